This is an optimization exercise on Yosys and OpenROAD, whose aim is a short achievable clock period and few clock cycles, not a production implementation.
Only simulation tests tie the RTL to the original design; equivalence was not proved.
Runs are listed by start time; runs that overlapped did not see each other's results, and the first one shown may already differ from the original design.
Not every run is shown, and edits may drop behaviour that the tests do not exercise.
Power is estimated from default activity; no workload was simulated.

--- flow/design.v ---
package nsa_pkg;
    localparam int NUM_SLOTS_DEF = 64;
    localparam int NUM_PORTS     = 2;
    localparam int PORTS_W = 2;
    localparam int CHAN_W  = 4;
    localparam int DATA_W  = 7;
    localparam int SLOT_W  = 6;
    localparam int TIME_W  = 32;
    localparam int INFO_W  = 1 + CHAN_W + DATA_W + 1;
    localparam logic [3:0] CMD_NOTE_ON  = 4'h9;
    localparam logic [3:0] CMD_NOTE_OFF = 4'h8;
    localparam logic [3:0] CMD_CTRL     = 4'hB;
    typedef enum logic [1:0] {
        REQ_PLAY = 2'd0,
        REQ_STOP = 2'd1,
        REQ_CC   = 2'd2,
        REQ_ALL  = 2'd3
    } req_kind_t;
    typedef enum logic [1:0] {
        OC_SENT       = 2'd0,
        OC_PORT_OFF   = 2'd1,
        OC_FULL       = 2'd2,
        OC_NOT_ACTIVE = 2'd3
    } outcome_t;
    typedef enum logic [2:0] {
        ST_INIT,
        ST_IDLE,
        ST_DECIDE,
        ST_REL_A,
        ST_REL_B,
        ST_REL_C
    } state_t;
    typedef struct packed {
        req_kind_t           req_type;
        logic                port;
        logic [CHAN_W-1:0]   channel;
        logic [DATA_W-1:0]   key;
        logic [DATA_W-1:0]   controller;
        logic [DATA_W-1:0]   value;
        logic [SLOT_W-1:0]   slot;
        logic [TIME_W-1:0]   time_stamp;
    } req_t;
    typedef struct packed {
        logic                send_valid;
        logic [7:0]          status_byte;
        logic [DATA_W-1:0]   data_one;
        logic [DATA_W-1:0]   data_two;
        logic                out_port;
        logic [TIME_W-1:0]   out_time;
        logic [SLOT_W-1:0]   handle;
        outcome_t            outcome;
        logic                last;
    } result_t;
    typedef struct packed {
        logic                active;
        logic [CHAN_W-1:0]   channel;
        logic [DATA_W-1:0]   key;
        logic                port;
    } slot_info_t;
endpackage
module nsa_ram #(
    parameter int WIDTH = 8,
    parameter int DEPTH = 64,
    parameter int AW    = 6
) (
    input  logic             clk,
    input  logic             rd_en,
    input  logic [AW-1:0]    rd_addr,
    output logic [WIDTH-1:0] rd_data,
    input  logic             wr_en,
    input  logic [AW-1:0]    wr_addr,
    input  logic [WIDTH-1:0] wr_data
);
    logic [WIDTH-1:0] mem [DEPTH];
    always_ff @(posedge clk)
    begin
        if (rd_en)
        begin
            rd_data <= mem[rd_addr];
        end
    end
    always_ff @(posedge clk)
    begin
        if (wr_en)
        begin
            mem[wr_addr] <= wr_data;
        end
    end
endmodule
module nsa_ctrl #(
    parameter int NUM_SLOTS = nsa_pkg::NUM_SLOTS_DEF
) (
    input  logic                         clk,
    input  logic                         rst_n,
    input  logic                         in_valid,
    output logic                         in_ready,
    input  nsa_pkg::req_t                in_req,
    input  logic [nsa_pkg::PORTS_W-1:0]  port_enabled,
    input  logic                         out_free,
    output logic                         emit,
    output nsa_pkg::result_t             res
);
    localparam int IDX_W = (NUM_SLOTS > 1) ? $clog2(NUM_SLOTS) : 1;
    localparam int CNT_W = $clog2(NUM_SLOTS + 1);
    localparam int CMP_W = ((IDX_W > nsa_pkg::SLOT_W) ? IDX_W : nsa_pkg::SLOT_W) + 1;
    localparam logic [IDX_W-1:0] LAST_IDX = IDX_W'(NUM_SLOTS - 1);
    nsa_pkg::state_t      state_reg, state_next;
    logic [IDX_W-1:0]     front_reg, front_next;
    logic [IDX_W-1:0]     back_reg, back_next;
    logic [IDX_W-1:0]     oldest_reg, oldest_next;
    logic [CNT_W-1:0]     count_reg, count_next;
    logic [IDX_W-1:0]     init_reg, init_next;
    logic [IDX_W-1:0]     cur_reg, cur_next;
    nsa_pkg::req_t        req_reg, req_next;
    logic                 range_reg, range_next;
    logic                 rd_en;
    logic [IDX_W-1:0]     rd_addr;
    nsa_pkg::slot_info_t  info_rd;
    logic [IDX_W-1:0]     link_n, link_p;
    logic                 info_we;
    logic [IDX_W-1:0]     info_waddr;
    nsa_pkg::slot_info_t  info_wdata;
    logic                 nx_we, pv_we;
    logic [IDX_W-1:0]     nx_waddr, nx_wdata, pv_waddr, pv_wdata;
    logic [CMP_W-1:0]     in_slot_wide;
    logic                 in_range;
    logic [CMP_W-1:0]     cur_wide;
    logic                 port_ok;
    logic                 rel_done;
    logic                 play_ok;
    nsa_ram #(.WIDTH(nsa_pkg::INFO_W), .DEPTH(NUM_SLOTS), .AW(IDX_W)) u_info (
        .clk     (clk),
        .rd_en   (rd_en),
        .rd_addr (rd_addr),
        .rd_data (info_rd),
        .wr_en   (info_we),
        .wr_addr (info_waddr),
        .wr_data (info_wdata)
    );
    nsa_ram #(.WIDTH(IDX_W), .DEPTH(NUM_SLOTS), .AW(IDX_W)) u_next (
        .clk     (clk),
        .rd_en   (rd_en),
        .rd_addr (rd_addr),
        .rd_data (link_n),
        .wr_en   (nx_we),
        .wr_addr (nx_waddr),
        .wr_data (nx_wdata)
    );
    nsa_ram #(.WIDTH(IDX_W), .DEPTH(NUM_SLOTS), .AW(IDX_W)) u_prev (
        .clk     (clk),
        .rd_en   (rd_en),
        .rd_addr (rd_addr),
        .rd_data (link_p),
        .wr_en   (pv_we),
        .wr_addr (pv_waddr),
        .wr_data (pv_wdata)
    );
    assign in_slot_wide = CMP_W'(in_req.slot);
    assign in_range     = in_slot_wide < CMP_W'(NUM_SLOTS);
    assign cur_wide     = CMP_W'(cur_reg);
    assign port_ok      = (32'(req_reg.port) < nsa_pkg::NUM_PORTS)
                          && port_enabled[req_reg.port];
    always_ff @(posedge clk or negedge rst_n)
    begin
        if (!rst_n)
        begin
            state_reg  <= nsa_pkg::ST_INIT;
            front_reg  <= '0;
            back_reg   <= LAST_IDX;
            oldest_reg <= '0;
            count_reg  <= '0;
            init_reg   <= '0;
        end
        else
        begin
            state_reg  <= state_next;
            front_reg  <= front_next;
            back_reg   <= back_next;
            oldest_reg <= oldest_next;
            count_reg  <= count_next;
            init_reg   <= init_next;
        end
    end
    always_ff @(posedge clk)
    begin
        cur_reg   <= cur_next;
        req_reg   <= req_next;
        range_reg <= range_next;
    end
    always_comb
    begin
        state_next  = state_reg;
        front_next  = front_reg;
        back_next   = back_reg;
        oldest_next = oldest_reg;
        count_next  = count_reg;
        init_next   = init_reg;
        cur_next    = cur_reg;
        req_next    = req_reg;
        range_next  = range_reg;
        in_ready   = 1'b0;
        emit       = 1'b0;
        res        = '0;
        res.out_time = req_reg.time_stamp;
        res.last   = 1'b1;
        rd_en      = 1'b0;
        rd_addr    = cur_reg;
        info_we    = 1'b0;
        info_waddr = cur_reg;
        info_wdata = '0;
        nx_we      = 1'b0;
        nx_waddr   = cur_reg;
        nx_wdata   = cur_reg;
        pv_we      = 1'b0;
        pv_waddr   = cur_reg;
        pv_wdata   = cur_reg;
        rel_done   = 1'b0;
        play_ok    = 1'b0;
        case (state_reg)
            nsa_pkg::ST_INIT:
            begin
                info_we    = 1'b1;
                info_waddr = init_reg;
                nx_we      = 1'b1;
                nx_waddr   = init_reg;
                nx_wdata   = (init_reg == LAST_IDX) ? '0 : init_reg + 1'b1;
                pv_we      = 1'b1;
                pv_waddr   = init_reg;
                pv_wdata   = (init_reg == '0) ? LAST_IDX : init_reg - 1'b1;
                init_next  = init_reg + 1'b1;
                if (init_reg == LAST_IDX)
                begin
                    state_next = nsa_pkg::ST_IDLE;
                end
            end
            nsa_pkg::ST_IDLE:
            begin
                in_ready = 1'b1;
                if (in_valid)
                begin
                    req_next   = in_req;
                    range_next = in_range;
                    rd_en      = 1'b1;
                    case (in_req.req_type)
                        nsa_pkg::REQ_STOP: rd_addr = in_slot_wide[IDX_W-1:0];
                        nsa_pkg::REQ_ALL:  rd_addr = oldest_reg;
                        default:           rd_addr = front_reg;
                    endcase
                    cur_next   = rd_addr;
                    state_next = nsa_pkg::ST_DECIDE;
                end
            end
            nsa_pkg::ST_DECIDE:
            begin
                case (req_reg.req_type)
                    nsa_pkg::REQ_PLAY:
                    begin
                        if (out_free)
                        begin
                            emit       = 1'b1;
                            state_next = nsa_pkg::ST_IDLE;
                            if (!port_ok)
                            begin
                                res.outcome = nsa_pkg::OC_PORT_OFF;
                            end
                            else if (info_rd.active)
                            begin
                                res.outcome = nsa_pkg::OC_FULL;
                            end
                            else
                            begin
                                play_ok         = 1'b1;
                                res.send_valid  = 1'b1;
                                res.status_byte = {nsa_pkg::CMD_NOTE_ON, req_reg.channel};
                                res.data_one    = req_reg.key;
                                res.data_two    = req_reg.value;
                                res.out_port    = req_reg.port;
                                res.handle      = cur_wide[nsa_pkg::SLOT_W-1:0];
                                res.outcome     = nsa_pkg::OC_SENT;
                                info_we         = 1'b1;
                                info_wdata      = {1'b1, req_reg.channel, req_reg.key, req_reg.port};
                                front_next      = link_n;
                                back_next       = cur_reg;
                                count_next      = count_reg + 1'b1;
                                if (count_reg == '0)
                                begin
                                    oldest_next = cur_reg;
                                end
                            end
                        end
                    end
                    nsa_pkg::REQ_CC:
                    begin
                        if (out_free)
                        begin
                            emit       = 1'b1;
                            state_next = nsa_pkg::ST_IDLE;
                            if (port_ok)
                            begin
                                res.send_valid  = 1'b1;
                                res.status_byte = {nsa_pkg::CMD_CTRL, req_reg.channel};
                                res.data_one    = req_reg.controller;
                                res.data_two    = req_reg.value;
                                res.out_port    = req_reg.port;
                                res.outcome     = nsa_pkg::OC_SENT;
                            end
                            else
                            begin
                                res.outcome = nsa_pkg::OC_PORT_OFF;
                            end
                        end
                    end
                    nsa_pkg::REQ_STOP:
                    begin
                        if (range_reg && info_rd.active)
                        begin
                            state_next = nsa_pkg::ST_REL_A;
                        end
                        else if (out_free)
                        begin
                            emit        = 1'b1;
                            res.handle  = req_reg.slot;
                            res.outcome = nsa_pkg::OC_NOT_ACTIVE;
                            state_next  = nsa_pkg::ST_IDLE;
                        end
                    end
                    default:
                    begin
                        if (count_reg != '0)
                        begin
                            state_next = nsa_pkg::ST_REL_A;
                        end
                        else if (out_free)
                        begin
                            emit        = 1'b1;
                            res.outcome = nsa_pkg::OC_SENT;
                            state_next  = nsa_pkg::ST_IDLE;
                        end
                    end
                endcase
            end
            nsa_pkg::ST_REL_A:
            begin
                if (out_free)
                begin
                    emit            = 1'b1;
                    res.send_valid  = 1'b1;
                    res.status_byte = {nsa_pkg::CMD_NOTE_OFF, info_rd.channel};
                    res.data_one    = info_rd.key;
                    res.data_two    = '0;
                    res.out_port    = info_rd.port;
                    res.handle      = cur_wide[nsa_pkg::SLOT_W-1:0];
                    res.outcome     = nsa_pkg::OC_SENT;
                    res.last        = (req_reg.req_type == nsa_pkg::REQ_STOP)
                                      || (count_reg == CNT_W'(1));
                    info_we         = 1'b1;
                    if ((cur_reg != front_reg) && (cur_reg != back_reg))
                    begin
                        nx_we      = 1'b1;
                        nx_waddr   = link_p;
                        nx_wdata   = link_n;
                        pv_we      = 1'b1;
                        pv_waddr   = link_n;
                        pv_wdata   = link_p;
                        state_next = nsa_pkg::ST_REL_B;
                    end
                    else
                    begin
                        if (cur_reg != front_reg)
                        begin
                            front_next = cur_reg;
                            back_next  = link_p;
                        end
                        rel_done = 1'b1;
                    end
                end
            end
            nsa_pkg::ST_REL_B:
            begin
                nx_we      = 1'b1;
                nx_waddr   = back_reg;
                nx_wdata   = cur_reg;
                pv_we      = 1'b1;
                pv_waddr   = cur_reg;
                pv_wdata   = back_reg;
                state_next = nsa_pkg::ST_REL_C;
            end
            nsa_pkg::ST_REL_C:
            begin
                nx_we      = 1'b1;
                nx_waddr   = cur_reg;
                nx_wdata   = front_reg;
                pv_we      = 1'b1;
                pv_waddr   = front_reg;
                pv_wdata   = cur_reg;
                front_next = cur_reg;
                rel_done   = 1'b1;
            end
            default:
            begin
                state_next = nsa_pkg::ST_IDLE;
            end
        endcase
        if (rel_done)
        begin
            count_next = count_reg - 1'b1;
            if (cur_reg == oldest_reg)
            begin
                oldest_next = link_n;
            end
            if ((req_reg.req_type == nsa_pkg::REQ_ALL) && (count_reg > CNT_W'(1)))
            begin
                rd_en      = 1'b1;
                rd_addr    = link_n;
                cur_next   = link_n;
                state_next = nsa_pkg::ST_REL_A;
            end
            else
            begin
                state_next = nsa_pkg::ST_IDLE;
            end
        end
    end
endmodule
module midi_note_slot_allocator #(
    parameter int NUM_SLOTS = nsa_pkg::NUM_SLOTS_DEF
) (
    input  logic        clk,
    input  logic        rst_n,
    input  logic        s_tvalid,
    output logic        s_tready,
    input  logic [63:0] s_tdata,
    input  logic [1:0]  s_tuser,
    output logic        m_tvalid,
    input  logic        m_tready,
    output logic [63:0] m_tdata,
    output logic [0:0]  m_tuser,
    output logic        m_tlast,
    input  logic        cfg_we,
    input  logic [1:0]  cfg_wdata
);
    logic [nsa_pkg::PORTS_W-1:0] port_en_reg;
    logic                        out_valid_reg;
    nsa_pkg::result_t            out_reg;
    nsa_pkg::req_t               in_req;
    nsa_pkg::result_t            res;
    logic                        emit;
    logic                        out_free;
    assign in_req.req_type   = nsa_pkg::req_kind_t'(s_tuser);
    assign in_req.port       = s_tdata[0];
    assign in_req.channel    = s_tdata[4:1];
    assign in_req.key        = s_tdata[11:5];
    assign in_req.controller = s_tdata[18:12];
    assign in_req.value      = s_tdata[25:19];
    assign in_req.slot       = s_tdata[31:26];
    assign in_req.time_stamp = s_tdata[63:32];
    assign out_free = !out_valid_reg || m_tready;
    nsa_ctrl #(.NUM_SLOTS(NUM_SLOTS)) u_ctrl (
        .clk          (clk),
        .rst_n        (rst_n),
        .in_valid     (s_tvalid),
        .in_ready     (s_tready),
        .in_req       (in_req),
        .port_enabled (port_en_reg),
        .out_free     (out_free),
        .emit         (emit),
        .res          (res)
    );
    always_ff @(posedge clk or negedge rst_n)
    begin
        if (!rst_n)
        begin
            port_en_reg   <= '0;
            out_valid_reg <= 1'b0;
        end
        else
        begin
            if (cfg_we)
            begin
                port_en_reg <= cfg_wdata;
            end
            if (emit)
            begin
                out_valid_reg <= 1'b1;
            end
            else if (m_tready)
            begin
                out_valid_reg <= 1'b0;
            end
        end
    end
    always_ff @(posedge clk)
    begin
        if (emit)
        begin
            out_reg <= res;
        end
    end
    assign m_tvalid = out_valid_reg;
    assign m_tdata  = {1'b0, out_reg.outcome, out_reg.handle, out_reg.out_time,
                       out_reg.out_port, out_reg.data_two, out_reg.data_one,
                       out_reg.status_byte};
    assign m_tuser  = out_reg.send_valid;
    assign m_tlast  = out_reg.last;
endmodule
--- flow/run.sh ---
#!/bin/bash
# synth_recipe.tcl (not shown) runs the flow's synth.tcl, then flattens the netlist and writes it again
# the make line also repeats each setting of config.mk as NAME=value (left out here)
make -C /OpenROAD-flow-scripts/flow DESIGN_CONFIG=/design/flow/config.mk WORK_HOME=/design/flow/orfs CLKGATE_MAP_FILE= SYNTH_SCRIPT=/design/flow/synth_recipe.tcl finish
--- flow/config.mk ---
export PLATFORM = sky130hd
export DESIGN_NAME = midi_note_slot_allocator
export DESIGN_NICKNAME = midi_note_slot_allocator
export VERILOG_FILES = /design/flow/design.v
export SDC_FILE = /design/flow/constraint.sdc
export NUM_CORES = 4
export LEC_CHECK = 0
export CAP_MARGIN = 20
export CORE_MARGIN = 2
export CORE_UTILIZATION = 40
export SLEW_MARGIN = 20
--- flow/constraint.sdc ---
create_clock -name core_clock -period 7.5 [get_ports {clk}]
set_input_delay 1.5000 -clock core_clock [delete_from_list [all_inputs] [get_ports {clk}]]
set_output_delay 1.5000 -clock core_clock [all_outputs]
set_load 0.01 [all_outputs]
==> results by group, run 1 <==
Yosys
  • Post-synth ARST share: about 2.1%
  • Sequential share of the synthesized area: 74.2%
  • FF+latch count, synth: 1797
  • Main synth FF type: edfxtp_1
  • Post-Syn Instances: 5054
  • Area leader, netlist: edfxtp_1
  • Synthesized cell area: 0.0724 sq mm
  • Area share of the leading cell type in the synthesized netlist: 72.8%
  • Synthesized area per cell: 14.3 sq um
  • Ys Warns: 4
  • Unique masters post-synth: 78
  • EDFF count, synth: 1754
  • Synth top area cells: edfxtp_1 (73%), mux2i_1 (5.9%), nand2_1 (5.0%), nand3_1 (2.9%), nor2_1 (1.3%)

Layout
  • Nets: 5321
  • Fill count: around 16000
  • Most frequent cells in the layout: edfxtp_1 (1754), nand2_1 (972), nand3_1 (426)
  • Commonest non-fill, non-tap cell in the layout: edfxtp_1
  • Syn-to-layout area delta: 13.7%
  • Largest reg by FF count: u_ctrl.u_info.mem
  • Multi-input logic area: between 0.015 and 0.02 sq mm
  • FF/Latch Area: between 0.05 and 0.06 sq mm
  • ANT cells: 0
  • Fraction of layout cells with a size suffix above 1: under 10%
  • Max reg flops: 832
  • Non-Filler Instances: 7745
  • Top flop regs: u_ctrl.u_info.mem x832, u_ctrl.u_next.mem x384, u_ctrl.u_prev.mem x384

Place
  • PortBufs: 138
  • RePlAce Congestion: between 0.8 and 0.9
  • Placed Instances: 7431
  • Hpwl dp: 120 mm

CTS
  • CTS Buf Count: 178
  • Post-CTS setup buffer count: 0
  • TritonCTS clock tree: built
  • H-tree lvl count: 4
  • Clock-pin slew on the worst setup and hold paths: 0.06 ns
  • Post-CTS resize count: 0
  • CTS Sinks: around 1800
  • Hold Buf Count CTS: 0
  • Worst skew pair latency: 0.82 ns
  • CTS max path bufs: 3
  • Root Buffer: clkbuf_16

Worst setup path
  • Worst EP arrival: about 6.5 ns
  • Crit Path Category: primary input to flop
  • CP endpoint kind: flop
  • Cell depth of the worst flop-to-flop path: 10
  • Worst flop-to-flop path startpoint: u_ctrl.state_reg[0]
  • Critical Path RT: 8.01 ns
  • Crit path to: u_ctrl.u_info.rd_data[10]
  • R2R Setup Slk: 1.64 ns
  • Worst setup SP type: primary input
  • Reg2Reg Capture Point: u_ctrl.u_info.rd_data[10]
  • Worst-path maximum fanout: between 100 and 150
  • Critical path launch point: m_tready

Floorplan
  • Die Height: 429 um
  • Initial Utilization: 40.1%
  • Ports: 141
  • Core box area: ~0.18 sq mm
  • Num rows: 156
  • Die extent in x: 429 um
  • Die area: roughly 0.18 sq mm

STA
  • Slew at the pin with the worst max-slew slack: 1.04 ns
  • Final TNS setup: 0 ns
  • RSZ-0062 raised after global routing: no
  • Final hold violation count: 0
  • Fmax: 168 MHz
  • Setup Skew: 0.0219 ns
  • Slew Limit Fails: 0
  • Final setup vio count: 0
  • Period utilization: 79.4%
  • Max_slew headroom: between 20 and 30%
  • Tmin final: about 6.0 ns

Pwr
  • Switching share of total power: 40.8%
  • Clk pwr share: 21.8%
  • Sw power: about 16 mW
  • PwrDens: 468 mW/mm^2
  • P_int: 22.8 mW
  • Comb pwr share: 41.1%
  • Leakage: 27.5 nW
  • IR drop worst, VDD: 842 uV
  • Reg power frac: between 30% and 40%

Detailed routing
  • Via/cell ratio: 5.70
  • Drt first-iter violations: 5446
  • DRC errors left: 0
  • Drt pass-1 iters: 7
  • WL final: 197 mm
  • Antenna viol nets, final: 0
  • Wire length per cell: roughly 25 um
  • Vias: 44100

Worst hold path
  • HP Start: u_ctrl.req_reg[28]
  • Worst min path class: flop to flop

Global routing
  • Total track usage: 21.0%
  • Vias in the first global route: 42300
  • Initial antenna violation count: 6
  • Pin count of the biggest net entering global routing: around 150
  • First-pass GRT wire length: between 200 and 300 mm
  • Congestion Overflow GR: 0

Status
  • Status: timing/DRC/antenna clean

Run
  • Max-Cap Viols: 0
how the worst min path moves through the flow:
stage | end | cells past startpoint
2_1_floorplan | out_reg[10] | 0
3_3_place_gp | out_reg[14] | 0
3_5_place_dp | out_reg[14] | 0
4_1_cts | out_reg[40] | 0
5_1_grt | out_reg[37] | 0
6_report | out_reg[37] | 0
synthesized netlist by cell type (6+ instances only):
master,count
a211oi_1,21
a21oi_1,119
a221oi_1,10
a22o_1,17
a22oi_1,26
a31oi_1,40
a32o_1,22
a32oi_1,60
and2_1,16
and3_1,25
buf_1,23
buf_2,94
buf_4,33
buf_6,7
clkbuf_1,137
dfrtp_1,31
dfstp_2,6
dfxtp_1,6
edfxtp_1,1754
ha_1,7
inv_1,33
mux2_2,22
mux2i_1,426
nand2_1,973
nand2b_1,15
nand3_1,426
nand4_1,62
nor2_1,256
nor2b_1,9
nor3_1,10
o2111ai_1,15
o211a_1,14
o211ai_1,36
o21ai_0,67
o221ai_1,10
o22ai_1,52
o311ai_0,14
o31ai_1,37
o41a_1,10
or3_1,9
xnor2_1,23
xor2_1,13
power by group through the flow:
stage	clock network (mW)	registers, mW	logic [mW]
2_1_floorplan	0	14.2	9.72
3_3_place_gp	0	14.4	15.5
3_5_place_dp	0	14.4	15.7
4_1_cts	8.53	14.2	15.7
5_1_grt	8.93	14.3	16.9
6_report	8.41	14.3	15.8
logic make-up (layout without fill, tap and decap cells):
kind of cell / count (synthesis) / count (layout) / synth area share [%]
buffers and inverters: 334 / 654 / 2.15
other: 1 / 2 / 0.00518
xor gates and xnor gates: 36 / 36 / 0.436
AOI/OAI and AO/OA: 607 / 607 / 5.99
muxes: 450 / 450 / 6.28
DFF: 1797 / 1797 / 74.2
adders and majority gates: 7 / 7 / 0.121
and+or+nand+nor: 1822 / 1822 / 10.8
layer usage:
metal	track usage [%]	wire length, um	vias up
li1	-	-	19500
met5	0	30	-
met1	30.1	84200	22300
met2	32.0	89600	2082
met3	4.58	18200	290
met4	6.26	4990	4
cell type report:
cell class              instances  share of cell area (%)
clock inverters                91                   0.778
well taps                    2370                    3.60
clock buffers                 223                    5.77
flip-flops and latches       1797                    65.3
inverters                      39                   0.190
multi-input cells            2924                    21.0
repair buffers                301                    3.40
per-stage QoR:
step                      total power [mW]  utilization (%)  hold WS, ns  setup slack, ns  instance area (sq um)
after floorplan                       23.9                -        0.400             1.03                  72400
after global placement                29.9             42.6        0.401            0.945                  76900
after detailed placement              30.1             42.7        0.405            0.815                  76900
after CTS                             38.5             45.6        0.418             1.61                  82300
after global routing                  40.1             45.6        0.419             1.45                  82300
final                                 38.5             45.6        0.410             1.55                  82300
worst max-delay path, cell delays in order:
cell and delay (ns):
clkdlybuf4s50_1 0.43, nand2b_1 0.16, buf_4 0.16, nand2_1 0.39
nor3_2 0.12, o31a_2 0.61, o21ai_4 0.59, inv_8 0.38
buf_12 0.41, nand2_1 0.13, nand3_1 0.08, a32o_1 0.32
o21ai_0 0.68, o221ai_1 0.27
Testbench counts, summed over its fixed seeds: cycles 35,220.
==> run 2, diff against run 1 <==
==> flow/design.v (replaced) <==
package nsa_pkg;
    localparam int NUM_SLOTS_DEF = 64;
    localparam int NUM_PORTS     = 2;
    localparam int PORTS_W = 2;
    localparam int CHAN_W  = 4;
    localparam int DATA_W  = 7;
    localparam int SLOT_W  = 6;
    localparam int TIME_W  = 32;
    localparam int INFO_W  = 1 + CHAN_W + DATA_W + 1;
    localparam logic [3:0] CMD_NOTE_ON  = 4'h9;
    localparam logic [3:0] CMD_NOTE_OFF = 4'h8;
    localparam logic [3:0] CMD_CTRL     = 4'hB;
    typedef enum logic [1:0] {
        REQ_PLAY = 2'd0,
        REQ_STOP = 2'd1,
        REQ_CC   = 2'd2,
        REQ_ALL  = 2'd3
    } req_kind_t;
    typedef enum logic [1:0] {
        OC_SENT       = 2'd0,
        OC_PORT_OFF   = 2'd1,
        OC_FULL       = 2'd2,
        OC_NOT_ACTIVE = 2'd3
    } outcome_t;
    typedef enum logic [2:0] {
        ST_INIT,
        ST_IDLE,
        ST_DECIDE,
        ST_REL_A,
        ST_REL_B,
        ST_REL_C
    } state_t;
    typedef struct packed {
        req_kind_t           req_type;
        logic                port;
        logic [CHAN_W-1:0]   channel;
        logic [DATA_W-1:0]   key;
        logic [DATA_W-1:0]   controller;
        logic [DATA_W-1:0]   value;
        logic [SLOT_W-1:0]   slot;
        logic [TIME_W-1:0]   time_stamp;
    } req_t;
    typedef struct packed {
        logic                send_valid;
        logic [7:0]          status_byte;
        logic [DATA_W-1:0]   data_one;
        logic [DATA_W-1:0]   data_two;
        logic                out_port;
        logic [TIME_W-1:0]   out_time;
        logic [SLOT_W-1:0]   handle;
        outcome_t            outcome;
        logic                last;
    } result_t;
    typedef struct packed {
        logic                active;
        logic [CHAN_W-1:0]   channel;
        logic [DATA_W-1:0]   key;
        logic                port;
    } slot_info_t;
endpackage
module nsa_ram #(
    parameter int WIDTH = 8,
    parameter int DEPTH = 64,
    parameter int AW    = 6
) (
    input  logic             clk,
    input  logic             rd_en,
    input  logic [AW-1:0]    rd_addr,
    output logic [WIDTH-1:0] rd_data,
    input  logic             wr_en,
    input  logic [AW-1:0]    wr_addr,
    input  logic [WIDTH-1:0] wr_data
);
    logic [WIDTH-1:0] mem [DEPTH];
    always_ff @(posedge clk)
    begin
        if (rd_en)
        begin
            rd_data <= mem[rd_addr];
        end
    end
    always_ff @(posedge clk)
    begin
        if (wr_en)
        begin
            mem[wr_addr] <= wr_data;
        end
    end
endmodule
module nsa_ctrl #(
    parameter int NUM_SLOTS = nsa_pkg::NUM_SLOTS_DEF
) (
    input  logic         clk,
    input  logic         rst_n,
    input  logic         in_valid,
    input  logic [65:0]  in_data,
    output logic         in_take,
    input  logic [1:0]   port_enabled,
    input  logic         out_space,
    output logic         making,
    output logic         res_valid,
    output logic [65:0]  res
);
    localparam int N  = NUM_SLOTS;
    localparam int LV = $clog2(N);
    logic [5:0]   ring_slot [N];
    logic [11:0]  ring_info [N];     
    logic [N-1:0] pos_used;
    logic [N:0]   used_ext;
    logic         h_v, a_v, b_v, x_v;
    logic [65:0]  h_op, a_op, b_op, x_op;
    logic [N-1:0] a_e, b_e, b_g, x_e, x_g;
    assign used_ext = {1'b0, pos_used};
    logic [1:0]   x_kind;
    logic         x_play, x_stop, x_cc, x_all;
    logic         go, x_done, do_play, port_ok;
    logic [5:0]   rel_slot;
    logic [N-1:0] sh, ld, bz, at_free;
    assign x_kind = x_op[65:64];
    assign x_play = (x_kind == 2'd0);
    assign x_stop = (x_kind == 2'd1);
    assign x_cc   = (x_kind == 2'd2);
    assign x_all  = (x_kind == 2'd3);
    assign port_ok = port_enabled[x_op[0]];
    assign go       = x_v && out_space;
    assign making   = go;
    assign x_done   = go && !(x_all && pos_used[1]);
    assign do_play  = go && x_play && port_ok && !pos_used[N-1];
    assign rel_slot = x_all ? ring_slot[0] : x_op[31:26];
    always_comb
    begin
        for (int i = 0; i < N; i++)
        begin
            sh[i] = go && x_g[i] && used_ext[i + 1];
            ld[i] = go && x_g[i] && pos_used[i] && !used_ext[i + 1];
            bz[i] = go && x_g[i] && !used_ext[i + 1];
            at_free[i] = !pos_used[i] && ((i == 0) ? 1'b1 : pos_used[(i == 0) ? 0 : i - 1]);
        end
    end
    logic load_x, adv_b, adv_a, adv_h;
    assign load_x  = !x_v || x_done;
    assign adv_b   = load_x || !b_v;
    assign adv_a   = adv_b || !a_v;
    assign adv_h   = adv_a || !h_v;
    assign in_take = adv_h;
    logic [N-1:0] eq_h;
    logic         same_h, same_a, same_b;
    logic [N-1:0] e_a_c, e_b_c, g_b_c, pre_a, g_a_c;
    logic sx_h, sx_a, sx_b;
    assign same_h = x_all ? eq_h[0] : sx_h;
    assign same_a = x_all ? a_e[0]  : sx_a;
    assign same_b = x_all ? b_e[0]  : sx_b;
    always_ff @(posedge clk)
    begin
        if (load_x)
        begin
            sx_b <= (b_op[31:26] == a_op[31:26]);
            sx_a <= (b_op[31:26] == h_op[31:26]);
            sx_h <= (b_op[31:26] == in_data[31:26]);
        end
        else
        begin
            if (adv_b)
                sx_b <= (x_op[31:26] == a_op[31:26]);
            if (adv_a)
                sx_a <= (x_op[31:26] == h_op[31:26]);
            if (adv_h)
                sx_h <= (x_op[31:26] == in_data[31:26]);
        end
    end
    always_comb
    begin
        for (int i = 0; i < N; i++)
            eq_h[i] = (ring_slot[i] == h_op[31:26]);
    end
    logic [N-1:0] pre [LV+1];
    always_comb
    begin
        pre[0] = a_e;
        for (int k = 0; k < LV; k++)
        begin
            for (int i = 0; i < N; i++)
            begin
                if (i >= (1 << k))
                    pre[k+1][i] = pre[k][i] | pre[k][i - (1 << k)];
                else
                    pre[k+1][i] = pre[k][i];
            end
        end
        pre_a = pre[LV];
    end
    logic [N-1:0] e_h_c;
    always_comb
    begin
        for (int i = 0; i < N; i++)
        begin
            if (sh[i])
            begin
                e_h_c[i] = eq_h[(i + 1) % N];
                e_a_c[i] = a_e[(i + 1) % N];
                e_b_c[i] = b_e[(i + 1) % N];
                g_a_c[i] = pre_a[(i + 1) % N] && !same_a;
                g_b_c[i] = b_g[(i + 1) % N] && !same_b;
            end
            else
            begin
                e_h_c[i] = ld[i] ? same_h : eq_h[i];
                e_a_c[i] = ld[i] ? same_a : a_e[i];
                e_b_c[i] = ld[i] ? same_b : b_e[i];
                g_a_c[i] = pre_a[i] || (same_a && bz[i]);
                g_b_c[i] = b_g[i] || (same_b && bz[i]);
            end
        end
    end
    always_ff @(posedge clk or negedge rst_n)
    begin
        if (!rst_n)
        begin
            h_v <= 1'b0;
            a_v <= 1'b0;
            b_v <= 1'b0;
            x_v <= 1'b0;
        end
        else
        begin
            if (adv_h)
                h_v <= in_valid;
            if (adv_a)
                a_v <= h_v;
            if (adv_b)
                b_v <= a_v;
            if (load_x)
                x_v <= b_v;
        end
    end
    always_ff @(posedge clk)
    begin
        if (adv_h)
            h_op <= in_data;
        if (adv_a)
        begin
            a_op <= h_op;
            a_e  <= e_h_c;
        end
        else
        begin
            a_e  <= e_a_c;
        end
        if (adv_b)
        begin
            b_op <= a_op;
            b_e  <= e_a_c;
            b_g  <= g_a_c;
        end
        else
        begin
            b_e  <= e_b_c;
            b_g  <= g_b_c;
        end
        if (load_x)
        begin
            x_op <= b_op;
            if (b_op[65:64] == 2'd3)
            begin
                x_e <= {{(N-1){1'b0}}, 1'b1};
                x_g <= '1;
            end
            else if (b_op[65:64] == 2'd1)
            begin
                x_e <= e_b_c;
                x_g <= g_b_c;
            end
            else
            begin
                x_e <= e_b_c;
                x_g <= '0;
            end
        end
    end
    always_ff @(posedge clk or negedge rst_n)
    begin
        if (!rst_n)
        begin
            pos_used <= '0;
            for (int i = 0; i < N; i++)
                ring_slot[i] <= 6'(i);
        end
        else
        begin
            for (int i = 0; i < N; i++)
            begin
                if (do_play)
                    pos_used[i] <= pos_used[i] || at_free[i];
                else
                    pos_used[i] <= pos_used[i] && !ld[i];
                if (sh[i])
                    ring_slot[i] <= ring_slot[(i + 1) % N];
                else if (ld[i])
                    ring_slot[i] <= rel_slot;
            end
        end
    end
    always_ff @(posedge clk)
    begin
        for (int i = 0; i < N; i++)
        begin
            if (sh[i])
                ring_info[i] <= ring_info[(i + 1) % N];
            else if (do_play && at_free[i])
                ring_info[i] <= {x_op[4:1], x_op[11:5], x_op[0]};
        end
    end
    logic [5:0]  front_slot;
    logic [11:0] rel_info;
    logic        hit;
    always_comb
    begin
        front_slot = '0;
        rel_info   = '0;
        for (int i = 0; i < N; i++)
        begin
            front_slot = front_slot | (ring_slot[i] & {6{at_free[i]}});
            rel_info   = rel_info   | (ring_info[i] & {12{x_e[i]}});
        end
    end
    assign hit = |(x_g & pos_used);
    logic        w_play, w_stop, w_cc, w_all;
    logic        w_port_ok, w_full, w_hit, w_last_all;
    logic [65:0] w_op;
    logic [5:0]  w_front, w_rel_slot;
    logic [11:0] w_rel_info;
    always_ff @(posedge clk or negedge rst_n)
    begin
        if (!rst_n)
            res_valid <= 1'b0;
        else
            res_valid <= go;
    end
    always_ff @(posedge clk)
    begin
        if (go)
        begin
            w_op       <= x_op;
            w_play     <= x_play;
            w_stop     <= x_stop;
            w_cc       <= x_cc;
            w_all      <= x_all;
            w_port_ok  <= port_ok;
            w_full     <= pos_used[N-1];
            w_hit      <= hit;
            w_last_all <= !pos_used[1];
            w_front    <= front_slot;
            w_rel_slot <= rel_slot;
            w_rel_info <= rel_info;
        end
    end
    logic        r_sv;
    logic [7:0]  r_status;
    logic [6:0]  r_d1, r_d2;
    logic        r_port;
    logic [5:0]  r_handle;
    logic [1:0]  r_oc;
    logic        r_last;
    always_comb
    begin
        r_sv     = 1'b0;
        r_status = '0;
        r_d1     = '0;
        r_d2     = '0;
        r_port   = 1'b0;
        r_handle = '0;
        r_oc     = 2'd0;
        r_last   = 1'b1;
        if (w_play || w_cc)
        begin
            if (!w_port_ok)
                r_oc = 2'd1;
            else if (w_play && w_full)
                r_oc = 2'd2;
            else
            begin
                r_sv     = 1'b1;
                r_status = {w_play ? 4'h9 : 4'hB, w_op[4:1]};
                r_d1     = w_play ? w_op[11:5] : w_op[18:12];
                r_d2     = w_op[25:19];
                r_port   = w_op[0];
                r_handle = w_play ? w_front : 6'd0;
            end
        end
        else if (w_hit)
        begin
            r_sv     = 1'b1;
            r_status = {4'h8, w_rel_info[11:8]};
            r_d1     = w_rel_info[7:1];
            r_port   = w_rel_info[0];
            r_handle = w_rel_slot;
            r_last   = w_stop || w_last_all;
        end
        else if (w_stop)
        begin
            r_oc     = 2'd3;
            r_handle = w_op[31:26];
        end
    end
    assign res = {r_last, r_sv, 1'b0, r_oc, r_handle, w_op[63:32], r_port, r_d2, r_d1, r_status};
endmodule
module midi_note_slot_allocator #(
    parameter int NUM_SLOTS = nsa_pkg::NUM_SLOTS_DEF
) (
    input  logic        clk,
    input  logic        rst_n,
    input  logic        s_tvalid,
    output logic        s_tready,
    input  logic [63:0] s_tdata,
    input  logic [1:0]  s_tuser,
    output logic        m_tvalid,
    input  logic        m_tready,
    output logic [63:0] m_tdata,
    output logic [0:0]  m_tuser,
    output logic        m_tlast,
    input  logic        cfg_we,
    input  logic [1:0]  cfg_wdata
);
    logic [1:0]  port_en_reg;
    logic [65:0] in_reg;
    logic        in_v;
    logic        rdy_reg;
    logic [65:0] q0, q1;
    logic [1:0]  q_cnt, q_cnt_next;
    logic        take, deq, enq;
    logic        res_valid;
    logic [65:0] res;
    logic        space_reg;
    logic [65:0] out_reg;
    logic        out_v;
    logic [65:0] f0, f1, f2;
    logic [1:0]  f_cnt, f_cnt_next;
    logic [1:0]  f_rp, f_wp, f_rp_next;
    logic        pop;
    logic [65:0] head_next;
    logic        making;
    assign s_tready = rdy_reg;
    always_ff @(posedge clk)
    begin
        in_reg <= {s_tuser, s_tdata};
    end
    assign deq        = take && (q_cnt != 2'd0);
    assign enq        = in_v && !(take && (q_cnt == 2'd0));
    assign q_cnt_next = q_cnt + {1'b0, enq} - {1'b0, deq};
    always_ff @(posedge clk or negedge rst_n)
    begin
        if (!rst_n)
        begin
            port_en_reg <= '0;
            in_v        <= 1'b0;
            q_cnt       <= '0;
        end
        else
        begin
            if (cfg_we)
                port_en_reg <= cfg_wdata;
            in_v    <= s_tvalid && rdy_reg;
            q_cnt   <= q_cnt_next;
        end
    end
    always_ff @(posedge clk)
    begin
        rdy_reg <= (q_cnt_next == 2'd0)
                   || ((q_cnt_next == 2'd1) && !(s_tvalid && rdy_reg));
    end
    always_ff @(posedge clk)
    begin
        if (deq)
        begin
            q0 <= (q_cnt == 2'd2) ? q1 : in_reg;
            q1 <= in_reg;
        end
        else if (enq)
        begin
            if (q_cnt == 2'd0)
                q0 <= in_reg;
            q1 <= in_reg;
        end
    end
    nsa_ctrl #(.NUM_SLOTS(NUM_SLOTS)) u_ctrl (
        .clk          (clk),
        .rst_n        (rst_n),
        .in_valid     ((q_cnt != 2'd0) || in_v),
        .in_data      ((q_cnt != 2'd0) ? q0 : in_reg),
        .in_take      (take),
        .port_enabled (port_en_reg),
        .out_space    (space_reg),
        .making       (making),
        .res_valid    (res_valid),
        .res          (res)
    );
    assign pop        = out_v && m_tready;
    assign f_cnt_next = f_cnt + {1'b0, res_valid} - {1'b0, pop};
    assign f_rp_next  = !pop ? f_rp : ((f_rp == 2'd2) ? 2'd0 : f_rp + 2'd1);
    always_comb
    begin
        if ((f_cnt == 2'd0) || ((f_cnt == 2'd1) && pop))
            head_next = res;
        else
        begin
            case (f_rp_next)
                2'd0:    head_next = f0;
                2'd1:    head_next = f1;
                default: head_next = f2;
            endcase
        end
    end
    always_ff @(posedge clk or negedge rst_n)
    begin
        if (!rst_n)
        begin
            out_v     <= 1'b0;
            f_cnt     <= '0;
            f_rp      <= '0;
            f_wp      <= '0;
            space_reg <= 1'b1;
        end
        else
        begin
            out_v <= (f_cnt_next != 2'd0);
            f_cnt <= f_cnt_next;
            f_rp  <= f_rp_next;
            if (res_valid)
                f_wp <= (f_wp == 2'd2) ? 2'd0 : f_wp + 2'd1;
            space_reg <= ({1'b0, f_cnt_next} + {1'b0, making}) <= 3'd2;
        end
    end
    always_ff @(posedge clk)
    begin
        out_reg <= head_next;
        if (res_valid)
        begin
            case (f_wp)
                2'd0:    f0 <= res;
                2'd1:    f1 <= res;
                default: f2 <= res;
            endcase
        end
    end
    assign m_tvalid = out_v;
    assign m_tdata  = out_reg[63:0];
    assign m_tuser  = out_reg[64];
    assign m_tlast  = out_reg[65];
endmodule
--- a/flow/config.mk
+++ b/flow/config.mk
@@ -6,6 +6,14 @@
 export NUM_CORES = 4
 export LEC_CHECK = 0
-export CAP_MARGIN = 20
+export ABC_CLOCK_PERIOD_IN_PS = 2000
+export CAP_MARGIN = 35
+export CELL_PAD_IN_SITES_DETAIL_PLACEMENT = 1
+export CELL_PAD_IN_SITES_GLOBAL_PLACEMENT = 2
 export CORE_MARGIN = 2
-export CORE_UTILIZATION = 40
-export SLEW_MARGIN = 20
+export CORE_UTILIZATION = 35
+export GPL_ROUTABILITY_DRIVEN = 1
+export GPL_TIMING_DRIVEN = 1
+export PLACE_DENSITY = 0.45
+export SETUP_SLACK_MARGIN = 4.6
+export SLEW_MARGIN = 35
+export TNS_END_PERCENT = 20
==> results by group, run 2 <==
STA
  • RSZ-0062 raised after global routing: yes
  • Final hold violation count: 0
  • Period utilization: 44.7%
  • Final TNS setup: 0 ns
  • Min Hold Slack: about 0.4 ns
  • Final setup vio count: 0
  • Max_slew headroom: 29.4%
  • Slew at the pin with the worst max-slew slack: 1.06 ns
  • Fmax: 298 MHz
  • Setup Skew: 0.0457 ns
  • Slew Limit Fails: 0
  • Tmin final: about 3.4 ns

Pwr
  • Switching share of total power: 42.5%
  • Leakage: 47.4 nW
  • P_int: between 30 and 40 mW
  • Clk pwr share: 23.7%
  • Reg power frac: 35.2%
  • Comb pwr share: 41.1%
  • PwrDens: 444 mW/mm^2
  • IR drop worst, VDD: 316 uV
  • Sw power: 25.3 mW
  • Overall Power: 59.5 mW

CTS
  • Worst skew pair latency: approximately 0.96 ns
  • H-tree lvl count: 5
  • CTS Sinks: roughly 2400
  • CTS max path bufs: 4
  • Clock-pin slew on the worst setup and hold paths: 0.06 ns
  • TritonCTS clock tree: built
  • CTS Buf Count: 292
  • Root Buffer: clkbuf_16

Global routing
  • Vias in the first global route: 94400
  • Pin count of the biggest net entering global routing: about 120
  • First-pass GRT wire length: 867 mm
  • Total track usage: a little under two fifths
  • Initial antenna violation count: 64
  • Congestion Overflow GR: 0

Yosys
  • Synthesized area per cell: 11.0 sq um
  • EDFF count, synth: 1579
  • Synth top area cells: edfxtp_1 (41%), mux2_2 (8.6%), dfrtp_1 (5.9%), dfxtp_1 (5.6%), dfstp_2 (4.4%)
  • Unique masters post-synth: 71
  • Synthesized cell area: 0.115 sq mm
  • FF+latch count, synth: about 2400
  • Ys Warns: 5
  • Most frequent cell after synthesis: edfxtp_1
  • Area leader, netlist: edfxtp_1
  • Main synth FF type: edfxtp_1
  • Top post-synthesis cells by count: edfxtp_1 (1579), nor2_1 (1272), mux2_2 (883)
  • Post-synth ARST share: 19.7%
  • Sequential share of the synthesized area: a little under three fifths
  • Area share of the leading cell type in the synthesized netlist: 41.1%
  • Post-Syn Instances: roughly 11000

Floorplan
  • Die extent in x: 578 um
  • Core box area: between 0.3 and 0.4 sq mm
  • Num rows: 210
  • Die area: 0.335 sq mm
  • Initial Utilization: between 30% and 40%
  • Die Height: 578 um
  • Ports: 141

Detailed routing
  • Antenna viol nets, final: 0
  • Via/cell ratio: 6.49
  • WL final: 654 mm
  • WL met1: 266 mm
  • Wire length per cell: around 44 um
  • Met3 WL post-DR: 48.5 mm
  • Met2 wire length: 282 mm
  • DRC errors left: 0
  • Drt pass-1 iters: 8
  • Vias: 97500
  • Highest metal used: met5
  • Drt first-iter violations: 11600

Layout
  • Syn-to-layout area delta: 16.2%
  • Most frequent cells in the layout: edfxtp_1 (1579), nor2_1 (1267), mux2_2 (880)
  • Fraction of layout cells with a size suffix above 1: 22.8%
  • Max reg flops: 768
  • Nets: roughly 10000
  • Commonest non-fill, non-tap cell in the layout: edfxtp_1
  • Top flop regs: u_ctrl.ring_info x768, u_ctrl.ring_slot x384
  • Largest reg by FF count: u_ctrl.ring_info
  • Finished Cell Area: 0.134 sq mm
  • Fill count: about 35000

Place
  • PortBufs: 138
  • RePlAce Congestion: 0.992
  • Post-DP Area: 0.122 sq mm
  • Hpwl dp: 452 mm

Worst setup path
  • Critical Path RT: slightly above 8 ns
  • CP endpoint kind: flop
  • Worst-path maximum fanout: 12
  • Worst EP arrival: 3.99 ns
  • Worst setup SP type: flop
  • Crit Path Category: flop to flop

Run
  • Max-Cap Viols: 0

Status
  • Status: timing/DRC/antenna clean

Worst hold path
  • Worst min path class: flop to flop
run 2: metal layers:
metal  vias up  track usage [%]
met5         -                0
met4        26             26.3
met3      1489             6.28
met2      5097             57.0
met1     51500             49.8
li1      39400                -
run 2: timing repair:
item	CTS	global route
gates resized for setup	224	557
hold buffers	0	0
pin swaps	26	14
endpoints found under the setup margin	2635	1577
cloned	13	6
setup buffers	47	18
run 2: metrics by stage:
stage                     util (%)  std cells  setup slack (ns)
after global routing          40.9      15000              4.29
after CTS                     40.5      15000              3.99
final                         40.9      15000              4.15
after detailed placement      37.2      14400              2.66
after global placement        37.1      14300              2.66
after floorplan                  -      10500              3.42
run 2: final timing paths:
| check | from | endpoint | slack [ns] | depth (start not counted) |
|---|---|---|---|---|
| max in group asynchronous | rst_n | u_ctrl.ring_slot[55][0] | 5.41 | 3 |
| worst max-delay path | u_ctrl.x_e[17] | u_ctrl.w_rel_info[7] | 4.15 | 5 |
| min in group asynchronous | rst_n | u_ctrl.ring_slot[25][1] | 0.55 | 1 |
| worst min register to register | u_ctrl.b_op[7] | u_ctrl.x_op[7] | 0.40 | 0 |
| worst max register to register | u_ctrl.x_e[17] | u_ctrl.w_rel_info[7] | 4.15 | 5 |
| worst min-delay path | u_ctrl.b_op[7] | u_ctrl.x_op[7] | 0.40 | 0 |
run 2: kinds of logic after synthesis:
logic type / Yosys count / share of synthesized area, %
DFF: 2367 / 56.9
and+or+nand+nor: 2859 / 11.0
other: 1 / 0.00325
AOI/OAI and AO/OA: 2773 / 15.9
buffers and inverters: 1126 / 3.70
muxes: 966 / 9.33
adders and majority gates: 8 / 0.0867
xor gates and xnor gates: 406 / 3.08
run 2: power by group through the flow:
stage	Combinational, mW	Clock (mW)	Sequential [mW]
6_report	24.5	14.1	21.0
5_1_grt	25.4	14.7	21.1
4_1_cts	23.5	14.3	20.8
3_5_place_dp	22.3	0	21.1
3_3_place_gp	21.8	0	21.0
2_1_floorplan	12.7	0	19.8
run 2: layout make-up:
cell class	instances	area (sq um)	share of cell area (%)
sequential	2367	65900	49.1
inverter	99	453	0.337
clock inverter	132	1170	0.874
antenna	35	87.6	0.0652
timing repair inverter	2	12.5	0.00932
clock buffer	398	7990	5.95
timing repair buffer	625	6080	4.53
tap	4346	5440	4.05
multi-input combinational	7020	47100	35.1
run 2: worst max-delay path: stages, from the launching register on:
cell and delay (ns):
edfxtp_1 0.62, buf_4 0.38, a22o_1 0.41, a221oi_1 0.43, nand4_1 0.38, or4_1 0.79
Testbench counts for the RTL of run 2, summed over its fixed seeds: cycles 12,670.
==> run 3, diff against run 2 <==
--- a/flow/design.v
+++ b/flow/design.v
@@ -110,5 +110,6 @@
     logic         h_v, a_v, b_v, x_v;
     logic [65:0]  h_op, a_op, b_op, x_op;
-    logic [N-1:0] a_e, b_e, b_g, x_e, x_g;
+    logic [N-1:0] a_e, b_g, x_g;
+    logic [N-1:0] x_e;              
     assign used_ext = {1'b0, pos_used};
     logic [1:0]   x_kind;
@@ -146,9 +147,9 @@
     logic [N-1:0] eq_h;
     logic         same_h, same_a, same_b;
-    logic [N-1:0] e_a_c, e_b_c, g_b_c, pre_a, g_a_c;
+    logic [N-1:0] e_a_c, g_b_c, pre_a, g_a_c;
     logic sx_h, sx_a, sx_b;
     assign same_h = x_all ? eq_h[0] : sx_h;
     assign same_a = x_all ? a_e[0]  : sx_a;
-    assign same_b = x_all ? b_e[0]  : sx_b;
+    assign same_b = x_all ? b_g[0]  : sx_b;
     always_ff @(posedge clk)
     begin
@@ -199,5 +200,4 @@
                 e_h_c[i] = eq_h[(i + 1) % N];
                 e_a_c[i] = a_e[(i + 1) % N];
-                e_b_c[i] = b_e[(i + 1) % N];
                 g_a_c[i] = pre_a[(i + 1) % N] && !same_a;
                 g_b_c[i] = b_g[(i + 1) % N] && !same_b;
@@ -207,5 +207,4 @@
                 e_h_c[i] = ld[i] ? same_h : eq_h[i];
                 e_a_c[i] = ld[i] ? same_a : a_e[i];
-                e_b_c[i] = ld[i] ? same_b : b_e[i];
                 g_a_c[i] = pre_a[i] || (same_a && bz[i]);
                 g_b_c[i] = b_g[i] || (same_b && bz[i]);
@@ -250,10 +249,8 @@
         begin
             b_op <= a_op;
-            b_e  <= e_a_c;
             b_g  <= g_a_c;
         end
         else
         begin
-            b_e  <= e_b_c;
             b_g  <= g_b_c;
         end
@@ -262,20 +259,16 @@
             x_op <= b_op;
             if (b_op[65:64] == 2'd3)
-            begin
-                x_e <= {{(N-1){1'b0}}, 1'b1};
                 x_g <= '1;
-            end
             else if (b_op[65:64] == 2'd1)
-            begin
-                x_e <= e_b_c;
                 x_g <= g_b_c;
-            end
             else
-            begin
-                x_e <= e_b_c;
                 x_g <= '0;
-            end
         end
     end
+    always_comb
+    begin
+        for (int i = 0; i < N; i++)
+            x_e[i] = x_g[i] && ((i == 0) ? 1'b1 : !x_g[(i == 0) ? 0 : i - 1]);
+    end
     always_ff @(posedge clk or negedge rst_n)
     begin
@@ -311,22 +304,33 @@
         end
     end
-    logic [5:0]  front_slot;
-    logic [11:0] rel_info;
-    logic        hit;
+    localparam int NG = 8;
+    localparam int GS = N / NG;
+    logic [5:0]  front_part [NG];
+    logic [11:0] info_part  [NG];
+    logic [NG-1:0] hit_part;
     always_comb
     begin
-        front_slot = '0;
-        rel_info   = '0;
-        for (int i = 0; i < N; i++)
+        for (int g = 0; g < NG; g++)
         begin
-            front_slot = front_slot | (ring_slot[i] & {6{at_free[i]}});
-            rel_info   = rel_info   | (ring_info[i] & {12{x_e[i]}});
+            front_part[g] = '0;
+            info_part[g]  = '0;
+            hit_part[g]   = 1'b0;
+            for (int j = 0; j < GS; j++)
+            begin
+                front_part[g] = front_part[g] | (ring_slot[g*GS+j] & {6{at_free[g*GS+j]}});
+                info_part[g]  = info_part[g]  | (ring_info[g*GS+j] & {12{x_e[g*GS+j]}});
+                hit_part[g]   = hit_part[g]   | (x_g[g*GS+j] & pos_used[g*GS+j]);
+            end
         end
     end
-    assign hit = |(x_g & pos_used);
     logic        w_play, w_stop, w_cc, w_all;
-    logic        w_port_ok, w_full, w_hit, w_last_all;
+    logic        w_port_ok, w_full, w_last_all;
     logic [65:0] w_op;
-    logic [5:0]  w_front, w_rel_slot;
+    logic [5:0]  w_rel_slot;
+    logic [5:0]  w_front_p [NG];
+    logic [11:0] w_info_p  [NG];
+    logic [NG-1:0] w_hit_p;
+    logic        w_hit;
+    logic [5:0]  w_front;
     logic [11:0] w_rel_info;
     always_ff @(posedge clk or negedge rst_n)
@@ -339,18 +343,29 @@
     always_ff @(posedge clk)
     begin
-        if (go)
+        w_op       <= x_op;
+        w_play     <= x_play;
+        w_stop     <= x_stop;
+        w_cc       <= x_cc;
+        w_all      <= x_all;
+        w_port_ok  <= port_ok;
+        w_full     <= pos_used[N-1];
+        w_last_all <= !pos_used[1];
+        w_rel_slot <= rel_slot;
+        w_hit_p    <= hit_part;
+        for (int g = 0; g < NG; g++)
+        begin
+            w_front_p[g] <= front_part[g];
+            w_info_p[g]  <= info_part[g];
+        end
+    end
+    always_comb
+    begin
+        w_hit      = |w_hit_p;
+        w_front    = '0;
+        w_rel_info = '0;
+        for (int g = 0; g < NG; g++)
         begin
-            w_op       <= x_op;
-            w_play     <= x_play;
-            w_stop     <= x_stop;
-            w_cc       <= x_cc;
-            w_all      <= x_all;
-            w_port_ok  <= port_ok;
-            w_full     <= pos_used[N-1];
-            w_hit      <= hit;
-            w_last_all <= !pos_used[1];
-            w_front    <= front_slot;
-            w_rel_slot <= rel_slot;
-            w_rel_info <= rel_info;
+            w_front    = w_front | w_front_p[g];
+            w_rel_info = w_rel_info | w_info_p[g];
         end
     end
==> flow/config.mk (replaced) <==
export PLATFORM = sky130hd
export DESIGN_NAME = midi_note_slot_allocator
export DESIGN_NICKNAME = midi_note_slot_allocator
export VERILOG_FILES = /design/flow/design.v
export SDC_FILE = /design/flow/constraint.sdc
export NUM_CORES = 4
export LEC_CHECK = 0
export ABC_CLOCK_PERIOD_IN_PS = 2000
export CAP_MARGIN = 35
export CORE_MARGIN = 2
export CORE_UTILIZATION = 50
export GPL_TIMING_DRIVEN = 1
export SETUP_SLACK_MARGIN = 4.7
export SLEW_MARGIN = 35
export TNS_END_PERCENT = 50
==> results by group, run 3 <==
CTS
  • Root Buffer: clkbuf_16
  • TritonCTS clock tree: built
  • CTS max path bufs: 4
  • CTS Buf Count: approximately 280
  • Worst skew pair latency: about 0.93 ns
  • Clock-pin slew on the worst setup and hold paths: 0.06 ns
  • CTS Sinks: 2372
  • H-tree lvl count: 5

Worst setup path
  • Crit path to: m_tvalid
  • Worst setup SP type: flop
  • Critical Path RT: around 6.0 ns
  • Slowest CP cell: dfrtp_4
  • CP Depth: 1
  • Reg2Reg Capture Point: u_ctrl.b_g[63]
  • Worst-path maximum fanout: 2
  • Cell family with most CP delay: flip-flops
  • Slowest cell delay on critical path: 0.52 ns
  • CP endpoint kind: output pin
  • Worst EP arrival: 1.55 ns
  • Crit-path cells: buf_6
  • Worst flop-to-flop path startpoint: u_ctrl.a_e[9]
  • R2R Setup Slk: 4.63 ns
  • WP buf/inv: 1
  • Critical path launch point: out_v
  • Crit Path Category: flop to output pin
  • Cell depth of the worst flop-to-flop path: 7

Floorplan
  • Num rows: between 150 and 200
  • Ports: 141
  • Die extent in x: 475 um
  • Initial Utilization: 50.1%
  • Die Height: between 400 and 500 um
  • Die area: 0.226 sq mm
  • Core box area: 0.222 sq mm

STA
  • Setup Skew: about 0.048 ns
  • Max_slew headroom: a little over a quarter
  • Period utilization: approximately two fifths
  • Final hold violation count: 0
  • Slew Limit Fails: 0
  • Final setup vio count: 0
  • Fmax: ~330 MHz
  • RSZ-0062 raised after global routing: yes
  • Final TNS setup: 0 ns
  • Tmin final: 3.05 ns
  • Slew at the pin with the worst max-slew slack: 1.09 ns

Run
  • Max-Cap Viols: 0

Global routing
  • Congestion Overflow GR: 0
  • Initial antenna violation count: 24
  • Pin count of the biggest net entering global routing: 141
  • First-pass GRT wire length: 550 mm
  • Total track usage: 32.5%
  • Vias in the first global route: 81400

Yosys
  • EDFF count, synth: 1484
  • Sequential share of the synthesized area: 58.4%
  • Post-synth ARST share: about a fifth
  • Main synth FF type: edfxtp_1
  • FF+latch count, synth: 2372
  • Synth top area cells: edfxtp_1 (40%), mux2_2 (8.3%), dfxtp_1 (7.6%), dfrtp_1 (6.1%), dfstp_2 (4.6%)
  • Synthesized cell area: 0.111 sq mm
  • Top post-synthesis cells by count: edfxtp_1 (1484), nand2_1 (1008), nor2_1 (842)
  • Area share of the leading cell type in the synthesized netlist: 40.1%
  • Most frequent cell after synthesis: edfxtp_1
  • Ys Warns: 9
  • Synthesized area per cell: between 10 and 15 sq um
  • Area leader, netlist: edfxtp_1
  • Unique masters post-synth: 77
  • Post-Syn Instances: approximately 10000

Layout
  • Syn-to-layout area delta: 12.7%
  • Most frequent cells in the layout: edfxtp_1 (1484), nand2_1 (925), nor2_1 (834)
  • Top flop regs: u_ctrl.ring_info x768, u_ctrl.ring_slot x384, u_ctrl.w_info_p x96
  • Multi-input logic area: 0.0433 sq mm
  • Non-Filler Instances: 13000
  • Nets: 9847
  • Commonest non-fill, non-tap cell in the layout: edfxtp_1
  • FF/Latch Area: 0.0650 sq mm
  • Max reg flops: 768
  • Fraction of layout cells with a size suffix above 1: 20.5%
  • Largest reg by FF count: u_ctrl.ring_info
  • Fill count: 18700

Pwr
  • Leakage: 44.8 nW
  • Reg power frac: approximately 39%
  • PwrDens: 429 mW/mm^2
  • Sw power: 20.6 mW
  • Comb pwr share: 36.0%
  • IR drop worst, VDD: 395 uV
  • P_int: 33.2 mW
  • Clk pwr share: between 20% and 30%
  • Switching share of total power: 38.2%

Detailed routing
  • DRC errors left: 0
  • Vias: 85100
  • Via/cell ratio: 6.57
  • Drt first-iter violations: about 11000
  • Drt pass-1 iters: 7
  • WL final: 378 mm
  • Antenna viol nets, final: 0
  • Wire length per cell: 29.2 um

Place
  • PortBufs: 138
  • RePlAce Congestion: 0.948
  • Hpwl dp: 240 mm
  • Placed Instances: approximately 12000

Worst hold path
  • Worst min path class: flop to flop

Status
  • Status: timing/DRC/antenna clean
[run 3: cell count changes after synthesis, moves of 79 or more]
| cell | delta |
|---|---|
| clkbuf_1 | -172 |
| a31oi_1 | -176 |
| nor2_1 | -430 |
| a221oi_1 | -219 |
| edfxtp_1 | -95 |
| buf_2 | +84 |
| a21oi_1 | +79 |
| a22o_1 | -227 |
| dfxtp_1 | +100 |
| a22oi_1 | +470 |
| nand2_1 | +320 |
| o22a_1 | -124 |
[run 3: metal layers]
layer	vias to the layer above	share of wire (%)	GRT usage [%]
li1	36700	-	-
met1	42600	41	45.5
met2	4819	44	49.1
met3	962	10	6.57
met4	12	4.9	14.3
met5	-	0.021	0
[run 3: cell type report]
cell class / count / share of cell area [%]
sequential: 2372 / 51.9
multi-input combinational: 6623 / 34.6
clock buffer: 391 / 6.31
timing repair buffer: 386 / 2.98
tap: 2975 / 2.97
clock inverter: 98 / 0.873
inverter: 105 / 0.351
antenna: 4 / 0.00799
timing repair inverter: 1 / 0.00400
[run 3: worst min-delay path by stage]
stage / from / endpoint / slack, ns / cells past startpoint
after floorplan: u_ctrl.x_op[12] / u_ctrl.w_op[12] / 0.32 / 0
after global placement: u_ctrl.x_op[35] / u_ctrl.w_op[35] / 0.33 / 0
after detailed placement: u_ctrl.x_op[43] / u_ctrl.w_op[43] / 0.33 / 0
after CTS: u_ctrl.x_op[25] / u_ctrl.w_op[25] / 0.31 / 0
after global routing: u_ctrl.x_op[25] / u_ctrl.w_op[25] / 0.33 / 0
final: u_ctrl.x_op[25] / u_ctrl.w_op[25] / 0.32 / 0
[run 3: repair_timing]
action,CTS,global route
hold buffers,0,0
gates resized for setup,569,76
setup buffers,15,12
pin swaps,6,4
cloned,6,1
endpoints found under the setup margin,2352,1382
[run 3: kinds of logic after synthesis]
family / count (synthesis) / share of synthesized area, %
AND/OR/NAND/NOR: 2776 / 11.1
AO/OA/AOI/OAI: 2548 / 14.7
flip-flops: 2372 / 58.4
buffers and inverters: 1021 / 3.60
multiplexers: 880 / 8.89
XOR/XNOR: 406 / 3.20
adder cells (fa/ha/maj): 8 / 0.0901
other: 1 / 0.00337
[run 3: stage by stage]
| step | hold slack [ns] | total power [mW] | util [%] | setup slack [ns] | cell area (sq um) |
|---|---|---|---|---|---|
| after global placement | 0.326 | 38.7 | 51.7 | 3.36 | 115000 |
| after floorplan | 0.323 | 31.9 | - | 3.91 | 111000 |
| final | 0.321 | 53.8 | 56.5 | 4.45 | 125000 |
| after global routing | 0.331 | 55.8 | 56.5 | 4.41 | 125000 |
| after CTS | 0.315 | 53.3 | 56.3 | 4.40 | 125000 |
| after detailed placement | 0.327 | 39.3 | 51.8 | 3.36 | 115000 |
[run 3: power by group through the flow]
stage / clock (mW) / combinational (mW) / sequential, mW
2_1_floorplan: 0 / 12.0 / 19.9
3_3_place_gp: 0 / 17.8 / 20.9
3_5_place_dp: 0 / 18.3 / 21.0
4_1_cts: 13.7 / 18.8 / 20.8
5_1_grt: 14.2 / 20.5 / 21.1
6_report: 13.5 / 19.4 / 20.9
Testbench counts for the RTL of run 3, summed over its fixed seeds: cycles 12,670.
==> run 4, diff against run 3 <==
--- a/flow/design.v
+++ b/flow/design.v
@@ -510,5 +510,5 @@
         .res          (res)
     );
-    assign pop        = out_v && m_tready;
+    assign pop        = (f_cnt != 2'd0) && m_tready;
     assign f_cnt_next = f_cnt + {1'b0, res_valid} - {1'b0, pop};
     assign f_rp_next  = !pop ? f_rp : ((f_rp == 2'd2) ? 2'd0 : f_rp + 2'd1);
@@ -530,5 +530,5 @@
         if (!rst_n)
         begin
-            out_v     <= 1'b0;
+            out_v      <= 1'b0;
             f_cnt     <= '0;
             f_rp      <= '0;
@@ -538,5 +538,5 @@
         else
         begin
-            out_v <= (f_cnt_next != 2'd0);
+            out_v      <= (f_cnt_next != 2'd0);
             f_cnt <= f_cnt_next;
             f_rp  <= f_rp_next;
--- a/flow/config.mk
+++ b/flow/config.mk
@@ -9,7 +9,9 @@
 export CAP_MARGIN = 35
 export CORE_MARGIN = 2
-export CORE_UTILIZATION = 50
+export CORE_UTILIZATION = 55
+export CTS_CLUSTER_DIAMETER = 80
+export CTS_CLUSTER_SIZE = 24
 export GPL_TIMING_DRIVEN = 1
-export SETUP_SLACK_MARGIN = 4.7
+export SETUP_SLACK_MARGIN = 4.8
 export SLEW_MARGIN = 35
 export TNS_END_PERCENT = 50
==> results by group, run 4 <==
Worst setup path
  • CP endpoint kind: output pin
  • Reg2Reg Capture Point: u_ctrl.ring_info[12][11]
  • Worst flop-to-flop path startpoint: u_ctrl.x_op[65]
  • Critical path launch point: out_v
  • Slowest cell delay on critical path: approximately 0.45 ns
  • Worst EP arrival: 1.47 ns
  • R2R Setup Slk: 4.78 ns
  • Crit-path cells: buf_2
  • Critical Path RT: 6.00 ns
  • WP buf/inv: 1
  • Cell depth of the worst flop-to-flop path: 6
  • Slowest CP cell: dfrtp_1
  • Worst setup SP type: flop
  • Crit Path Category: flop to output pin
  • Worst-path maximum fanout: 1
  • Cell family with most CP delay: flip-flops

Yosys
  • Unique masters post-synth: 87
  • Synth top area cells: edfxtp_1 (40%), mux2_2 (7.8%), dfxtp_1 (7.6%), dfrtp_1 (6.1%), dfstp_2 (4.5%)
  • Top post-synthesis cells by count: edfxtp_1 (1484), nand2_1 (1095), nor2_1 (827)
  • Ys Warns: 9
  • FF+latch count, synth: 2372
  • Area leader, netlist: edfxtp_1
  • Post-synth ARST share: 19.6%
  • Synthesized area per cell: 11.0 sq um
  • Most frequent cell after synthesis: edfxtp_1
  • EDFF count, synth: ~1500
  • Synthesized cell area: 0.112 sq mm
  • Sequential share of the synthesized area: 58.1%
  • Post-Syn Instances: between 10000 and 15000
  • Main synth FF type: edfxtp_1
  • Area share of the leading cell type in the synthesized netlist: approximately 40%

Detailed routing
  • Antenna viol nets, final: 0
  • DRC errors left: 0
  • Drt pass-1 iters: 9
  • Via/cell ratio: slightly below 7
  • WL final: 389 mm
  • Vias: 86300
  • Drt first-iter violations: 12100
  • Wire length per cell: 30.7 um

STA
  • Final TNS setup: 0 ns
  • Period utilization: 39.6%
  • Slew Limit Fails: 0
  • Fmax: 337 MHz
  • Max_slew headroom: 35.2%
  • Tmin final: 2.97 ns
  • Slew at the pin with the worst max-slew slack: approximately 0.96 ns
  • Setup Skew: 0.0445 ns
  • Final setup vio count: 0
  • RSZ-0062 raised after global routing: yes
  • Final hold violation count: 0

Global routing
  • First-pass GRT wire length: 561 mm
  • GR met3 Demand/Resource: 8.52%
  • Initial antenna violation count: 23
  • M1 GR Usage: 50.3%
  • Congestion Overflow GR: 0
  • GRT Max-Usage Layer: met2
  • Vias in the first global route: about 82000
  • Met2 usage: 54.1%
  • Total track usage: 36.5%
  • Pin count of the biggest net entering global routing: about 120

Place
  • PortBufs: 138
  • Placed Instances: ~12000
  • Hpwl dp: 246 mm
  • RePlAce Congestion: about 0.94
  • Post-DP Area: 0.116 sq mm

Floorplan
  • Die Height: ~450 um
  • Initial Utilization: 55.3%
  • Die area: 0.207 sq mm
  • Core box area: 0.202 sq mm
  • Ports: between 100 and 150
  • Die extent in x: 455 um
  • Num rows: 165

Layout
  • Fill count: 16300
  • Top flop regs: u_ctrl.ring_info x768, u_ctrl.ring_slot x384, u_ctrl.w_info_p x96
  • Commonest non-fill, non-tap cell in the layout: edfxtp_1
  • Nets: 9935
  • Most frequent cells in the layout: edfxtp_1 (1484), nand2_1 (1006), nor2_1 (812)
  • Syn-to-layout area delta: 9.80%
  • Largest reg by FF count: u_ctrl.ring_info
  • Non-Filler Instances: 12700
  • Finished Cell Area: between 0.1 and 0.15 sq mm
  • Multi-input logic area: around 0.044 sq mm
  • Util after Layout: 60.7%
  • Max reg flops: 768
  • Fraction of layout cells with a size suffix above 1: 19.7%
  • FF/Latch Area: 0.0650 sq mm

CTS
  • CTS Buf Count: 144
  • Root Buffer: clkbuf_16
  • CTS max path bufs: 3
  • H-tree lvl count: 4
  • Clock-pin slew on the worst setup and hold paths: 0.09 ns
  • CTS Sinks: 2372
  • Worst skew pair latency: 0.88 ns
  • TritonCTS clock tree: built

Worst hold path
  • HP Start: u_ctrl.x_op[39]
  • Worst min path class: flop to flop
  • Hold Crit Depth: 0
  • Worst Hold End: u_ctrl.w_op[39]

Pwr
  • Leakage: roughly 43 nW
  • IR drop worst, VDD: 455 uV
  • PwrDens: 414 mW/mm^2

Run
  • Max-Cap Viols: 0

Status
  • Status: timing/DRC/antenna clean
==> run 4: changes by cell type after synthesis, sizes merged, moves of 15 or more <==
cell / previous run / this run
nor2: 842 / 827
buf: 229 / 201
and2: 22 / 100
o31ai: 20 / 50
and3: 135 / 69
o22ai: 292 / 335
clkbuf: 687 / 723
nand2: 1009 / 1096
a211oi: 69 / 85
mux2: 858 / 823
inv: 91 / 53
nor3: 86 / 112
o21ai: 590 / 570
==> run 4: cells by family after synthesis <==
group	Yosys count	share of synthesized area, %
mux	846	8.50
compound gates	2607	14.9
simple gates	2910	11.7
fa+ha+maj	8	0.0895
flops	2372	58.1
buf+inv	991	3.52
xor+xnor	406	3.18
other cells	1	0.00335
==> run 4: where the power goes <==
group	switching (mW)	internal [mW]	leakage [nW]
registers	2.31	18.7	23.1
clock network	4.80	4.06	2.33
logic	13.9	7.13	17.7
==> run 4: repair_timing <==
action,CTS,global route
pin swaps,11,11
resized for setup,389,389
endpoints found under the setup margin,2660,1154
cloned,13,5
hold buffers,0,0
setup buffers,43,34
==> run 4: cell type report <==
class	instances	area share (%)
repair buffers	481	3.91
inverters	67	0.266
clock inverters	72	0.699
repair inverters	5	0.0347
well taps	2672	2.72
diodes	10	0.0204
multi-input cells	6783	36.2
clock buffers	198	3.22
flip-flops and latches	2372	53.0
==> run 4: routing by layer <==
metal	vias up	share of wire (%)
met5	-	0.022
met4	12	5.3
met3	1017	11
met2	5184	44
met1	43100	40
li1	37100	-
==> run 4: how the worst max path moves through the flow <==
| stage | end | slack [ns] | cells after the start |
|---|---|---|---|
| after CTS | m_tdata[3] | 4.44 | 1 |
| final | m_tvalid | 4.53 | 1 |
| after global routing | m_tvalid | 4.52 | 1 |
| after detailed placement | out_reg[28] | 2.97 | 9 |
| after floorplan | f1[0] | 3.91 | 2 |
| after global placement | out_reg[31] | 3.10 | 9 |
==> run 4: stage by stage <==
stage	power (mW)	setup slack, ns	hold slack (ns)
floorplan	32.3	3.91	0.323
global placement	39.6	3.10	0.325
global route	52.7	4.52	0.343
CTS	49.6	4.44	0.335
finish	50.9	4.53	0.340
detailed placement	40.1	2.97	0.327
Testbench counts for the RTL of run 4, summed over its fixed seeds: cycles 12,670.
==> run 5, diff against run 4 <==
--- a/flow/config.mk
+++ b/flow/config.mk
@@ -10,6 +10,4 @@
 export CORE_MARGIN = 2
 export CORE_UTILIZATION = 55
-export CTS_CLUSTER_DIAMETER = 80
-export CTS_CLUSTER_SIZE = 24
 export GPL_TIMING_DRIVEN = 1
 export SETUP_SLACK_MARGIN = 4.8
==> results by group, run 5 <==
Status
  • Status: timing/DRC/antenna clean

CTS
  • H-tree lvl count: 5
  • CTS Buf Count: roughly 280
  • Root Buffer: clkbuf_16
  • Clock-pin slew on the worst setup and hold paths: approximately 0.060 ns
  • TritonCTS clock tree: built
  • Hold Buf Count CTS: 0
  • CTS Sinks: approximately 2400
  • Worst skew pair latency: 0.92 ns
  • CTS max path bufs: 4

Worst setup path
  • Cell family with most CP delay: flip-flops
  • R2R Setup Slk: 4.78 ns
  • Worst EP arrival: 1.46 ns
  • Worst-path maximum fanout: 1
  • Critical path launch point: out_v
  • CP endpoint kind: output pin
  • Crit Path Category: flop to output pin
  • Slowest cell delay on critical path: 0.42 ns
  • WP buf/inv: 1
  • Worst setup SP type: flop
  • Critical Path RT: 6.00 ns
  • Worst flop-to-flop path startpoint: space_reg
  • Crit-path cells: buf_2
  • Slowest CP cell: dfrtp_1

Pwr
  • IR drop worst, VDD: 476 uV
  • P_int: 33.7 mW
  • Sw power: approximately 22 mW
  • Leakage: 45.1 nW
  • Switching share of total power: around two fifths
  • Clk pwr share: 24.1%
  • Comb pwr share: 37.7%
  • Reg power frac: 38.1%
  • PwrDens: 436 mW/mm^2

Yosys
  • Area share of the leading cell type in the synthesized netlist: approximately 40%
  • Sequential share of the synthesized area: between 50% and 60%
  • Post-Syn Instances: 10100
  • FF+latch count, synth: 2372
  • Ys Warns: 9
  • Post-synth ARST share: 19.6%
  • Area leader, netlist: edfxtp_1
  • Top post-synthesis cells by count: edfxtp_1 (1484), nand2_1 (1095), nor2_1 (827)
  • EDFF count, synth: 1484
  • Main synth FF type: edfxtp_1
  • Unique masters post-synth: 87
  • Synthesized cell area: 0.112 sq mm
  • Synthesized area per cell: 11.0 sq um
  • Most frequent cell after synthesis: edfxtp_1
  • Synth top area cells: edfxtp_1 (40%), mux2_2 (7.8%), dfxtp_1 (7.6%), dfrtp_1 (6.1%), dfstp_2 (4.5%)

Global routing
  • Initial antenna violation count: 25
  • Vias in the first global route: 83000
  • Total track usage: 36.7%
  • Congestion Overflow GR: 0
  • Pin count of the biggest net entering global routing: roughly 120
  • First-pass GRT wire length: 566 mm

Place
  • RePlAce Congestion: ~0.94
  • PortBufs: 138
  • Placed Instances: 12300
  • Hpwl dp: 246 mm
  • Post-DP Area: roughly 0.12 sq mm

Layout
  • Largest reg by FF count: u_ctrl.ring_info
  • Most frequent cells in the layout: edfxtp_1 (1484), nand2_1 (1006), nor2_1 (813)
  • Non-Filler Instances: 12900
  • Max reg flops: 768
  • FF/Latch Area: 0.0650 sq mm
  • Fraction of layout cells with a size suffix above 1: 20.7%
  • Commonest non-fill, non-tap cell in the layout: edfxtp_1
  • Nets: about 10000
  • Finished Cell Area: 0.127 sq mm
  • Syn-to-layout area delta: 13.3%
  • Top flop regs: u_ctrl.ring_info x768, u_ctrl.ring_slot x384, u_ctrl.w_info_p x96
  • Multi-input logic area: 0.0444 sq mm
  • Fill count: 15900

Floorplan
  • Die area: ~0.21 sq mm
  • Ports: 141
  • Num rows: 165
  • Die Height: 455 um
  • Die extent in x: 455 um
  • Initial Utilization: 55.3%
  • Core box area: 0.202 sq mm

Detailed routing
  • Wire length per cell: 30.5 um
  • Via/cell ratio: 6.80
  • Drt first-iter violations: 12000
  • Vias: roughly 90000
  • WL final: 393 mm
  • DRC errors left: 0
  • Antenna viol nets, final: 0
  • Drt pass-1 iters: 9

STA
  • Tmin final: around 3 ns
  • RSZ-0062 raised after global routing: yes
  • Setup Skew: about 0.057 ns
  • Final TNS setup: 0 ns
  • Max_slew headroom: 32.8%
  • Final hold violation count: 0
  • Slew at the pin with the worst max-slew slack: 1.01 ns
  • Final setup vio count: 0
  • Fmax: 338 MHz
  • Slew Limit Fails: 0
  • Period utilization: 39.5%

Run
  • Max-Cap Viols: 0

Worst hold path
  • HP Start: u_ctrl.x_op[13]
  • Worst min path class: flop to flop
[run 5: cell counts after synthesis]
No cell type changed its count.
[run 5: area by class of cell]
class,instances,share of cell area (%)
Timing Repair Buffer,466,3.67
Multi-Input combinational cell,6783,35.0
Inverter,67,0.254
Clock buffer,387,6.17
Antenna cell,12,0.0237
Sequential cell,2372,51.4
Timing Repair inverter,5,0.0336
Clock inverter,96,0.814
Tap cell,2672,2.64
[run 5: path summary, 6_finish.rpt]
kind	to	depth (start not counted)
worst max-delay path	m_tvalid	1
worst min-delay path	u_ctrl.w_op[13]	0
worst min register to register	u_ctrl.w_op[13]	0
max in group asynchronous	u_ctrl.pos_used[14]	2
worst max register to register	u_ctrl.a_e[13]	8
min in group asynchronous	u_ctrl.pos_used[62]	1
[run 5: through the flow]
step / utilization (%) / power (mW) / worst slack, ns / hold WS, ns
after detailed placement: 57.2 / 40.1 / 2.97 / 0.327
final: 62.6 / 55.2 / 4.54 / 0.322
after global routing: 62.6 / 57.2 / 4.49 / 0.320
after floorplan: - / 32.3 / 3.91 / 0.323
after global placement: 57.0 / 39.6 / 3.10 / 0.325
after CTS: 62.2 / 54.1 / 4.44 / 0.317
[run 5: per-layer routing]
layer	track usage, %	vias to the layer above	routed length, um
li1	-	37400	-
met1	50.6	43500	155000
met2	54.5	5433	173000
met3	8.63	1138	42600
met4	18.5	6	21500
met5	0	-	41
[run 5: power by group through the flow]
stage / combinational, mW / clock, mW / sequential [mW]
floorplan: 12.4 / 0 / 19.9
global placement: 18.6 / 0 / 21.0
detailed placement: 19.0 / 0 / 21.1
CTS: 19.7 / 13.5 / 20.9
global route: 22.0 / 14.0 / 21.2
finish: 20.8 / 13.3 / 21.1
[run 5: cell families (layout without fill, tap and decap cells)]
family | count (synthesis) | count (layout) | synth area share (%)
AND/OR/NAND/NOR | 2910 | 2913 | 11.7
multiplexers | 846 | 847 | 8.50
adder cells (fa/ha/maj) | 8 | 8 | 0.0895
flip-flops | 2372 | 2372 | 58.1
buffers and inverters | 991 | 1021 | 3.52
other | 1 | 14 | 0.00335
AO/OA/AOI/OAI | 2607 | 2607 | 14.9
XOR/XNOR | 406 | 406 | 3.18
[run 5: timing repair]
action	in CTS	in global routing
pin swaps	11	10
gates resized for setup	437	327
endpoints found under the setup margin	2659	1083
gates cloned	12	6
setup buffers	39	23
==> run 6, diff against run 5 <==
--- a/flow/config.mk
+++ b/flow/config.mk
@@ -9,7 +9,9 @@
 export CAP_MARGIN = 35
 export CORE_MARGIN = 2
-export CORE_UTILIZATION = 55
+export CORE_UTILIZATION = 60
+export CTS_CLUSTER_DIAMETER = 80
+export CTS_CLUSTER_SIZE = 24
 export GPL_TIMING_DRIVEN = 1
-export SETUP_SLACK_MARGIN = 4.8
+export SETUP_SLACK_MARGIN = 4.9
 export SLEW_MARGIN = 35
 export TNS_END_PERCENT = 50
==> results by group, run 6 <==
Layout
  • Max reg flops: 768
  • Util after Layout: 66.7%
  • Most frequent cells in the layout: edfxtp_1 (1484), nand2_1 (959), nor2_1 (808)
  • Commonest non-fill, non-tap cell in the layout: edfxtp_1
  • Nets: 9945
  • Multi-input logic area: 0.0451 sq mm
  • Syn-to-layout area delta: 10.6%
  • Largest reg by FF count: u_ctrl.ring_info
  • Top flop regs: u_ctrl.ring_info x768, u_ctrl.ring_slot x384, u_ctrl.w_info_p x96
  • Fill count: 14100
  • Fraction of layout cells with a size suffix above 1: 20.6%
  • FF/Latch Area: 0.0651 sq mm

Worst setup path
  • Worst setup SP type: flop
  • CP endpoint kind: output pin
  • Critical path launch point: out_v
  • Crit-path cells: buf_6
  • Cell family with most CP delay: flip-flops
  • Worst-path maximum fanout: 1
  • WP buf/inv: 1
  • Worst EP arrival: approximately 1.4 ns
  • Worst flop-to-flop path startpoint: space_reg
  • Critical Path RT: 6.00 ns
  • Slowest CP cell: dfrtp_2
  • Crit Path Category: flop to output pin
  • Slowest cell delay on critical path: 0.46 ns

Global routing
  • First-pass GRT wire length: roughly 550 mm
  • Congestion Overflow GR: 0
  • Total track usage: around two fifths
  • Initial antenna violation count: 15
  • Pin count of the biggest net entering global routing: between 150 and 200
  • Vias in the first global route: a little over 80000

Yosys
  • Post-synth ARST share: 19.6%
  • EDFF count, synth: about 1500
  • FF+latch count, synth: 2372
  • Area leader, netlist: edfxtp_1
  • Most frequent cell after synthesis: edfxtp_1
  • Synthesized area per cell: approximately 11 sq um
  • Top post-synthesis cells by count: edfxtp_1 (1484), nand2_1 (1095), nor2_1 (827)
  • Main synth FF type: edfxtp_1
  • Post-Syn Instances: approximately 10000
  • Area share of the leading cell type in the synthesized netlist: about two fifths
  • Ys Warns: 9
  • Unique masters post-synth: 87
  • Synthesized cell area: 0.112 sq mm
  • Sequential share of the synthesized area: 58.1%
  • Synth top area cells: edfxtp_1 (40%), mux2_2 (7.8%), dfxtp_1 (7.6%), dfrtp_1 (6.1%), dfstp_2 (4.5%)

CTS
  • Hold Buf Count CTS: 0
  • H-tree lvl count: 4
  • TritonCTS clock tree: built
  • Root Buffer: clkbuf_16
  • CTS Sinks: about 2400
  • Worst skew pair latency: about 0.85 ns
  • Clock-pin slew on the worst setup and hold paths: 0.09 ns
  • CTS max path bufs: 3
  • CTS Buf Count: 139

Status
  • Status: timing/DRC/antenna clean

STA
  • Setup Skew: approximately 0.033 ns
  • RSZ-0062 raised after global routing: yes
  • Final setup vio count: 0
  • Final TNS setup: 0 ns
  • Fmax: 340 MHz
  • Final hold violation count: 0
  • Max_slew headroom: 24.4%
  • Tmin final: between 2 and 3 ns
  • Setup ws final: ~4.6 ns
  • Slew at the pin with the worst max-slew slack: 1.12 ns
  • Slew Limit Fails: 0
  • Period utilization: roughly 39%

Detailed routing
  • Vias: 87600
  • Drt pass-1 iters: 12
  • Drt first-iter violations: 12800
  • Antenna viol nets, final: 0
  • DRC errors left: 0
  • Wire length per cell: approximately 30 um
  • WL final: 380 mm
  • Via/cell ratio: 7.02

Worst hold path
  • Worst min path class: flop to flop
  • HP Start: u_ctrl.x_op[24]

Pwr
  • Overall Power: 50.9 mW
  • IR drop worst, VDD: 386 uV
  • Leakage: 43.8 nW
  • PwrDens: 412 mW/mm^2

Floorplan
  • Initial Utilization: roughly three fifths
  • Ports: 141
  • Die Height: 436 um
  • Die area: 0.190 sq mm
  • Num rows: 158
  • Core box area: around 0.19 sq mm
  • Die extent in x: 436 um

Place
  • Hpwl dp: 235 mm
  • PortBufs: 138
  • RePlAce Congestion: 0.981
  • Placement Setup Slack: 3.34 ns

Run
  • Max-Cap Viols: 0
-- run 6: final timing paths --
path / to / slack [ns] / cells after the start
max in group asynchronous: u_ctrl.ring_slot[18][1] / 5.23 / 4
setup / recovery: m_tvalid / 4.56 / 1
hold reg to reg: u_ctrl.w_op[24] / 0.35 / 0
setup reg to reg: u_ctrl.x_g[60] / 4.70 / 8
hold / removal: u_ctrl.w_op[24] / 0.35 / 0
min in group asynchronous: u_ctrl.pos_used[62] / 0.54 / 1
-- run 6: layout make-up --
cell class / instances / share of cell area, %
Tap cell: 2480 / 2.51
Antenna cell: 19 / 0.0385
Inverter: 67 / 0.266
Timing Repair Buffer: 466 / 4.24
Clock buffer: 193 / 3.21
Clock inverter: 64 / 0.591
Sequential cell: 2372 / 52.6
Timing Repair inverter: 2 / 0.0142
Multi-Input combinational cell: 6816 / 36.5
-- run 6: routing by layer --
| layer | track usage (%) | up-vias | wire (um) |
|---|---|---|---|
| li1 | - | 37100 | - |
| met3 | 9.23 | 1197 | 45000 |
| met1 | 52.1 | 43400 | 145000 |
| met5 | 1.36 | - | 68 |
| met2 | 57.3 | 5822 | 168000 |
| met4 | 18.7 | 10 | 21900 |
-- run 6: cell families (layout without fill, tap and decap cells) --
group,Yosys count,in the layout,share of synthesized area (%)
AND/OR/NAND/NOR,2910,2946,11.7
AO/OA/AOI/OAI,2607,2607,14.9
flip-flops,2372,2372,58.1
buffers and inverters,991,792,3.52
multiplexers,846,847,8.50
XOR/XNOR,406,406,3.18
adder cells (fa/ha/maj),8,8,0.0895
other,1,21,0.00335
-- run 6: power by group --
part           switching [mW]  leakage [nW]  internal (mW)  total, mW
combinational            13.9          18.4           7.48       21.3
clock                    4.68          2.29           4.02       8.70
sequential               2.21          23.1           18.7       20.9
-- run 6: stage by stage --
stage               area (sq um)  hold WS (ns)  cells
global placement          115000         0.325  12000
detailed placement        115000         0.327  12100
global route              124000         0.352  12500
finish                    124000         0.347  12500
CTS                       122000         0.347  12400
floorplan                 112000         0.323  10100
-- run 6: repair_timing --
item	CTS	global route
pin swaps	44	35
gates cloned	32	29
endpoints found under the setup margin	2764	1604
resized for setup	720	239
setup buffers	50	34
==> run 7, diff against run 6 <==
--- a/flow/config.mk
+++ b/flow/config.mk
@@ -10,7 +10,6 @@
 export CORE_MARGIN = 2
 export CORE_UTILIZATION = 60
-export CTS_CLUSTER_DIAMETER = 80
-export CTS_CLUSTER_SIZE = 24
 export GPL_TIMING_DRIVEN = 1
+export PLACE_DENSITY = 0.65
 export SETUP_SLACK_MARGIN = 4.9
 export SLEW_MARGIN = 35
==> results by group, run 7 <==
Global routing
  • First-pass GRT wire length: 549 mm
  • Congestion Overflow GR: 0
  • Pin count of the biggest net entering global routing: roughly 190
  • Vias in the first global route: 83100
  • Total track usage: about two fifths
  • Initial antenna violation count: 18

Detailed routing
  • Vias: 88500
  • DRC errors left: 0
  • Via/cell ratio: 6.96
  • Drt pass-1 iters: 7
  • WL final: 386 mm
  • Antenna viol nets, final: 0
  • Drt first-iter violations: 13000
  • Wire length per cell: 30.4 um

Pwr
  • Leakage: 45.9 nW
  • Overall Power: 54.9 mW
  • Switching share of total power: about two fifths
  • PwrDens: roughly 430 mW/mm^2
  • IR drop worst, VDD: between 400 and 500 uV
  • Reg power frac: 38.2%
  • Comb pwr share: between 30% and 40%
  • P_int: 33.4 mW
  • Clk pwr share: a little under a quarter
  • Sw power: between 20 and 25 mW

CTS
  • TritonCTS clock tree: built
  • Worst skew pair latency: 0.93 ns
  • CTS Buf Count: 236
  • Clock-pin slew on the worst setup and hold paths: 0.07 ns
  • CTS max path bufs: 3
  • H-tree lvl count: 4
  • Root Buffer: clkbuf_16
  • CTS Sinks: 2372
  • Hold Buf Count CTS: 0

STA
  • Max_slew headroom: 21.7%
  • Tmin final: 3.00 ns
  • Fmax: 334 MHz
  • Final setup vio count: 0
  • Final hold violation count: 0
  • Slew at the pin with the worst max-slew slack: 1.17 ns
  • RSZ-0062 raised after global routing: yes
  • Setup ws final: approximately 4.5 ns
  • Setup Skew: around 0.043 ns
  • Slew Limit Fails: 0
  • Period utilization: approximately 40%
  • Min Hold Slack: 0.339 ns
  • Final TNS setup: 0 ns

Yosys
  • Unique masters post-synth: 87
  • Area share of the leading cell type in the synthesized netlist: 39.9%
  • Most frequent cell after synthesis: edfxtp_1
  • Post-synth ARST share: between 10% and 20%
  • Sequential share of the synthesized area: between 50% and 60%
  • Synth top area cells: edfxtp_1 (40%), mux2_2 (7.8%), dfxtp_1 (7.6%), dfrtp_1 (6.1%), dfstp_2 (4.5%)
  • EDFF count, synth: 1484
  • Synthesized area per cell: 11.0 sq um
  • FF+latch count, synth: 2372
  • Post-Syn Instances: 10100
  • Top post-synthesis cells by count: edfxtp_1 (1484), nand2_1 (1095), nor2_1 (827)
  • Synthesized cell area: 0.112 sq mm
  • Area leader, netlist: edfxtp_1
  • Ys Warns: 9
  • Main synth FF type: edfxtp_1

Worst setup path
  • WP buf/inv: 4
  • Crit-path cells: buf_12 > buf_16 > buf_12 > and3_2 > nand2_1 > buf_4 > nor2_1 > a211oi_1 > a21oi_1 > o31ai_1
  • Critical Path RT: 8.14 ns
  • Worst EP arrival: roughly 3.6 ns
  • Slowest CP cell: dfstp_4
  • Crit Path Category: flop to flop
  • Worst-path maximum fanout: 21
  • Worst setup SP type: flop
  • Slowest cell delay on critical path: 0.67 ns
  • Crit-path most repeated cell: buf_12
  • CP endpoint kind: flop
  • Cell family with most CP delay: simple AND/OR/NAND/NOR gates

Place
  • Post-DP Area: 0.115 sq mm
  • RePlAce Congestion: 0.981
  • Placement Setup Slack: 3.34 ns
  • Hpwl dp: about 240 mm
  • PortBufs: about 140
  • Placed Instances: 12100

Layout
  • Util after Layout: 69.3%
  • Max reg flops: around 770
  • Fill count: 13600
  • Finished Cell Area: 0.128 sq mm
  • Top flop regs: u_ctrl.ring_info x768, u_ctrl.ring_slot x384, u_ctrl.w_info_p x96
  • Nets: 10100
  • Fraction of layout cells with a size suffix above 1: 22.1%
  • Largest reg by FF count: u_ctrl.ring_info
  • Most frequent cells in the layout: edfxtp_1 (1484), nand2_1 (955), nor2_1 (808)
  • Syn-to-layout area delta: 14.9%
  • Commonest non-fill, non-tap cell in the layout: edfxtp_1
  • Non-Filler Instances: 12700

Floorplan
  • Die extent in x: between 400 and 500 um
  • Core box area: 0.185 sq mm
  • Die Height: 436 um
  • Die area: 0.190 sq mm
  • Num rows: about 160
  • Initial Utilization: 60.3%
  • Ports: 141

Run
  • Max-Cap Viols: 0

Status
  • Status: timing/DRC/antenna clean

Worst hold path
  • Worst min path class: flop to flop
==> run 7: cell count changes in the layout (fill, tap and decap cells not counted), sizes merged, moves of 14 or more <==
cell	delta
buf	+51
bufinv	+22
clkbuf	+153
clkinv	+44
diode	-14
inv	-30
==> run 7: power groups by stage <==
stage | clock network [mW] | logic, mW | registers (mW)
2_1_floorplan | 0 | 12.4 | 19.9
3_3_place_gp | 0 | 18.2 | 20.9
3_5_place_dp | 0 | 18.7 | 21.0
4_1_cts | 12.5 | 19.7 | 20.8
5_1_grt | 13.0 | 22.5 | 21.1
6_report | 12.5 | 21.5 | 20.9
==> run 7: kinds of logic after synthesis <==
group / share of synthesized area (%)
buffers and inverters: 3.52
AOI/OAI and AO/OA: 14.9
other: 0.00335
muxes: 8.50
and+or+nand+nor: 11.7
DFF: 58.1
adders and majority gates: 0.0895
xor gates and xnor gates: 3.18
==> run 7: worst paths after layout <==
kind,startpoint,to,slack (ns),depth (start not counted)
max in group asynchronous,rst_n,u_ctrl.ring_slot[19][1],5.32,4
max reg2reg,space_reg,u_ctrl.a_e[38],4.50,10
min reg2reg,u_ctrl.x_op[32],u_ctrl.w_op[32],0.34,0
max,space_reg,u_ctrl.a_e[38],4.50,10
min in group asynchronous,rst_n,u_ctrl.pos_used[62],0.47,1
min,u_ctrl.x_op[32],u_ctrl.w_op[32],0.34,0
==> run 7: repair_timing <==
action / 4_1_cts / 5_1_grt
setup buffers: 55 / 77
setup endpoints to repair: 2737 / 1488
gates cloned: 13 / 58
gates resized for setup: 704 / 341
pin swaps: 19 / 74
==> run 7: layout make-up <==
| cell class | instances | area, sq um | share of cell area, % |
|---|---|---|---|
| sequential | 2372 | 65100 | 50.7 |
| multi-input combinational | 6825 | 45900 | 35.7 |
| clock buffer | 348 | 6720 | 5.23 |
| timing repair buffer | 515 | 5820 | 4.53 |
| tap | 2480 | 3100 | 2.42 |
| clock inverter | 105 | 1450 | 1.13 |
| inverter | 67 | 332 | 0.258 |
| timing repair inverter | 2 | 17.5 | 0.0136 |
| antenna | 5 | 12.5 | 0.00974 |
==> run 7: layer usage <==
metal	part of all wire (%)	track usage, %
met5	0.046	0
met4	6.1	19.4
met3	11	9.45
met2	44	57.4
met1	38	52.0

[static timing again, ports no longer ideal]
No port has a modelled driver above. Below, the same layouts with a new extraction and two added sets of constraints. Step 1 (the two cells are an assumption about what drives the block):
set clk [get_ports {clk}]
set_driving_cell -lib_cell sky130_fd_sc_hd__clkbuf_16 $clk
set_driving_cell -lib_cell sky130_fd_sc_hd__buf_2 [delete_from_list [all_inputs] $clk]
Step 2 adds t to the input delays and takes it off the output delays; t is the mean of the earliest and latest rising clock arrival at the registers after step 1. Input paths then give back, and output paths get back, about the clock's delay inside the block. a / b / c = no drivers / after step 1 / after step 2; a / b = the first two.
| run | t, ns | setup WS [ns] | worst setup path after step 2 | slew at the worst register clock pin (ns) |
|---|---|---|---|---|
| run 1 | 0.891 | 1.548 / 1.598 / 0.707 | input to register | 0.07 / 0.07 |
| run 2 | 1.047 | 4.150 / 4.150 / 3.716 | input to register | 0.07 / 0.07 |
| run 3 | 0.993 | 4.446 / 4.355 / 3.851 | input to register | 0.07 / 0.07 |
| run 4 | 0.947 | 4.532 / 4.441 / 3.900 | input to register | 0.10 / 0.10 |
| run 5 | 0.984 | 4.538 / 4.448 / 3.911 | input to register | 0.07 / 0.07 |
| run 6 | 0.927 | 4.562 / 4.468 / 4.063 | input to register | 0.10 / 0.10 |
| run 7 | 1.003 | 4.503 / 4.410 / 4.027 | input to register | 0.07 / 0.07 |
After both steps setup and hold are still met in every run listed. For run 1, which loses most, drivers alone change the setup slack by +0.050 ns; drivers and shift together by -0.841 ns.
